This design comes from an exercise in tuning for small area, a short achievable clock period and few clock cycles per item on the open sky130 flow, not from production work. At most, simulation tests tie the RTL to the original design; equivalence was not proved. The runs stand in the order in which they began. Some may have run side by side, so a run need not build on the results above it, and the first need not be the original design. The series may have gaps, and a smaller design here may also do less where the tests do not look. Only the layout flow was run in runs 3 to 5; the RTL was not checked for function there.

===== design/flow/design.v =====
package ple_pkg;
	localparam int MAX_IDXW = 10;
	typedef enum logic [2:0] {
		OP_APPEND   = 3'd0,
		OP_INSERT   = 3'd1,
		OP_READ     = 3'd2,
		OP_DEL_LAST = 3'd3,
		OP_DEL_POS  = 3'd4
	} op_e_t;
	typedef enum logic [1:0] {
		ST_OK    = 2'd0,
		ST_EMPTY = 2'd1,
		ST_FULL  = 2'd2,
		ST_RANGE = 2'd3
	} status_e_t;
	typedef enum logic [1:0] {
		CMD_HOLD = 2'd0,
		CMD_INS  = 2'd1,
		CMD_DEL  = 2'd2
	} cell_cmd_e_t;
	typedef enum logic {
		FSM_IDLE = 1'b0,
		FSM_EVAL = 1'b1
	} fsm_e_t;
	typedef struct packed {
		cell_cmd_e_t          cmd;
		logic [MAX_IDXW-1:0]  pos;
	} cell_ctl_t;
	localparam int IN_W       = 40;
	localparam int IN_USER_W  = 3;
	localparam int OUT_W      = 104;
	localparam int OUT_USER_W = 2;
endpackage
module ple_cell #(
	parameter int IDX        = 0,
	parameter int DATA_WIDTH = 32
) (
	input  logic                  clk,
	input  logic                  arst_n,
	input  ple_pkg::cell_ctl_t    ctl,
	input  logic [DATA_WIDTH-1:0] word,
	input  logic                  prev_valid,
	input  logic [DATA_WIDTH-1:0] prev_data,
	input  logic                  next_valid,
	input  logic [DATA_WIDTH-1:0] next_data,
	output logic                  valid,
	output logic [DATA_WIDTH-1:0] data
);
	localparam logic [ple_pkg::MAX_IDXW-1:0] MY_IDX = ple_pkg::MAX_IDXW'(IDX);
	logic                  valid_q;
	logic [DATA_WIDTH-1:0] data_q;
	logic                  valid_d;
	logic [DATA_WIDTH-1:0] data_d;
	always_comb begin
		valid_d = valid_q;
		data_d  = data_q;
		unique case (ctl.cmd)
			ple_pkg::CMD_INS: begin
				if (MY_IDX > ctl.pos) begin
					valid_d = prev_valid;
					data_d  = prev_data;
				end else if (MY_IDX == ctl.pos) begin
					valid_d = 1'b1;
					data_d  = word;
				end
			end
			ple_pkg::CMD_DEL: begin
				if (MY_IDX >= ctl.pos) begin
					valid_d = next_valid;
					data_d  = next_data;
				end
			end
			default: begin
			end
		endcase
	end
	always_ff @(posedge clk or negedge arst_n) begin
		if (!arst_n) begin
			valid_q <= 1'b0;
		end else begin
			valid_q <= valid_d;
		end
	end
	always_ff @(posedge clk) begin
		data_q <= data_d;
	end
	assign valid = valid_q;
	assign data  = data_q;
endmodule
module positional_list_engine_core #(
	parameter int CAPACITY   = 16,
	parameter int DATA_WIDTH = 32
) (
	input  logic                            clk,
	input  logic                            arst_n,
	input  logic                            s_axis_tvalid,
	output logic                            s_axis_tready,
	input  logic [ple_pkg::IN_W-1:0]        s_axis_tdata,
	input  logic [ple_pkg::IN_USER_W-1:0]   s_axis_tuser,
	output logic                            m_axis_tvalid,
	input  logic                            m_axis_tready,
	output logic [ple_pkg::OUT_W-1:0]       m_axis_tdata,
	output logic [ple_pkg::OUT_USER_W-1:0]  m_axis_tuser
);
	localparam int IDXW = (CAPACITY > 1) ? $clog2(CAPACITY) : 1;
	localparam int CNTW = $clog2(CAPACITY + 1);
	localparam logic [15:0] CAP16 = 16'(CAPACITY);
	logic [2:0]            in_op;
	logic [4:0]            in_pos;
	logic [31:0]           in_value;
	logic [63:0]           value_ext;
	logic [DATA_WIDTH-1:0] in_word;
	logic [15:0]           pos16;
	logic [15:0]           cnt16;
	assign in_op     = s_axis_tuser[2:0];
	assign in_pos    = s_axis_tdata[4:0];
	assign in_value  = s_axis_tdata[36:5];
	assign value_ext = 64'(in_value);
	assign in_word   = value_ext[DATA_WIDTH-1:0];
	assign pos16     = 16'(in_pos);
	ple_pkg::fsm_e_t                state_q, state_d;
	logic [CNTW-1:0]       count_q, count_d;
	ple_pkg::status_e_t             status_q, status_d;
	logic                  rd_en_q, rd_en_d;
	logic [IDXW-1:0]       rpos_q;
	logic                  m_valid_q, m_valid_d;
	logic [ple_pkg::OUT_W-1:0]      m_data_q;
	logic [ple_pkg::OUT_USER_W-1:0] m_user_q;
	logic                  load_out;
	logic                  accept;
	ple_pkg::cell_ctl_t             ctl;
	logic [15:0]           tgt16;
	assign cnt16 = 16'(count_q);
	assign accept = s_axis_tvalid && s_axis_tready;
	always_comb begin
		status_d = ple_pkg::ST_OK;
		rd_en_d  = 1'b0;
		count_d  = count_q;
		tgt16    = cnt16;
		ctl.cmd  = ple_pkg::CMD_HOLD;
		ctl.pos  = '0;
		unique case (in_op)
			ple_pkg::OP_APPEND, ple_pkg::OP_INSERT: begin
				if (cnt16 >= CAP16) begin
					status_d = ple_pkg::ST_FULL;
				end else begin
					tgt16   = (in_op == ple_pkg::OP_APPEND || pos16 >= cnt16) ? cnt16 : pos16;
					ctl.cmd = ple_pkg::CMD_INS;
					count_d = count_q + CNTW'(1);
				end
			end
			ple_pkg::OP_READ: begin
				if (cnt16 == 16'd0) begin
					status_d = ple_pkg::ST_EMPTY;
				end else if (pos16 >= cnt16) begin
					status_d = ple_pkg::ST_RANGE;
				end else begin
					rd_en_d = 1'b1;
				end
			end
			ple_pkg::OP_DEL_LAST, ple_pkg::OP_DEL_POS: begin
				if (cnt16 == 16'd0) begin
					status_d = ple_pkg::ST_EMPTY;
				end else begin
					tgt16 = (in_op == ple_pkg::OP_DEL_LAST || pos16 >= cnt16) ?
						(cnt16 - 16'd1) : pos16;
					ctl.cmd = ple_pkg::CMD_DEL;
					count_d = count_q - CNTW'(1);
				end
			end
			default: begin
				status_d = ple_pkg::ST_RANGE;
			end
		endcase
		ctl.pos = tgt16[ple_pkg::MAX_IDXW-1:0];
		if (!accept) begin
			ctl.cmd = ple_pkg::CMD_HOLD;
		end
	end
	logic                  cell_valid [CAPACITY];
	logic [DATA_WIDTH-1:0] cell_data  [CAPACITY];
	for (genvar i = 0; i < CAPACITY; i++) begin : g_cell
		logic                  pv, nv;
		logic [DATA_WIDTH-1:0] pd, nd;
		if (i == 0) begin : g_head
			assign pv = 1'b0;
			assign pd = '0;
		end else begin : g_mid
			assign pv = cell_valid[i-1];
			assign pd = cell_data[i-1];
		end
		if (i == CAPACITY - 1) begin : g_tail
			assign nv = 1'b0;
			assign nd = '0;
		end else begin : g_body
			assign nv = cell_valid[i+1];
			assign nd = cell_data[i+1];
		end
		ple_cell #(
			.IDX        (i),
			.DATA_WIDTH (DATA_WIDTH)
		) u_cell (
			.clk        (clk),
			.arst_n     (arst_n),
			.ctl        (ctl),
			.word       (in_word),
			.prev_valid (pv),
			.prev_data  (pd),
			.next_valid (nv),
			.next_data  (nd),
			.valid      (cell_valid[i]),
			.data       (cell_data[i])
		);
	end
	logic [DATA_WIDTH-1:0] rd_word, last_word, first_word;
	logic [15:0]           last16;
	logic [IDXW-1:0]       last_idx;
	logic [63:0]           rd_ext, last_ext, first_ext;
	logic [15:0]           cnt_out16;
	assign last16   = cnt16 - 16'd1;
	assign last_idx = last16[IDXW-1:0];
	always_comb begin
		rd_word   = '0;
		last_word = '0;
		for (int i = 0; i < CAPACITY; i++) begin
			if (cell_valid[i] && rd_en_q && IDXW'(i) == rpos_q) begin
				rd_word = rd_word | cell_data[i];
			end
			if (cell_valid[i] && IDXW'(i) == last_idx) begin
				last_word = last_word | cell_data[i];
			end
		end
	end
	assign first_word = cell_valid[0] ? cell_data[0] : '0;
	assign rd_ext     = 64'(rd_word);
	assign last_ext   = 64'(last_word);
	assign first_ext  = 64'(first_word);
	assign cnt_out16  = 16'(count_q);
	always_comb begin
		state_d   = state_q;
		load_out  = 1'b0;
		m_valid_d = m_valid_q;
		if (m_valid_q && m_axis_tready) begin
			m_valid_d = 1'b0;
		end
		unique case (state_q)
			ple_pkg::FSM_IDLE: begin
				if (accept) begin
					state_d = ple_pkg::FSM_EVAL;
				end
			end
			ple_pkg::FSM_EVAL: begin
				if (!m_valid_q || m_axis_tready) begin
					load_out  = 1'b1;
					m_valid_d = 1'b1;
					state_d   = ple_pkg::FSM_IDLE;
				end
			end
			default: begin
				state_d = ple_pkg::FSM_IDLE;
			end
		endcase
	end
	assign s_axis_tready = (state_q == ple_pkg::FSM_IDLE);
	always_ff @(posedge clk or negedge arst_n) begin
		if (!arst_n) begin
			state_q   <= ple_pkg::FSM_IDLE;
			count_q   <= '0;
			m_valid_q <= 1'b0;
		end else begin
			state_q   <= state_d;
			m_valid_q <= m_valid_d;
			if (accept) begin
				count_q <= count_d;
			end
		end
	end
	always_ff @(posedge clk) begin
		if (accept) begin
			status_q <= status_d;
			rd_en_q  <= rd_en_d;
			rpos_q   <= pos16[IDXW-1:0];
		end
		if (load_out) begin
			m_data_q <= {3'b000, last_ext[31:0], first_ext[31:0], cnt_out16[4:0],
				rd_ext[31:0]};
			m_user_q <= status_q;
		end
	end
	assign m_axis_tvalid = m_valid_q;
	assign m_axis_tdata  = m_data_q;
	assign m_axis_tuser  = m_user_q;
endmodule

===== design/flow/run.sh =====
#!/bin/bash
# synth_recipe.tcl (not shown) runs the flow's synth.tcl, then flattens the netlist and writes it again
# the make line also repeats each setting of config.mk as NAME=value (left out here)
make -C /OpenROAD-flow-scripts/flow DESIGN_CONFIG=/design/flow/config.mk WORK_HOME=/design/flow/orfs CLKGATE_MAP_FILE= SYNTH_SCRIPT=/design/flow/synth_recipe.tcl finish

===== design/flow/config.mk =====
export PLATFORM = sky130hd
export DESIGN_NAME = positional_list_engine_core
export DESIGN_NICKNAME = positional_list_engine_core
export VERILOG_FILES = /design/flow/design.v
export SDC_FILE = /design/flow/constraint.sdc
export NUM_CORES = 4
export LEC_CHECK = 0
export CAP_MARGIN = 20
export CORE_MARGIN = 2
export CORE_UTILIZATION = 40
export SLEW_MARGIN = 20

===== design/flow/constraint.sdc =====
create_clock -name core_clock -period 6.0 [get_ports {clk}]
set_input_delay 1.2000 -clock core_clock [delete_from_list [all_inputs] [get_ports {clk}]]
set_output_delay 1.2000 -clock core_clock [all_outputs]
set_load 0.01 [all_outputs]

==> results of run 1 <==
==> cells in the final DEF, fill, tap and decap left out, types with 9 or more instances in the layout <==
cell | Yosys | final
nor3b_1 | 97 | 97
nor3_1 | 9 | 9
a21oi_1 | 21 | 13
o311ai_1 | 61 | 60
mux2i_1 | 195 | 195
ha_1 | 15 | 14
a221o_1 | 190 | 190
and4_1 | 64 | 64
dfrtp_1 | 23 | 22
buf_12 | 0 | 24
a221oi_1 | 211 | 211
nor4b_1 | 32 | 32
edfxtp_1 | 622 | 622
and3_1 | 55 | 26
nand4_1 | 43 | 43
clkinv_2 | 0 | 15
a21oi_4 | 0 | 9
o221ai_1 | 32 | 32
o21ai_0 | 158 | 157
nand2_1 | 300 | 298
a22o_1 | 216 | 216
clkbuf_16 | 0 | 78
o21ai_1 | 15 | 14
a22oi_1 | 87 | 87
nor2_1 | 57 | 53
clkinv_1 | 0 | 18
nand3_1 | 128 | 127
nor2b_1 | 36 | 36
and3_2 | 0 | 28
a21o_1 | 31 | 31
and2_1 | 40 | 35
inv_1 | 95 | 91
buf_4 | 12 | 125
clkdlybuf4s50_1 | 0 | 148
==> worst paths after layout <==
path	from	end	cells after the start
worst max-delay path	s_axis_tdata[0]	g_cell[8].u_cell.data_q[12]	12
worst min-delay path	status_q[0]	m_user_q[0]	0
worst max register to register	count_q[1]	g_cell[8].u_cell.data_q[12]	11
worst min register to register	status_q[0]	m_user_q[0]	0
max in group asynchronous	arst_n	g_cell[0].u_cell.valid_q	2
min in group asynchronous	arst_n	count_q[4]	2
==> per-layer routing <==
| metal | track usage, % | up-vias | part of all wire (%) |
|---|---|---|---|
| li1 | - | 13400 | - |
| met1 | 43.3 | 16300 | 37 |
| met2 | 47.9 | 3043 | 41 |
| met3 | 12.2 | 790 | 15 |
| met4 | 20.5 | 0 | 7.5 |
| met5 | 0.253 | - | 0 |
==> state kept, by name, summed over array words and instances, names as in the netlist <==
name	count
rpos_q	4
m_valid_q	1
m_axis_tdata	101
g_cell.u_cell.data_q	512
count_q	5
g_cell.u_cell.valid_q	16
state_q	1
rd_en_q	1
m_user_q	2
status_q	2
==> per-stage QoR <==
stage	util, %	setup slack, ns
CTS	46.6	1.09
finish	46.6	0.849
global placement	44.0	0.402
floorplan	-	0.594
global route	46.6	0.843
detailed placement	44.0	0.456
==> area by class of cell <==
cell class	count	area share, %
Antenna cell	4	0.0233
Inverter	96	0.846
Clock buffer	89	4.72
Multi-Input combinational cell	2186	38.2
Timing Repair Buffer	298	6.83
Clock inverter	48	0.841
Sequential cell	645	44.9
Tap cell	1243	3.63
==> critical path, stage by stage <==
cell,delay (ns)
clkdlybuf4s50_1,0.59
inv_1,0.07
ha_1,0.28
nor2b_1,0.05
o21ai_0,0.30
a31oi_1,0.23
o21a_2,0.25
a211oi_4,0.93
nand2_4,0.42
buf_4,0.54
mux2i_1,0.34
o21ai_0,0.11
==> kinds of logic after synthesis <==
logic type                 Yosys count  synth area share [%]
muxes                              203                  5.49
other                                1                0.0101
xor gates and xnor gates             5                 0.118
buffers and inverters              486                  5.24
AOI/OAI and AO/OA                 1080                  23.8
adders and majority gates           16                 0.558
DFF                                645                  51.8
and+or+nand+nor                    879                  13.0
==> results_dict.tcl, run 1 <==
set metrics [dict create \
    worstPathRequired_ns 6.37 \
    setup_viol 0 \
    post-route-period-util_pct 85.9 \
    placed_cell_area_um2 40400 \
    postRouteWirelength_mm 164 \
    hold_slack_ns 0.429 \
    multiInputGateArea_um2 16400 \
    nFillCells 8486 \
    ys.flop_type "edfxtp_1" \
    async_flop_share_pct 3.57 \
    rows 111 \
    relSlewSlack_pct 14.7 \
    grt_pass1_wl_mm 230 \
    setup_tns_ns 0 \
    ctsLongestPathBuffers 3 \
    io_pins 155 \
    post-cts-setup-buffers 0 \
    cts_tree "built" \
    stdcell_count 4609 \
    seq_area_um2 19300 \
    min_period_ns 5.15 \
    synth_edf_count 622 \
    critPathKind "in -> reg" \
    skew_ns 0.0174 \
    synth.cell_area_um2 37200 \
    cts_resized 0 \
    synth_most_common_cell "edfxtp_1" \
    place.gp.congestion 0.909 \
    grt_pass1_vias 31400 \
    grt_antenna_before_repair 5 \
    clock_latency_ns 0.66 \
    cts_buffers 76 \
    viasPerCell 7.28 \
    ys_seq_elements 645 \
    avgSynthCellArea_um2 11.2 \
    hold_buffers 0 \
    htreeDepth 3 \
    stdcell_area_um2 42900 \
    first_pass_iters 7 \
    final_layout_size_suffix_gt1_share_pct 10.5 \
    outcome "no timing/DRC/antenna violations" \
    area_growth_pct 15.3 \
    dp_hpwl_mm 93.3 \
    nNetsFinal 3366 \
    drtIter0Drc 5789 \
    yosysWarnings 19 \
    grt-ovfl-total 0 \
    coreArea_um2 91900 \
    path_clk_slew_ns 0.06 \
    final-max-slew-violation-count 0 \
    dp_cells 4466 \
    ant_nets 0 \
    grt_max_degree 142 \
    maxCapViolCount 0 \
    synth_largest_area_cell "edfxtp_1" \
    synthTopCellsByArea "edfxtp_1 50%, mux2i_1 5.2%, a221o_1 5.1%, a22o_1 5.1%, a221oi_1 5.0%" \
    grt.total_usage_pct 33.6 \
    yosysUniqueCellTypes 71 \
    tightest_slew_ns 1.28 \
    arrival_ns 5.52 \
    num_vias 33600 \
    hold_viol_final 0 \
    worstHoldPathType "reg -> reg" \
    wl_per_cell_um 35.6 \
    crit_path_end_kind "flip-flop" \
    dieHeight_um 309 \
    dieArea_um2 95400 \
    cp-start-kind "input port" \
    yosys-top-cells-count "622 x edfxtp_1, 300 x nand2_1, 279 x clkbuf_1" \
    rsz0062_at_grt "false" \
    cts_root_buf "clkbuf_16" \
    port_buffers 148 \
    yosys.area.top_type_share_pct 50.2 \
    syn_inst 3315 \
    r2r_slack_ns 1.26 \
    worstPathMaxFanout 66 \
    clock.fmax_mhz 194 \
    start_util_pct 40.5 \
    seq_area_frac_synth_pct 51.8 \
    cts_sinks 645 \
    drc 0 \
    die_width_um 309 \
]
Testbench counts, summed over its fixed seeds: cycles 24,008, items 12,000.
Power of run 1 is not shown: the default activity estimate is doubtful for this run.
==> run 2: changes to the inputs <==
==> design/flow/design.v (replaced) <==
package ple_pkg;
	localparam logic [2:0] OP_APPEND   = 3'd0;
	localparam logic [2:0] OP_INSERT   = 3'd1;
	localparam logic [2:0] OP_READ     = 3'd2;
	localparam logic [2:0] OP_DEL_LAST = 3'd3;
	localparam logic [2:0] OP_DEL_POS  = 3'd4;
	localparam logic [1:0] ST_OK    = 2'd0;
	localparam logic [1:0] ST_EMPTY = 2'd1;
	localparam logic [1:0] ST_FULL  = 2'd2;
	localparam logic [1:0] ST_RANGE = 2'd3;
	localparam int IN_W       = 40;
	localparam int IN_USER_W  = 3;
	localparam int OUT_W      = 104;
	localparam int OUT_USER_W = 2;
endpackage
module ple_cell #(
	parameter int DATA_WIDTH = 32
) (
	input  logic                  clk,
	input  logic                  sel_prev,
	input  logic                  sel_next,
	input  logic                  sel_word,
	input  logic [DATA_WIDTH-1:0] word,
	input  logic [DATA_WIDTH-1:0] prev_data,
	input  logic [DATA_WIDTH-1:0] next_data,
	output logic [DATA_WIDTH-1:0] data
);
	always_ff @(posedge clk) begin
		if (sel_prev)
			data <= prev_data;
		else if (sel_next)
			data <= next_data;
		else if (sel_word)
			data <= word;
	end
endmodule
module positional_list_engine_core (
	input  logic          clk,
	input  logic          arst_n,
	input  logic          s_axis_tvalid,
	output logic          s_axis_tready,
	input  logic [39:0]   s_axis_tdata,
	input  logic [2:0]    s_axis_tuser,
	output logic          m_axis_tvalid,
	input  logic          m_axis_tready,
	output logic [103:0]  m_axis_tdata,
	output logic [1:0]    m_axis_tuser
);
	localparam int N = 16;
	logic [2:0]  op;
	logic [4:0]  pos;
	logic [31:0] word;
	assign op   = s_axis_tuser;
	assign pos  = s_axis_tdata[4:0];
	assign word = s_axis_tdata[36:5];
	logic        m_valid_q;
	logic [31:0] rd_q;
	logic [4:0]  cnt_q;
	logic [31:0] first_q;
	logic [31:0] last_q;
	logic [1:0]  st_q;
	logic exec;
	assign s_axis_tready = !m_valid_q || m_axis_tready;
	assign exec = s_axis_tvalid && s_axis_tready;
	logic is_app, is_ins, is_rd, is_dl, is_dp;
	logic full, empty, pos_ge_n, pos_ge_n1;
	logic ins, del, rd_ok;
	logic [4:0] tgt;
	logic [1:0] st_d;
	logic [4:0] cnt_d;
	assign is_app = (op == ple_pkg::OP_APPEND);
	assign is_ins = (op == ple_pkg::OP_INSERT);
	assign is_rd  = (op == ple_pkg::OP_READ);
	assign is_dl  = (op == ple_pkg::OP_DEL_LAST);
	assign is_dp  = (op == ple_pkg::OP_DEL_POS);
	assign full      = cnt_q[4];
	assign empty     = (cnt_q == 5'd0);
	assign pos_ge_n  = (pos >= cnt_q);
	assign pos_ge_n1 = (pos >= cnt_q - 5'd1);
	assign ins   = (is_app || is_ins) && !full;
	assign del   = (is_dl || is_dp) && !empty;
	assign rd_ok = is_rd && !empty && !pos_ge_n;
	always_comb begin
		if (ins)
			tgt = (is_app || pos_ge_n) ? cnt_q : pos;
		else
			tgt = (is_dl || pos_ge_n) ? cnt_q - 5'd1 : pos;
	end
	always_comb begin
		st_d = ple_pkg::ST_OK;
		if (is_app || is_ins) begin
			if (full)
				st_d = ple_pkg::ST_FULL;
		end else if (is_rd) begin
			if (empty)
				st_d = ple_pkg::ST_EMPTY;
			else if (pos_ge_n)
				st_d = ple_pkg::ST_RANGE;
		end else if (is_dl || is_dp) begin
			if (empty)
				st_d = ple_pkg::ST_EMPTY;
		end else begin
			st_d = ple_pkg::ST_RANGE;
		end
	end
	assign cnt_d = ins ? cnt_q + 5'd1 : del ? cnt_q - 5'd1 : cnt_q;
	logic [31:0] ent [N];
	for (genvar i = 0; i < N; i++) begin : g_cell
		logic sp, sn, sw;
		logic [31:0] pd, nd;
		assign sw = exec && ins && (5'(i) == tgt);
		if (i == 0) begin : g_head
			assign sp = 1'b0;
			assign pd = '0;
		end else begin : g_mid
			assign sp = exec && ins && (5'(i) > tgt);
			assign pd = ent[i-1];
		end
		if (i == N - 1) begin : g_tail
			assign sn = 1'b0;
			assign nd = '0;
		end else begin : g_body
			assign sn = exec && del && (5'(i) >= tgt);
			assign nd = ent[i+1];
		end
		ple_cell #(.DATA_WIDTH(32)) u_cell (
			.clk       (clk),
			.sel_prev  (sp),
			.sel_next  (sn),
			.sel_word  (sw),
			.word      (word),
			.prev_data (pd),
			.next_data (nd),
			.data      (ent[i])
		);
	end
	logic [3:0]  la;
	logic [31:0] look;
	logic [4:0]  nm2;
	assign nm2  = cnt_q - 5'd2;
	assign la   = is_rd ? pos[3:0] : nm2[3:0];
	assign look = ent[la];
	logic [31:0] rd_d, first_d, last_d;
	logic        nz_d;
	assign nz_d = (cnt_d != 5'd0);
	assign rd_d = rd_ok ? look : 32'd0;
	always_comb begin
		first_d = first_q;
		if (!nz_d)
			first_d = '0;
		else if (ins && tgt == 5'd0)
			first_d = word;
		else if (del && tgt == 5'd0)
			first_d = ent[1];
	end
	always_comb begin
		last_d = last_q;
		if (!nz_d)
			last_d = '0;
		else if (ins && (is_app || pos_ge_n))
			last_d = word;
		else if (del && (is_dl || pos_ge_n1))
			last_d = look;
	end
	always_ff @(posedge clk or negedge arst_n) begin
		if (!arst_n) begin
			m_valid_q <= 1'b0;
			cnt_q     <= '0;
			first_q   <= '0;
			last_q    <= '0;
		end else begin
			if (exec)
				m_valid_q <= 1'b1;
			else if (m_axis_tready)
				m_valid_q <= 1'b0;
			if (exec) begin
				cnt_q   <= cnt_d;
				first_q <= first_d;
				last_q  <= last_d;
			end
		end
	end
	always_ff @(posedge clk) begin
		if (exec) begin
			rd_q <= rd_d;
			st_q <= st_d;
		end
	end
	assign m_axis_tvalid = m_valid_q;
	assign m_axis_tdata  = {3'b000, last_q, first_q, cnt_q, rd_q};
	assign m_axis_tuser  = st_q;
endmodule
==> run 2 against run 1 <==
Critical path depth is the same. Die area decreased by 6.8%. Core utilization up 1.5 points. Fmax grew 2.5%. Worst hold slack improved by 0.055 ns. Via count fell by 5.3%. Sequential share of layout area decreased by 0.79 points. Final area shrank 4.1%. Global-route usage up 0.33 points. Sequential cell count down 29. First-iteration DRC count is 6.7% lower. Largest cell class unchanged. Highest routed layer is now met5.
==> results_dict.tcl, run 2 <==
set metrics [dict create \
    largest_register_ffs 512 \
    coreArea_um2 85400 \
    viasPerCell 6.80 \
    maxCapViolCount 0 \
    final_layout_size_suffix_gt1_share_pct 14.0 \
    start_util_pct 40.5 \
    grt-ovfl-total 0 \
    yosys-top-cells-count "546 x edfxtp_1, 522 x nand2_1, 293 x mux2i_1" \
    clock_latency_ns 0.65 \
    ant_nets 0 \
    wl_per_cell_um 33.1 \
    dp_hpwl_mm 95.4 \
    skew_ns 0.0332 \
    grt.total_usage_pct 33.9 \
    drc 0 \
    cp_slowest_cell "clkdlybuf4s50_1" \
    cts_sinks 616 \
    synth.cell_area_um2 34600 \
    crit_chain "clkdlybuf4s50_1 > ha_1 > a21oi_1 > o21ai_0 > a21oi_2 > nor3_1 > nor3_4 > buf_4 > o21a_2 > nand2b_1 > buf_4 > a31oi_1" \
    hold_slack_ns 0.485 \
    path_clk_slew_ns 0.06 \
    critPathMostFrequentCell "buf_4" \
    rows 107 \
    critPathKind "in -> reg" \
    cp-start-kind "input port" \
    dieArea_um2 88900 \
    setup_viol 0 \
    r2r_start "cnt_q[0]" \
    outcome "no timing/DRC/antenna violations" \
    first_pass_iters 19 \
    synthTopCellsByArea "edfxtp_1 47%, mux2i_1 8.5%, nand2_1 5.7%, dfrtp_1 5.1%, o21ai_0 3.6%" \
    critical_path.startpoint "s_axis_tdata[4]" \
    crit_path_end_kind "flip-flop" \
    worstPathMaxFanout 21 \
    syn_inst 3372 \
    seq_area_frac_synth_pct 52.4 \
    grt_max_degree 65 \
    cp_top_family "compound AO/OA/AOI/OAI gates" \
    regMostFlops "g_cell.u_cell.data" \
    port_buffers 148 \
    synth_edf_count 546 \
    cts_tree "built" \
    worstPathRequired_ns 6.35 \
    area_growth_pct 18.8 \
    setup_tns_ns 0 \
    min_period_ns 5.03 \
    avgSynthCellArea_um2 10.3 \
    cts_resized 0 \
    min_to "first_q[8]" \
    hold_buffers 0 \
    ctsLongestPathBuffers 3 \
    num_vias 31800 \
    synth_largest_area_cell "edfxtp_1" \
    synth_most_common_cell "edfxtp_1" \
    whs_path_depth 1 \
    dieHeight_um 298 \
    nNetsFinal 3529 \
    final-max-slew-violation-count 0 \
    arrival_ns 5.38 \
    yosysUniqueCellTypes 80 \
    layout_common_cells "546 x edfxtp_1, 520 x nand2_1, 293 x mux2i_1, 252 x o21ai_0, 223 x nor2_1" \
    drtIter0Drc 5401 \
    reg2reg_to "g_cell[9].u_cell.data[15]" \
    post-cts-setup-buffers 0 \
    r2r_slack_ns 1.49 \
    critical-path-max-stage-delay_ns 0.70 \
    layout_commonest_cell "edfxtp_1" \
    async_flop_share_pct 11.4 \
    worstHoldPathType "reg -> reg" \
    hold_viol_final 0 \
    yosys.area.top_type_share_pct 47.4 \
    io_pins 155 \
    cts_buffers 72 \
    yosysWarnings 3 \
    cts_root_buf "clkbuf_16" \
    crit_buf_inv 3 \
    clock.fmax_mhz 199 \
    grt_pass1_wl_mm 219 \
    hold_path_startpoint "first_q[8]" \
    rsz0062_at_grt "false" \
    grt_antenna_before_repair 4 \
    grt_pass1_vias 30000 \
    place.gp.congestion 0.953 \
    postRouteWirelength_mm 155 \
    reg2reg_depth 12 \
    relSlewSlack_pct 12.9 \
    die_width_um 298 \
    ys.flop_type "edfxtp_1" \
    htreeDepth 3 \
    post-route-period-util_pct 83.8 \
    ys_seq_elements 616 \
    tightest_slew_ns 1.30 \
]
-- run 2: worst max path at each step --
stage / end / slack [ns] / depth (start not counted)
after floorplan: first_q[10] / 0.30 / 11
after global placement: g_cell[7].u_cell.data[21] / 0.43 / 9
after global routing: g_cell[9].u_cell.data[31] / 0.86 / 12
after detailed placement: g_cell[7].u_cell.data[22] / 0.39 / 9
after CTS: g_cell[7].u_cell.data[28] / 1.05 / 9
final: g_cell[9].u_cell.data[15] / 0.97 / 12
-- run 2: cell type report --
class	instances	area [um^2]
tap	1144	1430
fill	7888	44300
clock inverter	40	510
timing repair buffer	355	3520
antenna	3	7.51
sequential	616	18100
clock buffer	92	2010
inverter	13	50.0
multi-input combinational	2408	15500
-- run 2: stage by stage --
step | instances | instance area (um^2) | setup WS (ns) | util, %
floorplan | 3374 | 34600 | 0.305 | -
global placement | 4534 | 38600 | 0.430 | 45.1
detailed placement | 4535 | 38600 | 0.394 | 45.2
CTS | 4667 | 41100 | 1.05 | 48.1
global route | 4668 | 41100 | 0.859 | 48.1
finish | 4671 | 41100 | 0.974 | 48.2
-- run 2: metal layers --
layer	wire, um	part of all wire [%]	up-vias	track usage, %
li1	-	-	13000	-
met1	56400	36	15400	45.0
met2	64600	42	2814	49.0
met3	25100	16	608	12.5
met4	8490	5.5	4	15.9
met5	27	0.017	-	0
-- run 2: cell families (layout without fill, tap and decap cells) --
| kind of cell | count (synthesis) | in the layout | synth area share [%] |
|---|---|---|---|
| flops | 616 | 616 | 52.4 |
| xor+xnor | 7 | 7 | 0.177 |
| compound gates | 960 | 960 | 18.0 |
| other cells | 1 | 6 | 0.0108 |
| fa+ha+maj | 16 | 16 | 0.578 |
| simple gates | 1057 | 1057 | 13.3 |
| buf+inv | 350 | 500 | 4.55 |
| mux | 365 | 365 | 10.9 |
Testbench counts for the RTL of run 2, summed over its fixed seeds: cycles 12,008, items 12,000.
Power of run 2 is not shown: the default activity estimate is doubtful for this run.
==> run 3: changes to the inputs <==
==> design/flow/design.v (replaced) <==
package ple_pkg;
	localparam logic [2:0] OP_APPEND   = 3'd0;
	localparam logic [2:0] OP_INSERT   = 3'd1;
	localparam logic [2:0] OP_READ     = 3'd2;
	localparam logic [2:0] OP_DEL_LAST = 3'd3;
	localparam logic [2:0] OP_DEL_POS  = 3'd4;
	localparam logic [1:0] ST_OK    = 2'd0;
	localparam logic [1:0] ST_EMPTY = 2'd1;
	localparam logic [1:0] ST_FULL  = 2'd2;
	localparam logic [1:0] ST_RANGE = 2'd3;
	localparam int IN_W       = 40;
	localparam int IN_USER_W  = 3;
	localparam int OUT_W      = 104;
	localparam int OUT_USER_W = 2;
endpackage
module ple_cell #(
	parameter int DATA_WIDTH = 32
) (
	input  logic                  clk,
	input  logic                  en,
	input  logic                  sel_prev,
	input  logic                  sel_next,
	input  logic                  sel_word,
	input  logic [DATA_WIDTH-1:0] word_x,     
	input  logic [DATA_WIDTH-1:0] prev_q,     
	input  logic [DATA_WIDTH-1:0] next_q,     
	output logic [DATA_WIDTH-1:0] q
);
	logic [DATA_WIDTH-1:0] d;
	assign d = ~(({DATA_WIDTH{sel_prev}} & prev_q) |
	             ({DATA_WIDTH{sel_next}} & next_q) |
	             ({DATA_WIDTH{sel_word}} & word_x));
	always_ff @(posedge clk) begin
		if (en)
			q <= d;
	end
endmodule
module positional_list_engine_core (
	input  logic          clk,
	input  logic          arst_n,
	input  logic          s_axis_tvalid,
	output logic          s_axis_tready,
	input  logic [39:0]   s_axis_tdata,
	input  logic [2:0]    s_axis_tuser,
	output logic          m_axis_tvalid,
	input  logic          m_axis_tready,
	output logic [103:0]  m_axis_tdata,
	output logic [1:0]    m_axis_tuser
);
	localparam int N = 16;
	logic        skid_v;
	logic [2:0]  skid_op;
	logic [4:0]  skid_pos;
	logic [31:0] skid_word;
	logic        cmd_v;
	logic [2:0]  op;
	logic [4:0]  pos;
	logic [31:0] word;
	assign s_axis_tready = !skid_v;
	assign cmd_v = skid_v || s_axis_tvalid;
	assign op    = skid_v ? skid_op : s_axis_tuser;
	assign pos   = skid_v ? skid_pos : s_axis_tdata[4:0];
	assign word  = skid_v ? skid_word : s_axis_tdata[36:5];
	logic        m_valid_q;
	logic [31:0] rd_q;
	logic [4:0]  cnt_q;
	logic [31:0] last_q;
	logic [1:0]  st_q;
	logic exec;
	assign exec = cmd_v && (!m_valid_q || m_axis_tready);
	logic is_app, is_ins, is_rd, is_dl, is_dp;
	logic full, empty, one, pos_ge_n, pos_ge_n1;
	logic ins, del, rd_ok;
	logic [1:0] st_d;
	logic [4:0] cnt_d;
	assign is_app = (op == ple_pkg::OP_APPEND);
	assign is_ins = (op == ple_pkg::OP_INSERT);
	assign is_rd  = (op == ple_pkg::OP_READ);
	assign is_dl  = (op == ple_pkg::OP_DEL_LAST);
	assign is_dp  = (op == ple_pkg::OP_DEL_POS);
	logic [N-1:0] vq;
	logic [N+1:0] vx;
	assign vx = {2'b00, vq};
	assign full      = vq[N-1];
	assign empty     = !vq[0];
	assign one       = vq[0] && !vq[1];
	assign pos_ge_n  = pos[4] || !vx[pos[3:0]];
	assign pos_ge_n1 = pos[4] || !vx[5'(pos[3:0]) + 5'd1];
	assign ins   = (is_app || is_ins) && !full;
	assign del   = (is_dl || is_dp) && !empty;
	assign rd_ok = is_rd && !empty && !pos_ge_n;
	always_comb begin
		st_d = ple_pkg::ST_OK;
		if (is_app || is_ins) begin
			if (full)
				st_d = ple_pkg::ST_FULL;
		end else if (is_rd) begin
			if (empty)
				st_d = ple_pkg::ST_EMPTY;
			else if (pos_ge_n)
				st_d = ple_pkg::ST_RANGE;
		end else if (is_dl || is_dp) begin
			if (empty)
				st_d = ple_pkg::ST_EMPTY;
		end else begin
			st_d = ple_pkg::ST_RANGE;
		end
	end
	assign cnt_d = ins ? cnt_q + 5'd1 : del ? cnt_q - 5'd1 : cnt_q;
	logic [N-1:0] gp, gn, gn1, gi, gd;
	for (genvar i = 0; i < N; i++) begin : g_ge
		assign gp[i]  = (5'(i) >= pos);
		assign gn[i]  = !vx[i];
		assign gn1[i] = !vx[i+1];
	end
	assign gi = gn | ({N{is_ins}} & gp);
	assign gd = gn1 | ({N{is_dp}} & gp);
	logic [31:0] ent_q [N];
	logic [31:0] ent   [N];
	for (genvar i = 0; i < N; i++) begin : g_cell
		assign ent[i] = (i % 2 == 1) ? ~ent_q[i] : ent_q[i];
	end
	logic sw0, sn0;
	assign sw0 = ins && gi[0];
	assign sn0 = del && gd[0];
	always_ff @(posedge clk or negedge arst_n) begin
		if (!arst_n)
			ent_q[0] <= '0;
		else if (exec && (sw0 || sn0))
			ent_q[0] <= sw0 ? word : (one ? 32'd0 : ent[1]);
	end
	for (genvar i = 1; i < N; i++) begin : g_row
		logic sp, sn, sw, en;
		logic [31:0] nq;
		assign sp = ins && gi[i-1];
		assign sw = ins && gi[i] && !gi[i-1];
		if (i == N - 1) begin : g_tail
			assign sn = 1'b0;
			assign nq = '0;
			assign en = exec && ins && gi[i];
		end else begin : g_body
			assign sn = del && gd[i];
			assign nq = ent_q[i+1];
			assign en = exec && ((ins && gi[i]) || (del && gd[i]));
		end
		ple_cell #(.DATA_WIDTH(32)) u_cell (
			.clk      (clk),
			.en       (en),
			.sel_prev (sp),
			.sel_next (sn),
			.sel_word (sw),
			.word_x   ((i % 2 == 1) ? word : ~word),
			.prev_q   (ent_q[i-1]),
			.next_q   (nq),
			.q        (ent_q[i])
		);
	end
	logic [3:0]  la;
	logic [31:0] look;
	logic [4:0]  nm2;
	assign nm2  = cnt_q - 5'd2;
	assign la   = is_rd ? pos[3:0] : nm2[3:0];
	assign look = ent[la];
	logic [31:0] rd_d, last_d;
	assign rd_d = rd_ok ? look : 32'd0;
	always_comb begin
		last_d = last_q;
		if (del && one)
			last_d = '0;
		else if (ins && (is_app || pos_ge_n))
			last_d = word;
		else if (del && (is_dl || pos_ge_n1))
			last_d = look;
	end
	always_ff @(posedge clk or negedge arst_n) begin
		if (!arst_n) begin
			skid_v    <= 1'b0;
			m_valid_q <= 1'b0;
			cnt_q     <= '0;
			vq        <= '0;
			last_q    <= '0;
		end else begin
			skid_v <= cmd_v && !exec;
			if (exec)
				m_valid_q <= 1'b1;
			else if (m_axis_tready)
				m_valid_q <= 1'b0;
			if (exec) begin
				cnt_q  <= cnt_d;
				last_q <= last_d;
				if (ins)
					vq <= {vq[N-2:0], 1'b1};
				else if (del)
					vq <= {1'b0, vq[N-1:1]};
			end
		end
	end
	always_ff @(posedge clk) begin
		if (!skid_v) begin
			skid_op   <= s_axis_tuser;
			skid_pos  <= s_axis_tdata[4:0];
			skid_word <= s_axis_tdata[36:5];
		end
		if (exec) begin
			rd_q <= rd_d;
			st_q <= st_d;
		end
	end
	assign m_axis_tvalid = m_valid_q;
	assign m_axis_tdata  = {3'b000, last_q, ent_q[0], cnt_q, rd_q};
	assign m_axis_tuser  = st_q;
endmodule
==> run 3 against run 2 <==
Still clean. Routed wire length increased by 15%. Clock skew is 0.0078 ns higher. First-iteration DRC count up 65%. Worst hold slack lost 0.016 ns. Die area decreased by 6.7%. Count of clock-buffer cells in the layout is 17 higher. Register-to-register slack worse by 0.40 ns. Cell count is 17% lower. Worst setup slack worse by 0.018 ns. Synthesized cell count shrank 22%.
==> results_dict.tcl, run 3 <==
set metrics [dict create \
    synth_comb_area_leader "compound AO/OA/AOI/OAI gates" \
    grt.total_usage_pct 41.6 \
    cp-start-kind "input port" \
    hold_viol_final 0 \
    avgSynthCellArea_um2 12.3 \
    yosysWarnings 21 \
    final_layout_size_suffix_gt1_share_pct 15.7 \
    critPathKind "in -> reg" \
    critical-path-max-stage-delay_ns 0.89 \
    syn_inst 2620 \
    skew_ns 0.0410 \
    layout_commonest_cell "edfxtp_1" \
    async_flop_share_pct 13.6 \
    post-cts-setup-buffers 0 \
    ys_seq_elements 641 \
    synth-compound-area-share_pct 27.1 \
    cp_slowest_cell "or4b_1" \
    grt_antenna_before_repair 11 \
    ys.flop_type "edfxtp_1" \
    cts_root_buf "clkbuf_16" \
    min_period_ns 5.04 \
    clock_latency_ns 0.66 \
    setup_tns_ns 0 \
    crit_chain "clkdlybuf4s50_1 > or4b_1 > buf_4 > a222oi_1 > or2_1 > buf_4 > a211o_1 > o32a_1 > and2_1" \
    dp_cells 3747 \
    setup_viol 0 \
    clock.fmax_mhz 198 \
    grt-ovfl-total 0 \
    seq_area_frac_synth_pct 57.1 \
    num_vias 32200 \
    synthTopCellsByArea "edfxtp_1 48%, a222oi_1 14%, dfrtp_1 6.8%, dfxtp_1 2.5%, clkbuf_1 2.3%" \
    cts_resized 0 \
    grt_pass1_vias 30600 \
    drc 0 \
    worstPathMaxFanout 19 \
    ant_nets 0 \
    regMostFlops "g_row.u_cell.q" \
    cp_top_family "simple AND/OR/NAND/NOR gates" \
    synth_most_common_cell "edfxtp_1" \
    coreArea_um2 80200 \
    dieHeight_um 288 \
    synthAdderAreaFrac_pct 0.217 \
    yosys-top-cells-count "514 x edfxtp_1, 463 x a222oi_1, 196 x clkbuf_1" \
    stdcell_count 3887 \
    relSlewSlack_pct 8.95 \
    wl_per_cell_um 45.8 \
    die_width_um 288 \
    rsz0062_at_grt "false" \
    critPathMostFrequentCell "buf_4" \
    cts_buffers 73 \
    layout_common_cells "514 x edfxtp_1, 463 x a222oi_1, 175 x buf_4, 147 x clkdlybuf4s50_1, 142 x nand2_1" \
    area_growth_pct 19.3 \
    ctsLongestPathBuffers 3 \
    maxCapViolCount 0 \
    post-route-period-util_pct 84.1 \
    worstHoldPathType "reg -> reg" \
    grt_max_degree 90 \
    viasPerCell 8.29 \
    tightest_slew_ns 1.35 \
    dieArea_um2 82900 \
    nNetsFinal 2815 \
    yosysUniqueCellTypes 95 \
    synthXorXnorAreaFrac_pct 0.190 \
    hold_buffers 0 \
    postRouteWirelength_mm 178 \
    dp_hpwl_mm 106 \
    worstPathRequired_ns 6.49 \
    drtIter0Drc 8920 \
    arrival_ns 5.53 \
    first_pass_iters 15 \
    muxShareOfSynthArea_pct 3.25 \
    grt_pass1_wl_mm 241 \
    synth_largest_area_cell "edfxtp_1" \
    final-max-slew-violation-count 0 \
    io_pins 155 \
    cts_sinks 641 \
    crit_buf_inv 3 \
    path_clk_slew_ns 0.06 \
    synth_edf_count 514 \
    htreeDepth 3 \
    outcome "no timing/DRC/antenna violations" \
    port_buffers 148 \
    cts_tree "built" \
    yosys.area.top_type_share_pct 47.9 \
    synth-simple-area-share_pct 7.92 \
    largest_register_ffs 480 \
    crit_path_end_kind "flip-flop" \
    place.gp.congestion 1.02 \
    rows 104 \
    start_util_pct 40.2 \
    synth.cell_area_um2 32200 \
]
[run 3: cell types whose count changed in the layout (fill, tap and decap cells not counted), moves of 134 or more]
cell      previous run  this run
nand2_1            520       142
o21ai_0            252        90
a222oi_1            20       463
a31oi_1            167        22
mux2i_1            293        54
a22oi_1            154        20
[run 3: area by class of cell]
cell class,instances,area [um^2]
tap,1060,1330
antenna,4,10.0
sequential,641,18400
multi-input combinational,1651,12900
clock inverter,26,248
timing repair buffer,342,3170
clock buffer,109,2210
fill,7180,41700
inverter,54,203
[run 3: logic make-up (layout without fill, tap and decap cells)]
kind of cell | count (synthesis) | after routing
AO/OA/AOI/OAI | 1009 | 1009
other | 1 | 7
multiplexers | 97 | 97
XOR/XNOR | 7 | 7
flip-flops | 641 | 641
adder cells (fa/ha/maj) | 5 | 5
AND/OR/NAND/NOR | 530 | 530
buffers and inverters | 330 | 531
[run 3: final timing paths]
path / depth (start not counted) / from / end / slack (ns)
min reg2reg: 1 / cnt_q[4] / cnt_q[4] / 0.47
min: 1 / cnt_q[4] / cnt_q[4] / 0.47
max reg2reg: 11 / cnt_q[1] / last_q[1] / 1.09
min in group asynchronous: 1 / arst_n / ent_q[0][6] / 0.58
max in group asynchronous: 2 / arst_n / last_q[13] / 4.09
max: 9 / s_axis_tuser[0] / rd_q[1] / 0.96
[run 3: routing by layer]
layer | track usage [%] | vias up | share of wire (%)
met5 | 1.22 | - | 0.10
met2 | 56.7 | 3892 | 39
li1 | - | 11700 | -
met3 | 20.5 | 1044 | 19
met1 | 51.1 | 15500 | 33
met4 | 28.8 | 18 | 8.9
[run 3: worst register-to-register path: cells and delay by family (launching register included)]
family | cells | cell delay (ns)
DFF | 1 | 0.73
buffers and inverters | 3 | 0.86
AOI/OAI and AO/OA | 4 | 1.23
adders and majority gates | 1 | 0.65
and+or+nand+nor | 3 | 1.32
[run 3: stage by stage]
| stage | utilization [%] | cell area, um^2 | worst slack, ns | hold WS [ns] |
|---|---|---|---|---|
| 2_1_floorplan | - | 32300 | 1.15 | 0.507 |
| 3_3_place_gp | 44.9 | 36000 | 0.755 | 0.469 |
| 3_5_place_dp | 44.9 | 36000 | 0.780 | 0.466 |
| 4_1_cts | 48.0 | 38400 | 1.37 | 0.476 |
| 5_1_grt | 48.0 | 38500 | 1.09 | 0.495 |
| 6_report | 48.0 | 38500 | 0.956 | 0.469 |
Power of run 3 is not shown: the default activity estimate is doubtful for this run.
==> run 4: changes to the inputs <==
--- a/design/flow/config.mk
+++ b/design/flow/config.mk
@@ -7,5 +7,6 @@
 export LEC_CHECK = 0
 export CAP_MARGIN = 20
 export CORE_MARGIN = 2
-export CORE_UTILIZATION = 40
+export CORE_UTILIZATION = 35
+export SETUP_SLACK_MARGIN = 3.5
 export SLEW_MARGIN = 20
==> run 4 against run 3 <==
The flow now stops in global routing (5_1_grt). Synthesized area is the same. Synthesized cell count is the same.
==> results_dict.tcl, run 4 <==
set metrics [dict create \
    muxShareOfSynthArea_pct 3.25 \
    dieHeight_um 308 \
    ctsLongestPathBuffers 3 \
    ys_seq_elements 641 \
    synth_largest_area_cell "edfxtp_1" \
    lastStage "global routing (5_1_grt)" \
    htreeDepth 3 \
    rows 111 \
    synthXorXnorAreaFrac_pct 0.190 \
    stop_error "[ERROR GRT-0232] Routing congestion too high. Check the congestion heatmap in the GUI." \
    synth-simple-area-share_pct 7.92 \
    synth_most_common_cell "edfxtp_1" \
    seq_area_frac_synth_pct 57.1 \
    ys.flop_type "edfxtp_1" \
    grt.total_usage_pct 59.3 \
    async_flop_share_pct 13.6 \
    dp_hpwl_mm 111 \
    cts_sinks 641 \
    cts_buffers 72 \
    yosys-top-cells-count "514 x edfxtp_1, 463 x a222oi_1, 196 x clkbuf_1" \
    place.gp.congestion 1.04 \
    synth_edf_count 514 \
    synthAdderAreaFrac_pct 0.217 \
    synth-compound-area-share_pct 27.1 \
    die_width_um 308 \
    synth_comb_area_leader "compound AO/OA/AOI/OAI gates" \
    syn_inst 2620 \
    yosysUniqueCellTypes 95 \
    cts_root_buf "clkbuf_16" \
    grt_max_degree 56 \
    avgSynthCellArea_um2 12.3 \
    start_util_pct 35.2 \
    grt-ovfl-total 1 \
    io_pins 155 \
    outcome "stopped before the end" \
    synthTopCellsByArea "edfxtp_1 48%, a222oi_1 14%, dfrtp_1 6.8%, dfxtp_1 2.5%, clkbuf_1 2.3%" \
    synth.cell_area_um2 32200 \
    port_buffers 148 \
    yosys.area.top_type_share_pct 47.9 \
    yosysWarnings 21 \
    placed_cell_area_um2 36800 \
]
## run 4: metal layers
metal / track usage [%] / overflow
met5: 42.9 / 0
met4: 55.6 / 0
met3: 51.7 / 0
met2: 71.3 / 1
met1: 57.1 / 0
## run 4: cells by family after synthesis
family | count (synthesis)
AND/OR/NAND/NOR | 530
multiplexers | 97
adder cells (fa/ha/maj) | 5
flip-flops | 641
buffers and inverters | 330
other | 1
AO/OA/AOI/OAI | 1009
XOR/XNOR | 7
## run 4: worst min path at each step
stage / from / end / slack [ns] / depth (start not counted)
4_1_cts: cnt_q[4] / cnt_q[4] / 0.47 / 1
3_5_place_dp: cnt_q[4] / cnt_q[4] / 0.46 / 1
3_3_place_gp: cnt_q[4] / cnt_q[4] / 0.46 / 1
2_1_floorplan: cnt_q[4] / cnt_q[4] / 0.51 / 1
## run 4: timing repair
action                                   CTS
hold buffers                               0
setup buffers                            471
gates resized for setup                 1191
hold endpoints to repair                   0
gates cloned                             150
endpoints found under the setup margin  1208
pin swaps                                401
## run 4: through the flow
step,setup slack (ns),cells,hold WS (ns),utilization [%]
2_1_floorplan,2.38,2622,0.507,-
3_3_place_gp,0.911,3868,0.464,40.3
3_5_place_dp,0.910,3868,0.465,40.3
4_1_cts,2.69,4623,0.467,56.0
==> run 5: changes to the inputs <==
==> design/flow/flow/run.sh (new file) <==
#!/bin/bash
set -euo pipefail
cd "$(dirname "$0")/.."
bash standard.sh synth > synth.log 2>&1
bash standard.sh "BUFFER_PORTS_ARGS=-buffer_cell sky130_fd_sc_hd__buf_2" MATCH_CELL_FOOTPRINT=0 finish > layout.log 2>&1
==> design/flow/standard.sh (new file) <==
#!/bin/bash
# synth_recipe.tcl (not shown) runs the flow's synth.tcl, then flattens the netlist and writes it again
# the make line also repeats each setting of config.mk as NAME=value (left out here)
make -C /OpenROAD-flow-scripts/flow DESIGN_CONFIG=/design/flow/config.mk WORK_HOME=/design/flow/orfs CLKGATE_MAP_FILE= SYNTH_SCRIPT=/design/flow/synth_recipe.tcl "${@:-finish}"
--- a/design/flow/config.mk
+++ b/design/flow/config.mk
@@ -8,5 +8,6 @@
 export CAP_MARGIN = 20
 export CORE_MARGIN = 2
 export CORE_UTILIZATION = 35
-export SETUP_SLACK_MARGIN = 3.5
+export PLACE_DENSITY = 0.45
+export SETUP_SLACK_MARGIN = 2.5
 export SLEW_MARGIN = 20
removed: design/flow/run.sh
==> run 5 against run 4 <==
Now clean on timing, DRC and antenna. Synthesized cell count stayed put. Synthesized area stayed put.
==> results_dict.tcl, run 5 <==
set metrics [dict create \
    place.gp.congestion 1.01 \
    layout_commonest_cell "edfxtp_1" \
    ys_seq_elements 641 \
    outcome "no timing/DRC/antenna violations" \
    grt_pass1_vias 30500 \
    rows 111 \
    clock_latency_ns 0.67 \
    clock.fmax_mhz 278 \
    critical_path.startpoint "s_axis_tdata[3]" \
    cts_buffers 76 \
    first_pass_iters 13 \
    synthTopCellsByArea "edfxtp_1 48%, a222oi_1 14%, dfrtp_1 6.8%, dfxtp_1 2.5%, clkbuf_1 2.3%" \
    grt.total_usage_pct 38.4 \
    drtIter0Drc 8931 \
    seq_area_um2 18400 \
    ctsLongestPathBuffers 3 \
    hold_viol_final 0 \
    arrival_ns 4.07 \
    worstHoldPathType "in -> async" \
    nFillCells 8430 \
    crit_buf_inv 3 \
    wl_per_cell_um 45.9 \
    cp-start-kind "input port" \
    relSlewSlack_pct 23.4 \
    setup_ws_ns 2.41 \
    post-route-period-util_pct 59.9 \
    multiInputGateArea_um2 13500 \
    yosys.area.top_type_share_pct 47.9 \
    dp_hpwl_mm 113 \
    synth.cell_area_um2 32200 \
    die_width_um 308 \
    largest_register_ffs 480 \
    maxCapViolCount 0 \
    syn_inst 2620 \
    seq_area_frac_synth_pct 57.1 \
    cts_root_buf "clkbuf_16" \
    coreArea_um2 91500 \
    cts_tree "built" \
    worstPathMaxFanout 10 \
    grt_antenna_before_repair 8 \
    final-max-slew-violation-count 0 \
    area_growth_pct 22.8 \
    rsz0062_at_grt "true" \
    cts_sinks 641 \
    synth_most_common_cell "edfxtp_1" \
    setup_viol 0 \
    dieHeight_um 308 \
    worstPathRequired_ns 6.48 \
    htreeDepth 3 \
    ant_nets 0 \
    critical-path-max-stage-delay_ns 0.56 \
    cp_slowest_cell "or3b_1" \
    hold_buffers 0 \
    io_pins 155 \
    viasPerCell 7.79 \
    preCtsSetupSlack_ns 0.981 \
    drc 0 \
    layout_common_cells "514 x edfxtp_1, 463 x a222oi_1, 219 x buf_4, 147 x buf_2, 134 x nand2_1" \
    postRouteWirelength_mm 189 \
    synth_largest_area_cell "edfxtp_1" \
    setup_tns_ns 0 \
    grt_pass1_wl_mm 252 \
    avgSynthCellArea_um2 12.3 \
    path_clk_slew_ns 0.06 \
    crit_chain "buf_2 > or3b_1 > a222oi_1 > buf_4 > or2_4 > buf_6 > a22oi_1 > o211ai_1 > o32a_2 > and2_1" \
    yosysWarnings 21 \
    nNetsFinal 2917 \
    critPathKind "in -> reg" \
    grt-ovfl-total 0 \
    ys.flop_type "edfxtp_1" \
    num_vias 32100 \
    cp_top_family "simple AND/OR/NAND/NOR gates" \
    regMostFlops "g_row.u_cell.q" \
    yosys-top-cells-count "514 x edfxtp_1, 463 x a222oi_1, 196 x clkbuf_1" \
    min_period_ns 3.59 \
    final_layout_size_suffix_gt1_share_pct 27.0 \
    grt_max_degree 55 \
    async_flop_share_pct 13.6 \
    synth_edf_count 514 \
    port_buffers 148 \
    yosysUniqueCellTypes 95 \
    skew_ns 0.0358 \
    crit_path_end_kind "flip-flop" \
    r2r_start "skid_v" \
    start_util_pct 35.2 \
    tightest_slew_ns 1.12 \
    dieArea_um2 94600 \
]
[run 5: cell counts after synthesis]
Identical to the previous run, type by type.
[run 5: worst paths after layout]
kind | end | depth (start not counted) | slack [ns]
max | rd_q[31] | 10 | 2.41
min | vq[0] | 1 | 0.44
max reg2reg | rd_q[31] | 10 | 2.45
min reg2reg | cnt_q[4] | 1 | 0.47
max in group asynchronous | ent_q[0][6] | 2 | 4.56
min in group core_clock | cnt_q[4] | 1 | 0.47
[run 5: repair_timing]
action                                  in CTS  in global routing
hold endpoints to repair                     0                  0
resized for setup                           88                 69
setup buffers                               70                 33
gates cloned                                 1                  4
pin swaps                                   25                 16
endpoints found under the setup margin    1069                629
[run 5: layer usage]
metal / vias to the layer above / global-route usage (%) / routed length [um]
li1: 11900 / - / -
met1: 16000 / 50.0 / 67900
met2: 3376 / 54.5 / 77200
met3: 776 / 13.8 / 30100
met4: 12 / 22.2 / 13400
met5: - / 2.48 / 376
[run 5: worst reg2reg max path: stages (launching register included)]
cell	delay [ns]
dfrtp_4	0.58
buf_12	0.21
nand3_1	0.32
a222oi_1	0.18
buf_4	0.19
buf_4	0.17
nand2b_1	0.07
nand4_1	0.29
a2111o_1	0.51
o32a_2	0.49
and2_1	0.26
[run 5: logic make-up (layout without fill, tap and decap cells)]
group | after synthesis | count (layout) | share of synthesized area [%]
multiplexers | 97 | 97 | 3.25
other | 1 | 5 | 0.0116
adder cells (fa/ha/maj) | 5 | 5 | 0.217
flip-flops | 641 | 641 | 57.1
XOR/XNOR | 7 | 7 | 0.190
AO/OA/AOI/OAI | 1009 | 1010 | 27.1
AND/OR/NAND/NOR | 530 | 533 | 7.92
buffers and inverters | 330 | 633 | 4.25
[run 5: layout make-up]
cell class | instances | area share [%]
Inverter | 54 | 0.531
Tap cell | 1186 | 3.75
Clock buffer | 114 | 5.56
Sequential cell | 641 | 46.5
Antenna cell | 2 | 0.0126
Clock inverter | 28 | 0.559
Timing Repair Buffer | 437 | 8.96
Multi-Input combinational cell | 1655 | 34.1
[run 5: per-stage QoR]
step / std cells / instance area (um^2) / util [%] / hold WS, ns
CTS: 4078 / 38900 / 42.5 / 0.436
detailed placement: 3865 / 35500 / 38.8 / 0.460
global placement: 3864 / 35500 / 38.8 / 0.457
finish: 4117 / 39600 / 43.3 / 0.443
global route: 4115 / 39600 / 43.3 / 0.449
floorplan: 2622 / 32700 / - / 0.507
Power of run 5 is not shown: the default activity estimate is doubtful for this run.
==> run 6: changes to the inputs <==
--- a/design/flow/design.v
+++ b/design/flow/design.v
@@ -61,15 +61,18 @@
 	assign op    = skid_v ? skid_op : s_axis_tuser;
 	assign pos   = skid_v ? skid_pos : s_axis_tdata[4:0];
 	assign word  = skid_v ? skid_word : s_axis_tdata[36:5];
-	logic        m_valid_q;
-	logic [31:0] rd_q;
-	logic [4:0]  cnt_q;
-	logic [31:0] last_q;
-	logic [1:0]  st_q;
-	logic exec;
-	assign exec = cmd_v && (!m_valid_q || m_axis_tready);
+	logic m_valid_q;    
+	logic g_v;          
+	logic out_free, g_done, exec;
+	assign out_free = !m_valid_q || m_axis_tready;
+	assign g_done   = g_v && out_free;
+	assign exec     = cmd_v && (!g_v || g_done);
+	logic [4:0]   cnt_q;    
+	logic [N-1:0] vq;       
+	logic [N+1:0] vx;
+	assign vx = {2'b00, vq};
 	logic is_app, is_ins, is_rd, is_dl, is_dp;
-	logic full, empty, one, pos_ge_n, pos_ge_n1;
+	logic full, empty, pos_ge_n;
 	logic ins, del, rd_ok;
 	logic [1:0] st_d;
 	logic [4:0] cnt_d;
@@ -78,14 +81,9 @@
 	assign is_rd  = (op == ple_pkg::OP_READ);
 	assign is_dl  = (op == ple_pkg::OP_DEL_LAST);
 	assign is_dp  = (op == ple_pkg::OP_DEL_POS);
-	logic [N-1:0] vq;
-	logic [N+1:0] vx;
-	assign vx = {2'b00, vq};
-	assign full      = vq[N-1];
-	assign empty     = !vq[0];
-	assign one       = vq[0] && !vq[1];
-	assign pos_ge_n  = pos[4] || !vx[pos[3:0]];
-	assign pos_ge_n1 = pos[4] || !vx[5'(pos[3:0]) + 5'd1];
+	assign full     = vq[N-1];
+	assign empty    = !vq[0];
+	assign pos_ge_n = pos[4] || !vx[pos[3:0]];
 	assign ins   = (is_app || is_ins) && !full;
 	assign del   = (is_dl || is_dp) && !empty;
 	assign rd_ok = is_rd && !empty && !pos_ge_n;
@@ -107,33 +105,27 @@
 		end
 	end
 	assign cnt_d = ins ? cnt_q + 5'd1 : del ? cnt_q - 5'd1 : cnt_q;
-	logic [N-1:0] gp, gn, gn1, gi, gd;
+	logic [N-1:0] gp, gi, gd;
 	for (genvar i = 0; i < N; i++) begin : g_ge
-		assign gp[i]  = (5'(i) >= pos);
-		assign gn[i]  = !vx[i];
-		assign gn1[i] = !vx[i+1];
-	end
-	assign gi = gn | ({N{is_ins}} & gp);
-	assign gd = gn1 | ({N{is_dp}} & gp);
+		assign gp[i] = (5'(i) >= pos);
+		assign gi[i] = !vx[i] || (is_ins && gp[i]);
+		assign gd[i] = !vx[i+1] || (is_dp && gp[i]);
+	end
 	logic [31:0] ent_q [N];
 	logic [31:0] ent   [N];
-	for (genvar i = 0; i < N; i++) begin : g_cell
+	for (genvar i = 0; i < N; i++) begin : g_row
+		logic sp, sn, sw, en;
+		logic [31:0] pq, nq;
 		assign ent[i] = (i % 2 == 1) ? ~ent_q[i] : ent_q[i];
-	end
-	logic sw0, sn0;
-	assign sw0 = ins && gi[0];
-	assign sn0 = del && gd[0];
-	always_ff @(posedge clk or negedge arst_n) begin
-		if (!arst_n)
-			ent_q[0] <= '0;
-		else if (exec && (sw0 || sn0))
-			ent_q[0] <= sw0 ? word : (one ? 32'd0 : ent[1]);
-	end
-	for (genvar i = 1; i < N; i++) begin : g_row
-		logic sp, sn, sw, en;
-		logic [31:0] nq;
-		assign sp = ins && gi[i-1];
-		assign sw = ins && gi[i] && !gi[i-1];
+		if (i == 0) begin : g_head
+			assign sp = 1'b0;
+			assign sw = ins && gi[i];
+			assign pq = '0;
+		end else begin : g_mid
+			assign sp = ins && gi[i-1];
+			assign sw = ins && gi[i] && !gi[i-1];
+			assign pq = ent_q[i-1];
+		end
 		if (i == N - 1) begin : g_tail
 			assign sn = 1'b0;
 			assign nq = '0;
@@ -150,49 +142,49 @@
 			.sel_next (sn),
 			.sel_word (sw),
 			.word_x   ((i % 2 == 1) ? word : ~word),
-			.prev_q   (ent_q[i-1]),
+			.prev_q   (pq),
 			.next_q   (nq),
 			.q        (ent_q[i])
 		);
 	end
-	logic [3:0]  la;
+	logic [3:0] la_d, la_q;
+	logic [4:0] tail_d;
+	logic       rd_ok_q, keep_last_q, nz_q;
+	logic [1:0] st_q;
+	assign tail_d = cnt_d - 5'd1;
+	assign la_d   = is_rd ? pos[3:0] : tail_d[3:0];
 	logic [31:0] look;
-	logic [4:0]  nm2;
-	assign nm2  = cnt_q - 5'd2;
-	assign la   = is_rd ? pos[3:0] : nm2[3:0];
-	assign look = ent[la];
-	logic [31:0] rd_d, last_d;
-	assign rd_d = rd_ok ? look : 32'd0;
-	always_comb begin
-		last_d = last_q;
-		if (del && one)
-			last_d = '0;
-		else if (ins && (is_app || pos_ge_n))
-			last_d = word;
-		else if (del && (is_dl || pos_ge_n1))
-			last_d = look;
-	end
+	assign look = ent[la_q];
+	logic [31:0] rd_o, first_o, last_o;
+	logic [4:0]  cnt_o;
+	logic [1:0]  st_o;
 	always_ff @(posedge clk or negedge arst_n) begin
 		if (!arst_n) begin
 			skid_v    <= 1'b0;
+			g_v       <= 1'b0;
 			m_valid_q <= 1'b0;
 			cnt_q     <= '0;
 			vq        <= '0;
-			last_q    <= '0;
+			last_o    <= '0;
 		end else begin
 			skid_v <= cmd_v && !exec;
 			if (exec)
+				g_v <= 1'b1;
+			else if (g_done)
+				g_v <= 1'b0;
+			if (g_done)
 				m_valid_q <= 1'b1;
 			else if (m_axis_tready)
 				m_valid_q <= 1'b0;
 			if (exec) begin
-				cnt_q  <= cnt_d;
-				last_q <= last_d;
+				cnt_q <= cnt_d;
 				if (ins)
 					vq <= {vq[N-2:0], 1'b1};
 				else if (del)
 					vq <= {1'b0, vq[N-1:1]};
 			end
+			if (g_done && !keep_last_q)
+				last_o <= nz_q ? look : 32'd0;
 		end
 	end
 	always_ff @(posedge clk) begin
@@ -202,11 +194,20 @@
 			skid_word <= s_axis_tdata[36:5];
 		end
 		if (exec) begin
-			rd_q <= rd_d;
-			st_q <= st_d;
+			la_q        <= la_d;
+			rd_ok_q     <= rd_ok;
+			keep_last_q <= is_rd;
+			nz_q        <= (cnt_d != 5'd0);
+			st_q        <= st_d;
+		end
+		if (g_done) begin
+			rd_o    <= rd_ok_q ? look : 32'd0;
+			first_o <= nz_q ? ent[0] : 32'd0;
+			cnt_o   <= cnt_q;
+			st_o    <= st_q;
 		end
 	end
 	assign m_axis_tvalid = m_valid_q;
-	assign m_axis_tdata  = {3'b000, last_q, ent_q[0], cnt_q, rd_q};
-	assign m_axis_tuser  = st_q;
+	assign m_axis_tdata  = {3'b000, last_o, first_o, cnt_o, rd_o};
+	assign m_axis_tuser  = st_o;
 endmodule
--- a/design/flow/config.mk
+++ b/design/flow/config.mk
@@ -6,8 +6,9 @@
 export NUM_CORES = 4
 export LEC_CHECK = 0
 export CAP_MARGIN = 20
+export CELL_PAD_IN_SITES_DETAIL_PLACEMENT = 1
 export CORE_MARGIN = 2
 export CORE_UTILIZATION = 35
 export PLACE_DENSITY = 0.45
-export SETUP_SLACK_MARGIN = 2.5
+export SETUP_SLACK_MARGIN = 3.0
 export SLEW_MARGIN = 20
==> run 6 against run 5 <==
Largest cell class unchanged. Register-to-register slack better by 0.35 ns. Sequential share of layout area up 1.8 points. Routed wire length up 2.9%. Non-clock buffer count down 56. First-iteration DRC count down 3.4%. Fmax up 12%. Clock skew down 0.0082 ns.
==> results_dict.tcl, run 6 <==
set metrics [dict create \
    outcome "no timing/DRC/antenna violations" \
    post-route-period-util_pct 53.3 \
    grt.total_usage_pct 37.8 \
    skew_ns 0.0276 \
    ys.flop_type "edfxtp_1" \
    yosysUniqueCellTypes 85 \
    place.gp.congestion 0.953 \
    io_pins 155 \
    layout_commonest_cell "edfxtp_1" \
    final-max-slew-violation-count 0 \
    yosys.area.top_type_share_pct 53.1 \
    setup_viol 0 \
    grt-ovfl-total 0 \
    wl_per_cell_um 46.3 \
    num_vias 32200 \
    drtIter0Drc 8626 \
    maxCapViolCount 0 \
    grt_pass1_vias 31400 \
    final_layout_size_suffix_gt1_share_pct 26.7 \
    synth.cell_area_um2 33500 \
    rsz0062_at_grt "true" \
    drc 0 \
    rows 113 \
    avgSynthCellArea_um2 12.6 \
    layout_common_cells "592 x edfxtp_1, 449 x a222oi_1, 153 x nand2_1, 147 x buf_2, 127 x nor2_1" \
    cp-start-kind "flip-flop" \
    relSlewSlack_pct 23.0 \
    tightest_slew_ns 1.16 \
    yosysWarnings 5 \
    whs_path_depth 0 \
    hold_path_startpoint "st_q[0]" \
    grt_antenna_before_repair 18 \
    cts_tree "built" \
    r2r_start "la_q[1]" \
    yosys-top-cells-count "592 x edfxtp_1, 449 x a222oi_1, 177 x nand2_1" \
    grt_max_degree 104 \
    hold_viol_final 0 \
    ctsLongestPathBuffers 3 \
    die_width_um 313 \
    start_util_pct 35.3 \
    ant_nets 0 \
    area_growth_pct 23.3 \
    worstHoldPathType "reg -> reg" \
    synth_largest_area_cell "edfxtp_1" \
    path_clk_slew_ns 0.06 \
    synthTopCellsByArea "edfxtp_1 53%, a222oi_1 13%, dfrtp_1 4.2%, dfxtp_1 2.4%, nand2_1 2.0%" \
    r2r_slack_ns 2.80 \
    hold_buffers 0 \
    cts_root_buf "clkbuf_16" \
    cts_buffers 81 \
    worstPathRequired_ns 6.42 \
    critical_path.startpoint "la_q[1]" \
    synth_edf_count 592 \
    synth_most_common_cell "edfxtp_1" \
    viasPerCell 7.66 \
    largest_register_ffs 512 \
    ys_seq_elements 688 \
    coreArea_um2 95000 \
    dieArea_um2 98200 \
    port_buffers 148 \
    clock.fmax_mhz 313 \
    arrival_ns 3.62 \
    async_flop_share_pct 8.14 \
    dieHeight_um 313 \
    postRouteWirelength_mm 195 \
    cts_sinks 688 \
    crit_path_end_kind "flip-flop" \
    reg2reg_to "rd_o[27]" \
    min_period_ns 3.20 \
    min_to "st_o[0]" \
    critPathKind "reg -> reg" \
    first_pass_iters 13 \
    grt_pass1_wl_mm 259 \
    worstPathMaxFanout 54 \
    syn_inst 2659 \
    dp_hpwl_mm 108 \
    clock_latency_ns 0.67 \
    seq_area_frac_synth_pct 59.6 \
    regMostFlops "g_row.u_cell.q" \
    htreeDepth 3 \
    reg2reg_depth 9 \
    nNetsFinal 2915 \
    setup_tns_ns 0 \
]
run 6: cell types whose count changed after synthesis, moves of 39 or more:
| cell | before | now |
|---|---|---|
| clkbuf_1 | 196 | 116 |
| edfxtp_1 | 514 | 592 |
| a21oi_1 | 39 | 102 |
| buf_2 | 52 | 112 |
| o22ai_1 | 26 | 65 |
run 6: layer usage:
metal | up-vias | GRT usage, % | share of wire, % | wire, um
met5 | - | 0.919 | 0.076 | 148
met4 | 14 | 23.7 | 7.5 | 14700
met3 | 834 | 14.1 | 17 | 32200
met2 | 3451 | 54.2 | 41 | 79800
met1 | 16100 | 48.1 | 35 | 67700
li1 | 11800 | - | - | -
run 6: final cells by class:
| cell class | count | area (um^2) |
|---|---|---|
| fillers | 9688 | 53700 |
| flip-flops and latches | 688 | 20000 |
| multi-input cells | 1651 | 13200 |
| repair buffers | 381 | 3570 |
| clock buffers | 112 | 2290 |
| well taps | 1265 | 1580 |
| clock inverters | 38 | 449 |
| inverters | 60 | 234 |
| diodes | 9 | 22.5 |
| repair inverters | 1 | 7.51 |
run 6: timing repair:
action,CTS,global route
endpoints found under the setup margin,1178,673
resized for setup,168,79
hold endpoints to repair,0,0
cloned,9,6
pin swaps,28,11
setup buffers,78,26
run 6: per-stage QoR:
stage	util (%)	cells	hold WS (ns)	area [um^2]	setup slack, ns
after global routing	43.5	4197	0.433	41300	2.90
final	43.5	4205	0.420	41300	2.80
after detailed placement	38.1	3927	0.408	36200	1.49
after global placement	38.1	3927	0.403	36200	1.55
after CTS	42.8	4164	0.423	40600	2.90
after floorplan	-	2661	0.400	34100	2.61
run 6: worst max-delay path by stage:
stage,endpoint,slack (ns)
detailed placement,g_row[11].u_cell.q[15],1.49
finish,rd_o[27],2.80
global placement,g_row[13].u_cell.q[28],1.55
floorplan,g_row[8].u_cell.q[0],2.61
CTS,g_row[13].u_cell.q[1],2.90
global route,g_row[9].u_cell.q[19],2.90
run 6: critical path, stage by stage, from the launching register on:
cell and delay [ns]:
edfxtp_1 0.40, buf_12 0.34, inv_1 0.17, nand2_2 0.51
buf_4 0.31, o22ai_1 0.11, a222oi_1 0.34, nand3_1 0.13
o22a_1 0.31, and2_1 0.22
run 6: cell families (layout without fill, tap and decap cells):
logic type	after synthesis	in the layout	share of synthesized area (%)
buf+inv	327	592	4.38
other cells	1	12	0.0112
fa+ha+maj	4	4	0.149
compound gates	1020	1023	25.1
xor+xnor	7	7	0.205
mux	97	97	3.40
flops	688	688	59.6
simple gates	515	517	7.09
Testbench counts for the RTL of run 6, summed over its fixed seeds: cycles 12,016, items 12,000.
Power of run 6 is not shown: the default activity estimate is doubtful for this run.
==> run 7: changes to the inputs <==
==> design/flow/design.v (replaced) <==
package ple_pkg;
	localparam logic [2:0] OP_APPEND   = 3'd0;
	localparam logic [2:0] OP_INSERT   = 3'd1;
	localparam logic [2:0] OP_READ     = 3'd2;
	localparam logic [2:0] OP_DEL_LAST = 3'd3;
	localparam logic [2:0] OP_DEL_POS  = 3'd4;
	localparam logic [1:0] ST_OK    = 2'd0;
	localparam logic [1:0] ST_EMPTY = 2'd1;
	localparam logic [1:0] ST_FULL  = 2'd2;
	localparam logic [1:0] ST_RANGE = 2'd3;
	localparam int IN_W       = 40;
	localparam int IN_USER_W  = 3;
	localparam int OUT_W      = 104;
	localparam int OUT_USER_W = 2;
endpackage
module ple_cell #(
	parameter int DATA_WIDTH = 32
) (
	input  logic                  clk,
	input  logic                  en,
	input  logic                  sel_prev,
	input  logic                  sel_next,
	input  logic                  sel_word,
	input  logic [DATA_WIDTH-1:0] word_x,     
	input  logic [DATA_WIDTH-1:0] prev_q,     
	input  logic [DATA_WIDTH-1:0] next_q,     
	output logic [DATA_WIDTH-1:0] q
);
	logic [DATA_WIDTH-1:0] d;
	assign d = ~(({DATA_WIDTH{sel_prev}} & prev_q) |
	             ({DATA_WIDTH{sel_next}} & next_q) |
	             ({DATA_WIDTH{sel_word}} & word_x));
	always_ff @(posedge clk) begin
		if (en)
			q <= d;
	end
endmodule
module positional_list_engine_core (
	input  logic          clk,
	input  logic          arst_n,
	input  logic          s_axis_tvalid,
	output logic          s_axis_tready,
	input  logic [39:0]   s_axis_tdata,
	input  logic [2:0]    s_axis_tuser,
	output logic          m_axis_tvalid,
	input  logic          m_axis_tready,
	output logic [103:0]  m_axis_tdata,
	output logic [1:0]    m_axis_tuser
);
	localparam int N = 16;
	logic        c_v;
	logic [2:0]  op;
	logic [4:0]  pos;
	logic [31:0] word;
	logic        m_valid_q;
	logic [31:0] rd_q;
	logic [4:0]  cnt_q;
	logic [31:0] last_q;
	logic [1:0]  st_q;
	logic exec;
	assign exec          = c_v && (!m_valid_q || m_axis_tready);
	assign s_axis_tready = !c_v || exec;
	logic is_app, is_ins, is_rd, is_dl, is_dp;
	logic full, empty, one, pos_ge_n, pos_ge_n1;
	logic ins, del, rd_ok;
	logic [1:0] st_d;
	logic [4:0] cnt_d;
	assign is_app = (op == ple_pkg::OP_APPEND);
	assign is_ins = (op == ple_pkg::OP_INSERT);
	assign is_rd  = (op == ple_pkg::OP_READ);
	assign is_dl  = (op == ple_pkg::OP_DEL_LAST);
	assign is_dp  = (op == ple_pkg::OP_DEL_POS);
	logic [N-1:0] vq;
	logic [N+1:0] vx;
	assign vx = {2'b00, vq};
	assign full      = vq[N-1];
	assign empty     = !vq[0];
	assign one       = vq[0] && !vq[1];
	assign pos_ge_n  = pos[4] || !vx[pos[3:0]];
	assign pos_ge_n1 = pos[4] || !vx[5'(pos[3:0]) + 5'd1];
	assign ins   = (is_app || is_ins) && !full;
	assign del   = (is_dl || is_dp) && !empty;
	assign rd_ok = is_rd && !empty && !pos_ge_n;
	always_comb begin
		st_d = ple_pkg::ST_OK;
		if (is_app || is_ins) begin
			if (full)
				st_d = ple_pkg::ST_FULL;
		end else if (is_rd) begin
			if (empty)
				st_d = ple_pkg::ST_EMPTY;
			else if (pos_ge_n)
				st_d = ple_pkg::ST_RANGE;
		end else if (is_dl || is_dp) begin
			if (empty)
				st_d = ple_pkg::ST_EMPTY;
		end else begin
			st_d = ple_pkg::ST_RANGE;
		end
	end
	assign cnt_d = ins ? cnt_q + 5'd1 : del ? cnt_q - 5'd1 : cnt_q;
	logic [N-1:0] gp, gn, gn1, gi, gd;
	for (genvar i = 0; i < N; i++) begin : g_ge
		assign gp[i]  = (5'(i) >= pos);
		assign gn[i]  = !vx[i];
		assign gn1[i] = !vx[i+1];
	end
	assign gi = gn | ({N{is_ins}} & gp);
	assign gd = gn1 | ({N{is_dp}} & gp);
	logic [31:0] ent_q [N];
	logic [31:0] ent   [N];
	for (genvar i = 0; i < N; i++) begin : g_cell
		assign ent[i] = (i % 2 == 1) ? ~ent_q[i] : ent_q[i];
	end
	logic sw0, sn0;
	assign sw0 = ins && gi[0];
	assign sn0 = del && gd[0];
	always_ff @(posedge clk or negedge arst_n) begin
		if (!arst_n)
			ent_q[0] <= '0;
		else if (exec && (sw0 || sn0))
			ent_q[0] <= sw0 ? word : (one ? 32'd0 : ent[1]);
	end
	for (genvar i = 1; i < N; i++) begin : g_row
		logic sp, sn, sw, en;
		logic [31:0] nq;
		assign sp = ins && gi[i-1];
		assign sw = ins && gi[i] && !gi[i-1];
		if (i == N - 1) begin : g_tail
			assign sn = 1'b0;
			assign nq = '0;
			assign en = exec && ins && gi[i];
		end else begin : g_body
			assign sn = del && gd[i];
			assign nq = ent_q[i+1];
			assign en = exec && ((ins && gi[i]) || (del && gd[i]));
		end
		ple_cell #(.DATA_WIDTH(32)) u_cell (
			.clk      (clk),
			.en       (en),
			.sel_prev (sp),
			.sel_next (sn),
			.sel_word (sw),
			.word_x   ((i % 2 == 1) ? word : ~word),
			.prev_q   (ent_q[i-1]),
			.next_q   (nq),
			.q        (ent_q[i])
		);
	end
	logic [3:0]  la;
	logic [31:0] look;
	logic [4:0]  nm2;
	assign nm2  = cnt_q - 5'd2;
	assign la   = is_rd ? pos[3:0] : nm2[3:0];
	assign look = ent[la];
	logic [31:0] rd_d, last_d;
	assign rd_d = rd_ok ? look : 32'd0;
	always_comb begin
		last_d = last_q;
		if (del && one)
			last_d = '0;
		else if (ins && (is_app || pos_ge_n))
			last_d = word;
		else if (del && (is_dl || pos_ge_n1))
			last_d = look;
	end
	always_ff @(posedge clk or negedge arst_n) begin
		if (!arst_n) begin
			c_v       <= 1'b0;
			m_valid_q <= 1'b0;
			cnt_q     <= '0;
			vq        <= '0;
			last_q    <= '0;
		end else begin
			if (s_axis_tready)
				c_v <= s_axis_tvalid;
			if (exec)
				m_valid_q <= 1'b1;
			else if (m_axis_tready)
				m_valid_q <= 1'b0;
			if (exec) begin
				cnt_q  <= cnt_d;
				last_q <= last_d;
				if (ins)
					vq <= {vq[N-2:0], 1'b1};
				else if (del)
					vq <= {1'b0, vq[N-1:1]};
			end
		end
	end
	always_ff @(posedge clk) begin
		if (s_axis_tready) begin
			op   <= s_axis_tuser;
			pos  <= s_axis_tdata[4:0];
			word <= s_axis_tdata[36:5];
		end
		if (exec) begin
			rd_q <= rd_d;
			st_q <= st_d;
		end
	end
	assign m_axis_tvalid = m_valid_q;
	assign m_axis_tdata  = {3'b000, last_q, ent_q[0], cnt_q, rd_q};
	assign m_axis_tuser  = st_q;
endmodule
--- a/design/flow/config.mk
+++ b/design/flow/config.mk
@@ -10,5 +10,5 @@
 export CORE_MARGIN = 2
 export CORE_UTILIZATION = 35
 export PLACE_DENSITY = 0.45
-export SETUP_SLACK_MARGIN = 3.0
+export SETUP_SLACK_MARGIN = 3.2
 export SLEW_MARGIN = 20
==> run 7 against run 6 <==
Count of clock-buffer cells in the layout decreased by 1. Sequential cell count down 47. Worst hold slack improved by 0.048 ns. Cell count up 3.3%. Critical endpoint is now rd_q[18].
==> results_dict.tcl, run 7 <==
set metrics [dict create \
    final_layout_size_suffix_gt1_share_pct 33.7 \
    coreArea_um2 90300 \
    yosysWarnings 21 \
    stdcell_count 4344 \
    crit_chain "buf_6 > buf_6 > or3b_4 > buf_6 > nand4_1 > buf_12 > nand2_8 > buf_12 > buf_12 > a2111oi_4 > o2111ai_2 > o22ai_2 > buf_6 > nor2_1" \
    crit_buf_inv 7 \
    critPathMostFrequentCell "buf_6" \
    synth_edf_count 554 \
    wl_per_cell_um 46.1 \
    drc 0 \
    largest_register_ffs 480 \
    yosysUniqueCellTypes 75 \
    htreeDepth 3 \
    yosys.area.top_type_share_pct 52.0 \
    cp_slowest_cell "or3b_4" \
    preCtsSetupSlack_ns 1.68 \
    dp_hpwl_mm 97.3 \
    path_clk_slew_ns 0.06 \
    seq_area_um2 18800 \
    postRouteWirelength_mm 200 \
    crit_path_end_kind "flip-flop" \
    start_util_pct 35.5 \
    syn_inst 2757 \
    nFillCells 9123 \
    ctsLongestPathBuffers 3 \
    critical-path-max-stage-delay_ns 0.46 \
    worstHoldPathType "reg -> reg" \
    cts_tree "built" \
    yosys-top-cells-count "554 x edfxtp_1, 324 x nor2_1, 279 x clkbuf_1" \
    ant_nets 0 \
    rsz0062_at_grt "true" \
    hold_viol_final 0 \
    drtIter0Drc 7029 \
    worstPathRequired_ns 6.39 \
    cts_buffers 77 \
    seq_area_frac_synth_pct 58.8 \
    setup_tns_ns 0 \
    synth_largest_area_cell "edfxtp_1" \
    worstPathMaxFanout 7 \
    cts_sinks 641 \
    multiInputGateArea_um2 14300 \
    ys_seq_elements 641 \
    async_flop_share_pct 13.6 \
    ys.flop_type "edfxtp_1" \
    layout_commonest_cell "edfxtp_1" \
    setup_viol 0 \
    synth_most_common_cell "edfxtp_1" \
    die_width_um 306 \
    arrival_ns 3.46 \
    place.gp.congestion 0.918 \
    min_period_ns 3.07 \
    avgSynthCellArea_um2 11.6 \
    relSlewSlack_pct 42.1 \
    grt_pass1_vias 31800 \
    grt_antenna_before_repair 12 \
    io_pins 155 \
    first_pass_iters 12 \
    outcome "no timing/DRC/antenna violations" \
    critPathKind "reg -> reg" \
    post-route-period-util_pct 51.1 \
    num_vias 33100 \
    synth.cell_area_um2 32000 \
    dieHeight_um 306 \
    area_growth_pct 35.7 \
    final-max-slew-violation-count 0 \
    grt_pass1_wl_mm 263 \
    setup_ws_ns 2.93 \
    tightest_slew_ns 0.868 \
    rows 110 \
    grt-ovfl-total 0 \
    maxCapViolCount 0 \
    nNetsFinal 3144 \
    cts_root_buf "clkbuf_16" \
    grt_max_degree 45 \
    dieArea_um2 93900 \
    dp_cells 3854 \
    synthTopCellsByArea "edfxtp_1 52%, a222oi_1 7.0%, dfrtp_1 6.8%, a221oi_1 6.2%, nor2_1 3.8%" \
    clock_latency_ns 0.68 \
    clock.fmax_mhz 326 \
    grt.total_usage_pct 40.3 \
    layout_common_cells "554 x edfxtp_1, 299 x nor2_1, 225 x a221oi_1, 225 x a222oi_1, 206 x buf_4" \
    viasPerCell 7.61 \
    cp-start-kind "flip-flop" \
    regMostFlops "g_row.u_cell.q" \
    port_buffers 148 \
    cp_top_family "buffers and inverters" \
    skew_ns 0.0361 \
]
run 7: per-layer routing:
layer	wire length (um)	vias up	track usage, %
li1	-	12100	-
met1	69600	16800	50.4
met5	126	-	0.310
met2	81800	3265	57.7
met3	30900	918	14.7
met4	17700	5	27.6
run 7: final cells by class:
type,count,area share (%)
antenna,13,0.0749
clock buffer,111,4.87
sequential,641,43.3
clock inverter,31,0.617
timing repair inverter,1,0.0173
multi-input combinational,1779,32.9
inverter,15,0.170
timing repair buffer,577,14.6
tap,1176,3.39
run 7: path summary, 6_finish.rpt:
check,from,end,slack [ns],cells past startpoint
max,op[1],rd_q[18],2.93,14
min in group asynchronous,arst_n,ent_q[0][28],0.60,1
min reg2reg,cnt_q[4],cnt_q[4],0.47,1
min,cnt_q[4],cnt_q[4],0.47,1
max reg2reg,op[1],rd_q[18],2.93,14
max in group asynchronous,arst_n,ent_q[0][15],4.14,2
run 7: metrics by stage:
step	util, %	cell area, um^2	hold WS (ns)
after floorplan	-	32300	0.507
after global placement	38.1	34400	0.461
after detailed placement	38.1	34400	0.466
after CTS	46.2	41700	0.473
after global routing	48.1	43400	0.491
final	48.1	43400	0.469
run 7: worst register-to-register path, cell delays in order, from the launching register on:
cell	delay, ns
edfxtp_1	0.44
buf_6	0.13
buf_6	0.09
or3b_4	0.46
buf_6	0.18
nand4_1	0.14
buf_12	0.16
nand2_8	0.09
buf_12	0.15
buf_12	0.13
a2111oi_4	0.31
o2111ai_2	0.18
o22ai_2	0.17
buf_6	0.15
nor2_1	0.05
run 7: what timing repair did:
| action | in CTS | in global routing |
|---|---|---|
| resized for setup | 464 | 158 |
| setup endpoints to repair | 1076 | 988 |
| setup buffers | 221 | 68 |
| hold endpoints to repair | 0 | 0 |
| pin swaps | 148 | 111 |
| hold buffers | 0 | 0 |
| cloned | 34 | 12 |
run 7: logic make-up after synthesis:
| logic type | synth area share, % |
|---|---|
| AO/OA/AOI/OAI | 24.4 |
| AND/OR/NAND/NOR | 9.13 |
| flip-flops | 58.8 |
| buffers and inverters | 4.42 |
| multiplexers | 2.87 |
| XOR/XNOR | 0.192 |
| adder cells (fa/ha/maj) | 0.219 |
| other | 0.0117 |
Testbench counts for the RTL of run 7, summed over its fixed seeds: cycles 12,016, items 12,000.
Power of run 7 is not shown: the default activity estimate is doubtful for this run.
==> run 8: changes to the inputs <==
--- a/design/flow/config.mk
+++ b/design/flow/config.mk
@@ -9,6 +9,7 @@
 export CELL_PAD_IN_SITES_DETAIL_PLACEMENT = 1
 export CORE_MARGIN = 2
 export CORE_UTILIZATION = 35
+export CTS_BUF_LIST = sky130_fd_sc_hd__clkbuf_8
 export PLACE_DENSITY = 0.45
-export SETUP_SLACK_MARGIN = 3.2
+export SETUP_SLACK_MARGIN = 3.0
 export SLEW_MARGIN = 20
==> run 8 against run 7 <==
Register-to-register slack lost 0.02 ns. Synthesized cell count stayed put. Cell count down 2.3%. Core utilization shrank 4.4 points. Largest cell class unchanged. Count of clock-buffer cells in the layout up 20. Final area down 9.2%. Fmax fell by 0.76%. Sequential cell count unchanged. Die area stayed put. Critical path depth down 5. Worst hold slack got worse by 0.24 ns.
==> results_dict.tcl, run 8 <==
set metrics [dict create \
    nNetsFinal 3010 \
    synth_most_common_cell "edfxtp_1" \
    worstHoldPathType "in -> async" \
    synth_largest_area_cell "edfxtp_1" \
    dieHeight_um 306 \
    rsz0062_at_grt "true" \
    cts_tree "built" \
    rows 110 \
    ys.flop_type "edfxtp_1" \
    coreArea_um2 90300 \
    hold_viol_final 0 \
    final-max-slew-violation-count 0 \
    avgSynthCellArea_um2 11.6 \
    synth.cell_area_um2 32000 \
    htreeDepth 3 \
    regMostFlops "g_row.u_cell.q" \
    ant_nets 0 \
    yosysWarnings 21 \
    drtIter0Drc 6298 \
    maxCapViolCount 0 \
    grt_pass1_wl_mm 244 \
    seq_area_frac_synth_pct 58.8 \
    grt.total_usage_pct 36.6 \
    setup_tns_ns 0 \
    synth_edf_count 554 \
    r2r_slack_ns 2.91 \
    post-route-period-util_pct 51.5 \
    stdcell_area_um2 39400 \
    synthTopCellsByArea "edfxtp_1 52%, a222oi_1 7.0%, dfrtp_1 6.8%, a221oi_1 6.2%, nor2_1 3.8%" \
    min_period_ns 3.09 \
    yosys-top-cells-count "554 x edfxtp_1, 324 x nor2_1, 279 x clkbuf_1" \
    port_buffers 148 \
    worstPathRequired_ns 6.56 \
    die_width_um 306 \
    arrival_ns 3.65 \
    grt_pass1_vias 30900 \
    critPathKind "reg -> reg" \
    path_clk_slew_ns 0.06 \
    drc 0 \
    layout_commonest_cell "edfxtp_1" \
    setup_viol 0 \
    nFillCells 9492 \
    grt_antenna_before_repair 4 \
    postRouteWirelength_mm 179 \
    relSlewSlack_pct 44.1 \
    syn_inst 2757 \
    area_growth_pct 23.2 \
    cts_sinks 641 \
    start_util_pct 35.5 \
    grt-ovfl-total 0 \
    layout_common_cells "554 x edfxtp_1, 303 x nor2_1, 225 x a221oi_1, 225 x a222oi_1, 207 x a21oi_1" \
    io_pins 155 \
    outcome "no timing/DRC/antenna violations" \
    largest_register_ffs 480 \
    ys_seq_elements 641 \
    grt_max_degree 55 \
    placed_cell_area_um2 34400 \
    dieArea_um2 93900 \
    skew_ns 0.0301 \
    worstPathMaxFanout 8 \
    final_layout_size_suffix_gt1_share_pct 26.8 \
    yosysUniqueCellTypes 75 \
    yosys.area.top_type_share_pct 52.0 \
    wl_per_cell_um 42.1 \
    clock.fmax_mhz 324 \
    cts_buffers 116 \
    dp_hpwl_mm 96.8 \
    viasPerCell 7.36 \
    cts_root_buf "clkbuf_8" \
    first_pass_iters 13 \
    num_vias 31200 \
    ctsLongestPathBuffers 3 \
    tightest_slew_ns 0.832 \
    place.gp.congestion 0.913 \
    cp-start-kind "flip-flop" \
    crit_path_end_kind "flip-flop" \
    async_flop_share_pct 13.6 \
    clock_latency_ns 0.81 \
]
[run 8: changes by cell type in the layout (fill, tap and decap cells not counted), sizes merged, moves of 2 or more]
cell    before  now
inv         15   78
a21o        12   10
diode       13    6
clkinv      26   21
buf        549  405
a2bb2o       7    4
and2        19   16
[run 8: cell families (layout without fill, tap and decap cells)]
family / after synthesis / in the layout / share of synthesized area (%)
buf+inv: 354 / 649 / 4.42
other cells: 1 / 9 / 0.0117
compound gates: 996 / 998 / 24.4
simple gates: 678 / 682 / 9.13
mux: 75 / 75 / 2.87
fa+ha+maj: 5 / 5 / 0.219
flops: 641 / 641 / 58.8
xor+xnor: 7 / 7 / 0.192
[run 8: through the flow]
step | instances | utilization, % | hold WS (ns) | setup WS [ns]
floorplan | 2759 | - | 0.507 | 2.54
global placement | 3861 | 38.1 | 0.458 | 1.83
detailed placement | 3861 | 38.1 | 0.470 | 1.82
CTS | 4186 | 42.4 | 0.187 | 2.86
global route | 4237 | 43.7 | 0.210 | 2.86
finish | 4242 | 43.7 | 0.228 | 2.91
[run 8: layer usage]
| metal | vias to the layer above | wire (um) | GRT usage (%) |
|---|---|---|---|
| li1 | 11800 | - | - |
| met1 | 15900 | 66000 | 47.9 |
| met2 | 2860 | 75800 | 54.4 |
| met3 | 701 | 25400 | 11.0 |
| met4 | 2 | 11400 | 19.2 |
| met5 | - | 13 | 0 |
[run 8: final timing paths]
| kind | startpoint | endpoint | cells after the start |
|---|---|---|---|
| hold reg to reg | cnt_q[4] | cnt_q[4] | 1 |
| setup reg to reg | op[1] | rd_q[26] | 9 |
| hold / removal | arst_n | cnt_q[3] | 1 |
| setup / recovery | op[1] | rd_q[26] | 9 |
| max in group asynchronous | arst_n | ent_q[0][12] | 2 |
| min in group core_clock | cnt_q[4] | cnt_q[4] | 1 |
[run 8: worst max-delay path, cell delays in order (launching register included)]
cell and delay, ns:
edfxtp_1 0.52, buf_4 0.19, or3b_4 0.46, nand4_1 0.25, buf_4 0.31, a21oi_1 0.11
a2111oi_0 0.45, o2111ai_1 0.23, o22ai_1 0.24, nor2_1 0.08
[run 8: layout make-up]
class / count / area [um^2] / share of cell area (%)
clock buffers: 131 / 1800 / 4.57
flip-flops and latches: 641 / 18800 / 47.7
inverters: 15 / 71.3 / 0.181
diodes: 6 / 15.0 / 0.0381
repair buffers: 414 / 3750 / 9.50
well taps: 1176 / 1470 / 3.73
multi-input cells: 1770 / 13100 / 33.2
clock inverters: 89 / 413 / 1.05
[run 8: what timing repair did]
item,CTS,global route
hold buffers,0,0
gates cloned,6,6
gates resized for setup,160,136
setup endpoints to repair,951,806
pin swaps,33,22
setup buffers,99,44
Power of run 8 is not shown: the default activity estimate is doubtful for this run.
==> run 9: changes to the inputs <==
--- a/design/flow/design.v
+++ b/design/flow/design.v
@@ -48,10 +48,11 @@
 	output logic [1:0]    m_axis_tuser
 );
 	localparam int N = 16;
-	logic        c_v;
-	logic [2:0]  op;
-	logic [4:0]  pos;
-	logic [31:0] word;
+	logic         c_v;
+	logic         is_app, is_ins, is_rd, is_dl, is_dp;
+	logic [4:0]   pos;
+	logic [N-1:0] gp;
+	logic [31:0]  word;
 	logic        m_valid_q;
 	logic [31:0] rd_q;
 	logic [4:0]  cnt_q;
@@ -60,24 +61,18 @@
 	logic exec;
 	assign exec          = c_v && (!m_valid_q || m_axis_tready);
 	assign s_axis_tready = !c_v || exec;
-	logic is_app, is_ins, is_rd, is_dl, is_dp;
 	logic full, empty, one, pos_ge_n, pos_ge_n1;
 	logic ins, del, rd_ok;
 	logic [1:0] st_d;
 	logic [4:0] cnt_d;
-	assign is_app = (op == ple_pkg::OP_APPEND);
-	assign is_ins = (op == ple_pkg::OP_INSERT);
-	assign is_rd  = (op == ple_pkg::OP_READ);
-	assign is_dl  = (op == ple_pkg::OP_DEL_LAST);
-	assign is_dp  = (op == ple_pkg::OP_DEL_POS);
 	logic [N-1:0] vq;
 	logic [N+1:0] vx;
 	assign vx = {2'b00, vq};
 	assign full      = vq[N-1];
 	assign empty     = !vq[0];
 	assign one       = vq[0] && !vq[1];
-	assign pos_ge_n  = pos[4] || !vx[pos[3:0]];
-	assign pos_ge_n1 = pos[4] || !vx[5'(pos[3:0]) + 5'd1];
+	assign pos_ge_n  = !(|(gp & vq));
+	assign pos_ge_n1 = !(|({gp[N-2:0], 1'b0} & vq));
 	assign ins   = (is_app || is_ins) && !full;
 	assign del   = (is_dl || is_dp) && !empty;
 	assign rd_ok = is_rd && !empty && !pos_ge_n;
@@ -99,9 +94,8 @@
 		end
 	end
 	assign cnt_d = ins ? cnt_q + 5'd1 : del ? cnt_q - 5'd1 : cnt_q;
-	logic [N-1:0] gp, gn, gn1, gi, gd;
+	logic [N-1:0] gn, gn1, gi, gd;
 	for (genvar i = 0; i < N; i++) begin : g_ge
-		assign gp[i]  = (5'(i) >= pos);
 		assign gn[i]  = !vx[i];
 		assign gn1[i] = !vx[i+1];
 	end
@@ -190,9 +184,15 @@
 	end
 	always_ff @(posedge clk) begin
 		if (s_axis_tready) begin
-			op   <= s_axis_tuser;
-			pos  <= s_axis_tdata[4:0];
-			word <= s_axis_tdata[36:5];
+			is_app <= (s_axis_tuser == ple_pkg::OP_APPEND);
+			is_ins <= (s_axis_tuser == ple_pkg::OP_INSERT);
+			is_rd  <= (s_axis_tuser == ple_pkg::OP_READ);
+			is_dl  <= (s_axis_tuser == ple_pkg::OP_DEL_LAST);
+			is_dp  <= (s_axis_tuser == ple_pkg::OP_DEL_POS);
+			pos    <= s_axis_tdata[4:0];
+			for (int i = 0; i < N; i++)
+				gp[i] <= (5'(i) >= s_axis_tdata[4:0]);
+			word   <= s_axis_tdata[36:5];
 		end
 		if (exec) begin
 			rd_q <= rd_d;
--- a/design/flow/config.mk
+++ b/design/flow/config.mk
@@ -11,5 +11,6 @@
 export CORE_UTILIZATION = 35
 export CTS_BUF_LIST = sky130_fd_sc_hd__clkbuf_8
 export PLACE_DENSITY = 0.45
-export SETUP_SLACK_MARGIN = 3.0
+export SETUP_SLACK_MARGIN = 3.1
 export SLEW_MARGIN = 20
+export SYNTH_HIERARCHICAL = 1
==> run 9 against run 8 <==
Fmax increased by 2.6%. Synthesized cell count decreased by 16%. Cell count decreased by 9.7%. Critical path depth decreased by 3. Highest routed layer unchanged.
==> results_dict.tcl, run 9 <==
set metrics [dict create \
    critPathMostFrequentCell "buf_6" \
    synthTopCellsByArea "edfxtp_1 55%, a222oi_1 15%, dfrtp_1 6.9%, buf_6 3.2%, a22oi_1 2.0%" \
    start_util_pct 35.4 \
    area_growth_pct 18.1 \
    crit_chain "buf_6 > nand2b_1 > nand2_1 > inv_2 > buf_6 > o21a_4" \
    yosys-top-cells-count "571 x edfxtp_1, 481 x a222oi_1, 122 x nand2_1" \
    seq_area_frac_synth_pct 61.4 \
    crit_path_end_kind "flip-flop" \
    synthAdderAreaFrac_pct 0.223 \
    synth-simple-area-share_pct 5.86 \
    stdcell_count 3829 \
    die_width_um 304 \
    worstPathRequired_ns 6.36 \
    crit_buf_inv 3 \
    layout_common_cells "571 x edfxtp_1, 481 x a222oi_1, 145 x buf_2, 136 x clkbuf_8, 121 x nand2_1" \
    yosysWarnings 27 \
    hold_viol_final 0 \
    outcome "no timing/DRC/antenna violations" \
    cts_tree "built" \
    viasPerCell 7.56 \
    drc 0 \
    largest_register_ffs 480 \
    ys_seq_elements 658 \
    grt_antenna_before_repair 6 \
    synth_edf_count 571 \
    ctsLongestPathBuffers 3 \
    arrival_ns 3.37 \
    grt_pass1_wl_mm 225 \
    synth_comb_area_leader "compound AO/OA/AOI/OAI gates" \
    first_pass_iters 13 \
    port_buffers 148 \
    drtIter0Drc 7275 \
    tightest_slew_ns 1.23 \
    nNetsFinal 2609 \
    rows 109 \
    io_pins 155 \
    dp_hpwl_mm 88.8 \
    synthXorXnorAreaFrac_pct 0.215 \
    hold_buffers 0 \
    coreArea_um2 88800 \
    whs_path_depth 1 \
    min_to "cnt_q[4]" \
    place.gp.congestion 0.887 \
    cts_root_buf "clkbuf_8" \
    setup_viol 0 \
    hold_path_startpoint "cnt_q[4]" \
    cts_buffers 118 \
    num_vias 29000 \
    worstPathMaxFanout 32 \
    cts_sinks 658 \
    final-max-slew-violation-count 0 \
    clock_latency_ns 0.77 \
    postRouteWirelength_mm 167 \
    path_clk_slew_ns 0.06 \
    muxShareOfSynthArea_pct 0.418 \
    clock.fmax_mhz 332 \
    synth_most_common_cell "edfxtp_1" \
    synth.cell_area_um2 31500 \
    critical-path-max-stage-delay_ns 0.88 \
    yosysUniqueCellTypes 65 \
    reg2reg_depth 6 \
    cp_slowest_cell "o21a_4" \
    regMostFlops "g_row.u_cell.q" \
    dieArea_um2 92300 \
    yosys.area.top_type_share_pct 54.5 \
    critPathKind "in -> reg" \
    worstHoldPathType "reg -> reg" \
    layout_commonest_cell "edfxtp_1" \
    r2r_slack_ns 3.09 \
    rsz0062_at_grt "true" \
    reg2reg_to "g_row[14].u_cell.q[17]" \
    multiInputGateArea_um2 11300 \
    seq_area_um2 19300 \
    cp-start-kind "input port" \
    synth-compound-area-share_pct 25.9 \
    cp_top_family "buffers and inverters" \
    maxCapViolCount 0 \
    htreeDepth 3 \
    relSlewSlack_pct 17.9 \
    dieHeight_um 304 \
    setup_tns_ns 0 \
    avgSynthCellArea_um2 13.5 \
    grt-ovfl-total 0 \
    grt_max_degree 51 \
    r2r_start "vq[0]" \
    nFillCells 9109 \
    wl_per_cell_um 43.7 \
    finish.utilization_pct 41.8 \
    synth_largest_area_cell "edfxtp_1" \
    post-route-period-util_pct 50.2 \
    async_flop_share_pct 13.2 \
    grt_pass1_vias 29400 \
    ys.flop_type "edfxtp_1" \
    dp_cells 3533 \
    min_period_ns 3.01 \
    syn_inst 2327 \
    final_layout_size_suffix_gt1_share_pct 21.4 \
    skew_ns 0.0282 \
    ant_nets 0 \
    grt.total_usage_pct 34.1 \
]
-- run 9: cell types whose count changed after synthesis, sizes merged, moves of 60 or more --
| cell | before | now |
|---|---|---|
| a21oi | 229 | 79 |
| a221oi | 226 | 28 |
| o21ai | 22 | 84 |
| a222oi | 225 | 481 |
| buf | 59 | 157 |
| nand3 | 61 | 1 |
| clkbuf | 280 | 81 |
| nand2 | 186 | 122 |
| mux2 | 65 | 1 |
| nor2 | 325 | 92 |
-- run 9: per-stage QoR --
| step | hold WS [ns] | setup WS, ns | area (um^2) |
|---|---|---|---|
| 3_3_place_gp | 0.460 | 1.99 | 33500 |
| 4_1_cts | 0.471 | 3.02 | 36600 |
| 2_1_floorplan | 0.457 | 2.17 | 31700 |
| 3_5_place_dp | 0.460 | 1.94 | 33500 |
| 6_report | 0.468 | 2.99 | 37100 |
| 5_1_grt | 0.511 | 3.00 | 37100 |
-- run 9: cells by family (layout without fill, tap and decap cells) --
logic type | after synthesis | count (layout)
AO/OA/AOI/OAI | 970 | 977
XOR/XNOR | 6 | 6
adder cells (fa/ha/maj) | 5 | 5
buffers and inverters | 295 | 582
flip-flops | 658 | 658
multiplexers | 13 | 13
other | 1 | 44
AND/OR/NAND/NOR | 379 | 379
-- run 9: layer usage --
| metal | share of wire (%) | vias to the layer above | track usage, % |
|---|---|---|---|
| li1 | - | 10800 | - |
| met1 | 36 | 14700 | 44.9 |
| met2 | 43 | 2790 | 51.1 |
| met3 | 14 | 648 | 9.51 |
| met4 | 6.4 | 4 | 18.0 |
| met5 | 0.015 | - | 0 |
-- run 9: area by class of cell --
class	instances	share of cell area, %
Inverter	57	0.583
Clock buffer	136	5.04
Antenna cell	4	0.0269
Clock inverter	87	1.35
Tap cell	1165	3.92
Timing Repair Buffer	302	6.49
Sequential cell	658	52.0
Multi-Input combinational cell	1420	30.6
-- run 9: worst max path at each step --
stage | end | from | depth (start not counted) | slack [ns]
global placement | rd_q[29] | cnt_q[1] | 7 | 1.99
floorplan | s_axis_tready | m_axis_tready | 1 | 2.17
global route | s_axis_tready | m_axis_tready | 4 | 3.00
CTS | s_axis_tready | m_axis_tready | 4 | 3.02
finish | g_row[1].u_cell.q[23] | m_axis_tready | 6 | 2.99
detailed placement | rd_q[29] | cnt_q[1] | 7 | 1.94
-- run 9: timing repair --
item,in CTS,in global routing
setup buffers,33,23
gates resized for setup,92,36
gates cloned,4,9
hold endpoints to repair,0,0
endpoints found under the setup margin,767,202
pin swaps,13,16
-- run 9: worst register-to-register path: stages, from the launching register on --
cell,delay (ns)
dfrtp_2,0.53
o21ai_4,0.09
buf_4,0.28
a21oi_4,0.18
buf_6,0.49
o21a_2,0.50
buf_6,0.46
Testbench counts for the RTL of run 9, summed over its fixed seeds: cycles 12,016, items 12,000.
Power of run 9 is not shown: the default activity estimate is doubtful for this run.
==> run 10: changes to the inputs <==
--- a/design/flow/config.mk
+++ b/design/flow/config.mk
@@ -9,7 +9,8 @@
 export CELL_PAD_IN_SITES_DETAIL_PLACEMENT = 1
 export CORE_MARGIN = 2
 export CORE_UTILIZATION = 35
-export CTS_BUF_LIST = sky130_fd_sc_hd__clkbuf_8
+export CTS_CLUSTER_DIAMETER = 70
+export CTS_CLUSTER_SIZE = 40
 export PLACE_DENSITY = 0.45
 export SETUP_SLACK_MARGIN = 3.1
 export SLEW_MARGIN = 20
==> run 10 against run 9 <==
Fmax is 0.94% higher. Routed wire length is 2.3% lower. Core utilization is 1.1 points lower. Synthesized area stayed put.
==> results_dict.tcl, run 10 <==
set metrics [dict create \
    outcome "no timing/DRC/antenna violations" \
    dieHeight_um 304 \
    reg2reg_depth 4 \
    setup_tns_ns 0 \
    drtIter0Drc 7057 \
    cp_slowest_cell "nand3b_1" \
    cp_top_family "buffers and inverters" \
    ant_nets 0 \
    skew_ns 0.0498 \
    avgSynthCellArea_um2 13.5 \
    synth_most_common_cell "edfxtp_1" \
    nNetsFinal 2521 \
    critical_path.startpoint "m_axis_tready" \
    die_width_um 304 \
    grt_pass1_vias 28700 \
    cts_buffers 50 \
    viasPerCell 7.66 \
    port_buffers 148 \
    postRouteWirelength_mm 163 \
    dp_hpwl_mm 88.8 \
    num_vias 28200 \
    synth_edf_count 571 \
    final_layout_size_suffix_gt1_share_pct 18.7 \
    seq_area_frac_synth_pct 61.4 \
    coreArea_um2 88800 \
    hold_viol_final 0 \
    crit_buf_inv 3 \
    clock_latency_ns 0.66 \
    tightest_slew_ns 1.22 \
    layout_common_cells "571 x edfxtp_1, 481 x a222oi_1, 145 x buf_2, 121 x nand2_1, 94 x buf_4" \
    synth_largest_area_cell "edfxtp_1" \
    grt_pass1_wl_mm 224 \
    reg2reg_to "g_row[5].u_cell.q[15]" \
    io_pins 155 \
    cts_tree "built" \
    ys_seq_elements 658 \
    preCtsSetupSlack_ns 1.94 \
    start_util_pct 35.4 \
    rsz0062_at_grt "true" \
    yosysUniqueCellTypes 65 \
    yosys-top-cells-count "571 x edfxtp_1, 481 x a222oi_1, 122 x nand2_1" \
    wl_per_cell_um 44.4 \
    worstPathRequired_ns 4.80 \
    worstHoldPathType "reg -> reg" \
    critical_path_depth 4 \
    r2r_slack_ns 3.06 \
    layout_commonest_cell "edfxtp_1" \
    min_period_ns 2.98 \
    yosys.area.top_type_share_pct 54.5 \
    r2r_start "vq[0]" \
    cp-start-kind "input port" \
    grt-ovfl-total 0 \
    ctsLongestPathBuffers 3 \
    ys.flop_type "edfxtp_1" \
    syn_inst 2327 \
    multiInputGateArea_um2 11300 \
    rows 109 \
    cts_sinks 658 \
    regMostFlops "g_row.u_cell.q" \
    path_clk_slew_ns 0.07 \
    maxCapViolCount 0 \
    area_growth_pct 15.1 \
    final-max-slew-violation-count 0 \
    yosysWarnings 27 \
    grt_max_degree 51 \
    drc 0 \
    nFillCells 9074 \
    dieArea_um2 92300 \
    largest_register_ffs 480 \
    htreeDepth 2 \
    critPathMostFrequentCell "buf_6" \
    async_flop_share_pct 13.2 \
    relSlewSlack_pct 18.7 \
    finish.utilization_pct 40.8 \
    hold_buffers 0 \
    first_pass_iters 12 \
    arrival_ns 1.78 \
    clock.fmax_mhz 335 \
    crit_path_end_kind "output pin" \
    crit_chain "buf_6 > nand3b_1 > buf_12 > buf_6" \
    seq_area_um2 19300 \
    grt_antenna_before_repair 1 \
    synthTopCellsByArea "edfxtp_1 55%, a222oi_1 15%, dfrtp_1 6.9%, buf_6 3.2%, a22oi_1 2.0%" \
    post-route-period-util_pct 49.7 \
    grt.total_usage_pct 33.9 \
    place.gp.congestion 0.887 \
    crit_path_end "s_axis_tready" \
    critical-path-max-stage-delay_ns 0.19 \
    hold_slack_ns 0.470 \
    synth.cell_area_um2 31500 \
    setup_ws_ns 3.02 \
    setup_viol 0 \
    critPathKind "in -> out" \
    cts_root_buf "clkbuf_16" \
    worstPathMaxFanout 2 \
]
-- run 10: cell counts after synthesis --
Identical to the previous run, type by type.
-- run 10: worst register-to-register path, stage by stage (launching register included) --
cell	delay (ns)
dfrtp_2	0.54
o21ai_4	0.09
buf_4	0.28
a21oi_4	0.83
o21a_4	0.82
-- run 10: logic make-up after synthesis --
kind of cell / share of synthesized area, %
AO/OA/AOI/OAI: 25.9
flip-flops: 61.4
AND/OR/NAND/NOR: 5.86
buffers and inverters: 5.94
multiplexers: 0.418
XOR/XNOR: 0.215
adder cells (fa/ha/maj): 0.223
other: 0.0119
-- run 10: worst min path at each step --
stage / slack, ns / startpoint / endpoint / cells after the start
final: 0.47 / cnt_q[4] / cnt_q[4] / 1
after global placement: 0.46 / cnt_q[4] / cnt_q[4] / 1
after floorplan: 0.46 / c_v / m_valid_q / 1
after CTS: 0.47 / cnt_q[4] / cnt_q[4] / 1
after detailed placement: 0.46 / cnt_q[4] / cnt_q[4] / 1
after global routing: 0.51 / cnt_q[4] / cnt_q[4] / 1
-- run 10: stage by stage --
stage / cells / area, um^2
2_1_floorplan: 2366 / 31700
3_3_place_gp: 3533 / 33500
3_5_place_dp: 3533 / 33500
4_1_cts: 3654 / 35900
5_1_grt: 3676 / 36200
6_report: 3677 / 36200
-- run 10: cell type report --
class / instances / area share, %
clock buffers: 59 / 3.66
flip-flops and latches: 658 / 53.4
well taps: 1165 / 4.03
inverters: 57 / 0.601
repair buffers: 283 / 5.88
clock inverters: 35 / 1.20
multi-input cells: 1419 / 31.2
diodes: 1 / 0.00691
-- run 10: what timing repair did --
action,CTS,global route
setup buffers,20,19
setup endpoints to repair,702,236
cloned,7,3
pin swaps,12,8
gates resized for setup,86,28
-- run 10: layer usage --
layer	track usage [%]	routed length, um	up-vias
met3	9.76	23500	581
met1	44.6	59600	14300
li1	-	-	10600
met5	0	8	-
met2	50.8	69800	2632
met4	17.8	10500	2
Power of run 10 is not shown: the default activity estimate is doubtful for this run.
==> run 11: changes to the inputs <==
==> design/flow/flow/run.sh (replaced) <==
#!/bin/bash
set -euo pipefail
cd "$(dirname "$0")/.."
bash standard.sh synth > synth.log 2>&1
bash standard.sh "BUFFER_PORTS_ARGS=-buffer_cell sky130_fd_sc_hd__buf_2" MATCH_CELL_FOOTPRINT=0 \
	"CTS_ARGS=-sink_clustering_enable -repair_clock_nets -sink_clustering_size 40 -sink_clustering_max_diameter 70 -dont_use_dummy_load" \
	finish > layout.log 2>&1
--- a/design/flow/config.mk
+++ b/design/flow/config.mk
@@ -9,8 +9,6 @@
 export CELL_PAD_IN_SITES_DETAIL_PLACEMENT = 1
 export CORE_MARGIN = 2
 export CORE_UTILIZATION = 35
-export CTS_CLUSTER_DIAMETER = 70
-export CTS_CLUSTER_SIZE = 40
 export PLACE_DENSITY = 0.45
 export SETUP_SLACK_MARGIN = 3.1
 export SLEW_MARGIN = 20
==> run 11 against run 10 <==
Routed wire length rose by 1.1%. Sequential share of layout area rose by 0.64 points. First-iteration DRC count fell by 3.3%. Largest cell class unchanged. Worst hold slack got worse by 0.0014 ns. Core utilization fell by 0.48 points. Still clean on timing, DRC and antenna. Sequential cell count did not move. Final area fell by 1.2%. Clock skew rose by 0.029 ns. Synthesized cell count did not move.
==> results_dict.tcl, run 11 <==
set metrics [dict create \
    crit_path_end "s_axis_tready" \
    cts_tree "built" \
    worstHoldPathType "reg -> reg" \
    critical_path.startpoint "m_axis_tready" \
    rsz0062_at_grt "true" \
    yosys.area.top_type_share_pct 54.5 \
    drtIter0Drc 6822 \
    cp_top_family "buffers and inverters" \
    worstPathRequired_ns 4.80 \
    critical-path-max-stage-delay_ns 0.19 \
    die_width_um 304 \
    r2r_start "vq[0]" \
    cts_sinks 658 \
    regMostFlops "g_row.u_cell.q" \
    htreeDepth 2 \
    yosysUniqueCellTypes 65 \
    grt.total_usage_pct 34.1 \
    setup_viol 0 \
    dieArea_um2 92300 \
    postRouteWirelength_mm 165 \
    dieHeight_um 304 \
    path_clk_slew_ns 0.07 \
    grt_antenna_before_repair 0 \
    ctsLongestPathBuffers 3 \
    critPathKind "in -> out" \
    num_vias 28400 \
    synth_edf_count 571 \
    arrival_ns 1.78 \
    hold_buffers 0 \
    layout_commonest_cell "edfxtp_1" \
    grt-ovfl-total 0 \
    clock.fmax_mhz 335 \
    reg2reg_to "g_row[7].u_cell.q[28]" \
    grt_pass1_vias 28600 \
    synth.cell_area_um2 31500 \
    outcome "no timing/DRC/antenna violations" \
    crit_buf_inv 3 \
    seq_area_frac_synth_pct 61.4 \
    grt_max_degree 51 \
    dp_hpwl_mm 88.8 \
    first_pass_iters 12 \
    port_buffers 148 \
    worstPathMaxFanout 2 \
    clock_latency_ns 0.64 \
    maxCapViolCount 0 \
    yosys-top-cells-count "571 x edfxtp_1, 481 x a222oi_1, 122 x nand2_1" \
    hold_viol_final 0 \
    area_growth_pct 13.7 \
    relSlewSlack_pct 21.9 \
    nNetsFinal 2525 \
    final_layout_size_suffix_gt1_share_pct 17.7 \
    min_period_ns 2.98 \
    largest_register_ffs 480 \
    cp-start-kind "input port" \
    post-route-period-util_pct 49.7 \
    synth_most_common_cell "edfxtp_1" \
    avgSynthCellArea_um2 13.5 \
    crit_path_end_kind "output pin" \
    synth_largest_area_cell "edfxtp_1" \
    coreArea_um2 88800 \
    drc 0 \
    ys_seq_elements 658 \
    layout_common_cells "571 x edfxtp_1, 481 x a222oi_1, 145 x buf_2, 121 x nand2_1, 94 x buf_4" \
    cts_root_buf "clkbuf_16" \
    grt_pass1_wl_mm 225 \
    tightest_slew_ns 1.17 \
    final-max-slew-violation-count 0 \
    cp_slowest_cell "nand3b_1" \
    viasPerCell 7.79 \
    ant_nets 0 \
    critical_path_depth 4 \
    ys.flop_type "edfxtp_1" \
    skew_ns 0.0789 \
    yosysWarnings 27 \
    cts_buffers 50 \
    wl_per_cell_um 45.4 \
    r2r_slack_ns 3.05 \
    async_flop_share_pct 13.2 \
    start_util_pct 35.4 \
    place.gp.congestion 0.887 \
    setup_tns_ns 0 \
    syn_inst 2327 \
    reg2reg_depth 4 \
    crit_chain "buf_6 > nand3b_1 > buf_12 > buf_6" \
    critPathMostFrequentCell "buf_6" \
    rows 109 \
    io_pins 155 \
    synthTopCellsByArea "edfxtp_1 55%, a222oi_1 15%, dfrtp_1 6.9%, buf_6 3.2%, a22oi_1 2.0%" \
]
## run 11: cell counts after synthesis
Identical to the previous run, type by type.
## run 11: cells by family after synthesis
logic type               synth area share, %
AO/OA/AOI/OAI                           25.9
XOR/XNOR                               0.215
adder cells (fa/ha/maj)                0.223
buffers and inverters                   5.94
flip-flops                              61.4
multiplexers                           0.418
other                                 0.0119
AND/OR/NAND/NOR                         5.86
## run 11: repair_timing
action                                  CTS  global route
setup buffers                            29            10
pin swaps                                13             5
cloned                                   10             4
endpoints found under the setup margin  708           227
resized for setup                        98            16
## run 11: metrics by stage
| step | area [um^2] | util, % | setup WS (ns) | std cells | hold WS [ns] |
|---|---|---|---|---|---|
| 2_1_floorplan | 31700 | - | 2.17 | 2366 | 0.457 |
| 3_3_place_gp | 33500 | 37.7 | 1.99 | 3533 | 0.460 |
| 3_5_place_dp | 33500 | 37.7 | 1.94 | 3533 | 0.460 |
| 4_1_cts | 35600 | 40.1 | 3.02 | 3622 | 0.473 |
| 5_1_grt | 35800 | 40.3 | 3.00 | 3636 | 0.511 |
| 6_report | 35800 | 40.3 | 3.02 | 3639 | 0.469 |
## run 11: final cells by class
type                    instances  area [um^2]
fillers                      9082        53000
flip-flops and latches        658        19300
multi-input cells            1421        11300
repair buffers                285         2200
well taps                    1165         1460
clock buffers                  50         1250
inverters                      57          218
diodes                          3         7.51
## run 11: worst register-to-register path: stages, from the launching register on
cell and delay [ns]:
dfrtp_2 0.53, o21ai_4 0.09, buf_4 0.29, a21oi_4 0.83, o21a_2 0.86
## run 11: how the worst min path moves through the flow
stage	from	slack (ns)	cells after the start	end
after global routing	cnt_q[4]	0.51	1	cnt_q[4]
after CTS	cnt_q[4]	0.47	1	cnt_q[4]
after floorplan	c_v	0.46	1	m_valid_q
after global placement	cnt_q[4]	0.46	1	cnt_q[4]
final	cnt_q[4]	0.47	1	cnt_q[4]
after detailed placement	cnt_q[4]	0.46	1	cnt_q[4]
## run 11: per-layer routing
layer | GRT usage (%) | up-vias | share of wire (%)
met2 | 51.0 | 2740 | 43
met5 | 0 | - | 0
met3 | 9.78 | 574 | 15
met1 | 44.9 | 14500 | 36
met4 | 17.9 | 0 | 6.3
li1 | - | 10600 | -
Power of run 11 is not shown: the default activity estimate is doubtful for this run.
==> run 12: changes to the inputs <==
--- a/design/flow/config.mk
+++ b/design/flow/config.mk
@@ -9,7 +9,7 @@
 export CELL_PAD_IN_SITES_DETAIL_PLACEMENT = 1
 export CORE_MARGIN = 2
 export CORE_UTILIZATION = 35
-export PLACE_DENSITY = 0.45
+export PLACE_DENSITY = 0.6
 export SETUP_SLACK_MARGIN = 3.1
 export SLEW_MARGIN = 20
 export SYNTH_HIERARCHICAL = 1
==> run 12 against run 11 <==
Still clean on timing, DRC and antenna. Synthesized area unchanged. Critical path depth unchanged. Cell count about the same. First-iteration DRC count increased by 25%. Clock skew decreased by 0.015 ns. Worst setup slack improved by 0.040 ns. Fmax increased by 1.4%. Non-clock buffer count increased by 6.
==> results_dict.tcl, run 12 <==
set metrics [dict create \
    place.gp.congestion 0.928 \
    worstPathMaxFanout 2 \
    ctsLongestPathBuffers 3 \
    area_growth_pct 13.0 \
    syn_inst 2327 \
    async_flop_share_pct 13.2 \
    worstPathRequired_ns 4.80 \
    synth_most_common_cell "edfxtp_1" \
    drtIter0Drc 8536 \
    synthTopCellsByArea "edfxtp_1 55%, a222oi_1 15%, dfrtp_1 6.9%, buf_6 3.2%, a22oi_1 2.0%" \
    skew_ns 0.0639 \
    placed_cell_area_um2 33400 \
    drc 0 \
    clock_latency_ns 0.64 \
    viasPerCell 7.93 \
    postRouteWirelength_mm 156 \
    r2r_start "vq[15]" \
    grt-ovfl-total 0 \
    ant_nets 0 \
    rows 109 \
    wl_per_cell_um 42.7 \
    synth_largest_area_cell "edfxtp_1" \
    critPathMostFrequentCell "buf_6" \
    coreArea_um2 88800 \
    htreeDepth 2 \
    synth.cell_area_um2 31500 \
    setup_tns_ns 0 \
    min_period_ns 2.94 \
    yosys-top-cells-count "571 x edfxtp_1, 481 x a222oi_1, 122 x nand2_1" \
    reg2reg_depth 5 \
    path_clk_slew_ns 0.08 \
    arrival_ns 1.74 \
    cp-start-kind "input port" \
    rsz0062_at_grt "true" \
    post-route-period-util_pct 49.0 \
    yosys.area.top_type_share_pct 54.5 \
    largest_register_ffs 480 \
    whs_path_depth 1 \
    grt_antenna_before_repair 6 \
    crit_chain "buf_6 > nand3b_1 > buf_12 > buf_6" \
    regMostFlops "g_row.u_cell.q" \
    nFillCells 9132 \
    grt_max_degree 55 \
    cts_root_buf "clkbuf_16" \
    dieArea_um2 92300 \
    io_pins 155 \
    seq_area_frac_synth_pct 61.4 \
    layout_common_cells "571 x edfxtp_1, 481 x a222oi_1, 145 x buf_2, 121 x nand2_1, 94 x buf_4" \
    critical_path.startpoint "m_axis_tready" \
    first_pass_iters 14 \
    cts_buffers 39 \
    ys.flop_type "edfxtp_1" \
    dp_hpwl_mm 82.6 \
    hold_viol_final 0 \
    avgSynthCellArea_um2 13.5 \
    layout_commonest_cell "edfxtp_1" \
    tightest_slew_ns 1.07 \
    final-max-slew-violation-count 0 \
    final_layout_size_suffix_gt1_share_pct 17.9 \
    cts_sinks 658 \
    worstHoldPathType "reg -> reg" \
    stdcell_area_um2 35600 \
    critPathKind "in -> out" \
    die_width_um 304 \
    relSlewSlack_pct 28.7 \
    clock.fmax_mhz 340 \
    setup_viol 0 \
    start_util_pct 35.4 \
    crit_path_end_kind "output pin" \
    reg2reg_to "g_row[3].u_cell.q[26]" \
    cts_tree "built" \
    yosysUniqueCellTypes 65 \
    grt_pass1_wl_mm 217 \
    hold_path_startpoint "cnt_q[4]" \
    num_vias 28900 \
    min_to "cnt_q[4]" \
    maxCapViolCount 0 \
    ys_seq_elements 658 \
    yosysWarnings 27 \
    nNetsFinal 2526 \
    grt_pass1_vias 29300 \
    outcome "no timing/DRC/antenna violations" \
    r2r_slack_ns 3.08 \
    dieHeight_um 304 \
    grt.total_usage_pct 32.2 \
    critical-path-max-stage-delay_ns 0.18 \
    port_buffers 148 \
    cp_slowest_cell "nand3b_1" \
    synth_edf_count 571 \
]
run 12: final cells by class:
class | instances | area [um^2] | area share, %
Sequential cell | 658 | 19300 | 54.4
Multi-Input combinational cell | 1427 | 11300 | 31.9
Timing Repair Buffer | 291 | 2220 | 6.24
Tap cell | 1165 | 1460 | 4.10
Clock buffer | 39 | 976 | 2.75
Inverter | 57 | 219 | 0.616
Antenna cell | 4 | 10.0 | 0.0282
run 12: repair_timing:
item,4_1_cts,5_1_grt
setup buffers,35,14
endpoints found under the hold margin,0,0
gates resized for setup,83,46
endpoints found under the setup margin,763,200
hold buffers,0,0
pin swaps,13,11
cloned,13,3
run 12: logic make-up after synthesis:
| logic type | Yosys count | synth area share [%] |
|---|---|---|
| simple gates | 379 | 5.86 |
| flops | 658 | 61.4 |
| buf+inv | 295 | 5.94 |
| other cells | 1 | 0.0119 |
| xor+xnor | 6 | 0.215 |
| compound gates | 970 | 25.9 |
| fa+ha+maj | 5 | 0.223 |
| mux | 13 | 0.418 |
run 12: how the worst max path moves through the flow:
stage	endpoint	slack, ns
detailed placement	last_q[17]	1.73
global route	s_axis_tready	3.04
floorplan	s_axis_tready	2.17
CTS	last_q[21]	2.85
global placement	last_q[17]	1.91
finish	s_axis_tready	3.06
run 12: stage by stage:
step	util, %	instances	hold WS, ns	setup slack [ns]
after floorplan	-	2366	0.457	2.17
after global placement	37.6	3532	0.459	1.91
after detailed placement	37.6	3533	0.470	1.73
after CTS	39.6	3620	0.483	2.85
after global routing	40.0	3638	0.492	3.04
final	40.0	3641	0.473	3.06
run 12: worst max-delay path: cells and delay by family:
family / cells / cell delay [ns]
buffers and inverters: 3 / 0.35
and+or+nand+nor: 1 / 0.18
run 12: per-layer routing:
layer,part of all wire (%),global-route usage (%)
met2,43,48.5
met1,32,39.0
met3,17,11.9
met4,8.4,20.3
met5,0.13,1.71
Power of run 12 is not shown: the default activity estimate is doubtful for this run.

separate check: timing with driven ports:
The results above use ideal ports. As a check the final layouts listed here were re-extracted and re-timed, cells and wires unchanged.
Step 1 sets driving cells, clkbuf_16 on the clock port and buf_2 on the other inputs (assumed; they add their load-dependent delay and slew).
Step 2 moves the port delays by t, midway between the first and last clock arrival at a register: inputs arrive t later, outputs are due t later. That takes back most of the time a late clock gives input paths.
Slacks: no drivers / after step 1 / after step 2; pairs: no drivers / after step 1.
run | t, ns | setup WS [ns] | hold slack, ns | worst slew at a driven data input, ns | cell pins on the clock port's net
run 1 | 0.720 | 0.849 / 0.898 / 0.177 | 0.429 / 0.429 / 0.429 | 0.14 | 1
run 2 | 0.700 | 0.974 / 1.004 / 0.304 | 0.485 / 0.485 / 0.485 | 0.09 | 1
run 3 | 0.703 | 0.956 / 0.997 / 0.294 | 0.469 / 0.469 / 0.469 | 0.08 | 1
run 5 | 0.718 | 2.406 / 2.445 / 1.726 | 0.443 / 0.404 / 0.469 | 0.06 | 1
run 6 | 0.722 | 2.803 / 2.803 / 2.265 | 0.420 / 0.420 / 0.420 | 0.07 | 1
run 7 | 0.730 | 2.933 / 2.933 / 2.512 | 0.469 / 0.469 / 0.469 | 0.05 | 1
run 8 | 0.863 | 2.909 / 2.909 / 2.618 | 0.228 / 0.188 / 0.474 | 0.05 | 1
run 9 | 0.818 | 2.988 / 2.987 / 2.194 | 0.468 / 0.468 / 0.468 | 0.04 | 1
run 10 | 0.704 | 3.016 / 2.984 / 2.464 | 0.470 / 0.470 / 0.470 | 0.04 | 1
run 11 | 0.681 | 3.018 / 2.987 / 2.433 | 0.469 / 0.469 / 0.469 | 0.04 | 1
run 12 | 0.675 | 3.058 / 3.018 / 2.555 | 0.473 / 0.473 / 0.473 | 0.06 | 1
After both steps every run listed still meets setup and hold. The setup slack of run 9, which loses most, moves by -0.001 ns with the drivers and by -0.794 ns with both steps.
